Context: an optimization exercise on an open-source flow, tuned for small area, a short achievable clock period and few clock cycles. The choices shown serve that exercise and are no tape-out recipe. In this exercise RTL edits were held to simulation tests only and were not proved equivalent to the original. The runs stand in the order in which they began. Some may have run side by side, so a run need not build on the results above it, and the first need not be the original design. Not every run is shown, and edits may drop behaviour that the tests do not exercise. Power is estimated from default activity; no workload was simulated.

### design.v
package mpms_pkg;
  localparam int PIX_W  = 16;
  localparam int POS_W  = 24;
  localparam int DIFF_W = 47;
  localparam int WGT_W  = 15;
  localparam int DIST_W = 32;
  localparam int FAC_W  = 16;
  localparam int NSIM_W = 7;
  localparam int RANK_W = 6;
  localparam int PROD_W = FAC_W + DIST_W;
  localparam int THR_W  = PROD_W - 8;
  localparam int          DIV_STEPS  = DIFF_W;
  localparam logic [15:0] W_KNOWN    = 16'd100;
  localparam logic [15:0] W_UNKNOWN  = 16'd1;
  localparam int          CFG_IDX_W    = 2;
  localparam logic [1:0]  CFG_N_SIMILAR    = 2'd0;
  localparam logic [1:0]  CFG_MAIN_FACTOR  = 2'd1;
  localparam logic [1:0]  CFG_PRIOR_FACTOR = 2'd2;
  localparam logic [NSIM_W-1:0] NSIM_RESET   = 7'd25;
  localparam logic [FAC_W-1:0]  FACTOR_RESET = 16'd256;
  typedef struct packed {
    logic [POS_W-1:0]  pos;
    logic              in_main;
    logic              in_prior;
    logic [RANK_W-1:0] rank;
  } res_t;
endpackage
module masked_patch_match_select #(
  parameter int MAX_CANDIDATES = 64
) (
  input  logic                          clk,
  input  logic                          rst_n,
  input  logic                          in_valid,
  output logic                          in_ready,
  input  logic [mpms_pkg::PIX_W-1:0]    in_ref_value,
  input  logic [mpms_pkg::PIX_W-1:0]    in_cand_value,
  input  logic                          in_ref_known,
  input  logic                          in_cand_known,
  input  logic [mpms_pkg::POS_W-1:0]    in_cand_position,
  input  logic                          in_last_element,
  input  logic                          in_last_candidate,
  output logic                          out_valid,
  input  logic                          out_ready,
  output logic [mpms_pkg::POS_W-1:0]    out_position,
  output logic                          out_in_main_group,
  output logic                          out_in_prior_group,
  output logic [mpms_pkg::RANK_W-1:0]   out_rank,
  output logic                          out_last,
  input  logic                          cfg_write_en,
  input  logic [mpms_pkg::CFG_IDX_W-1:0] cfg_index,
  input  logic [mpms_pkg::FAC_W-1:0]    cfg_data
);
  localparam int IW = $clog2(MAX_CANDIDATES);
  localparam int CW = $clog2(MAX_CANDIDATES + 1);
  localparam int XW = (CW > mpms_pkg::NSIM_W) ? CW : mpms_pkg::NSIM_W;
  localparam logic [4:0] S_IDLE    = 5'd0;
  localparam logic [4:0] S_MUL     = 5'd1;
  localparam logic [4:0] S_ACC     = 5'd2;
  localparam logic [4:0] S_DIV     = 5'd3;
  localparam logic [4:0] S_STORE   = 5'd4;
  localparam logic [4:0] S_RK_LDI  = 5'd5;
  localparam logic [4:0] S_RK_GETI = 5'd6;
  localparam logic [4:0] S_RK_LDJ  = 5'd7;
  localparam logic [4:0] S_RK_CMP  = 5'd8;
  localparam logic [4:0] S_RK_WR   = 5'd9;
  localparam logic [4:0] S_TH_ORD  = 5'd10;
  localparam logic [4:0] S_TH_DST  = 5'd11;
  localparam logic [4:0] S_TH_MUL  = 5'd12;
  localparam logic [4:0] S_TH_CHK  = 5'd13;
  localparam logic [4:0] S_TH_PA   = 5'd14;
  localparam logic [4:0] S_TH_PA2  = 5'd15;
  localparam logic [4:0] S_TH_PTH  = 5'd16;
  localparam logic [4:0] S_EM_ORD  = 5'd17;
  localparam logic [4:0] S_EM_DST  = 5'd18;
  localparam logic [4:0] S_EM_CHK  = 5'd19;
  localparam logic [4:0] S_EM_PUSH = 5'd20;
  localparam logic [4:0] S_EM_FIN  = 5'd21;
  logic [4:0] state_r, state_nxt;
  logic [mpms_pkg::NSIM_W-1:0] nsim_r;
  logic [mpms_pkg::FAC_W-1:0]  mf_r, pf_r;
  logic [mpms_pkg::PIX_W-1:0]  absd_r;
  logic                        both_r, end_r, lc_r;
  logic [mpms_pkg::POS_W-1:0]  pos_r;
  logic [mpms_pkg::PROD_W-1:0] prod_r;
  logic [mpms_pkg::DIFF_W-1:0] acc_r, quo_r;
  logic [mpms_pkg::WGT_W-1:0]  wacc_r;
  logic [mpms_pkg::WGT_W:0]    rem_r;
  logic [5:0]                  dcnt_r;
  logic [CW-1:0]               count_r, i_r, j_r, rcnt_r, sel_r, rr_r, eff_r;
  logic [mpms_pkg::DIST_W-1:0] di_r, chosen_r;
  logic [mpms_pkg::THR_W-1:0]  mth_r, pth_r;
  logic                        pend_v_r;
  mpms_pkg::res_t              pend_r, cap_r;
  logic                        out_valid_r, out_last_r;
  mpms_pkg::res_t              out_r;
  logic [mpms_pkg::DIST_W-1:0] dist_mem [MAX_CANDIDATES];
  logic [mpms_pkg::POS_W-1:0]  pos_mem  [MAX_CANDIDATES];
  logic [IW-1:0]               ord_mem  [MAX_CANDIDATES];
  logic [mpms_pkg::DIST_W-1:0] dist_q;
  logic [mpms_pkg::POS_W-1:0]  pos_q;
  logic [IW-1:0]               ord_q;
  logic [IW-1:0]               rd_addr, ord_addr;
  logic [mpms_pkg::FAC_W-1:0]  mul_a;
  logic [mpms_pkg::DIST_W-1:0] mul_b;
  logic                        mul_en;
  logic [mpms_pkg::PROD_W-1:0] mul_p;
  logic [38:0]                 p39, term;
  logic [mpms_pkg::DIFF_W:0]   sum_w;
  logic [mpms_pkg::DIFF_W-1:0] acc_sat;
  logic [mpms_pkg::WGT_W:0]    wsum;
  logic [mpms_pkg::WGT_W-1:0]  wsat;
  logic [mpms_pkg::WGT_W:0]    rem_sh, rem_n;
  logic                        div_ge;
  logic [mpms_pkg::DIST_W-1:0] dist_w;
  logic [XW-1:0]               nsx, nclamp;
  logic [CW-1:0]               eff_c;
  logic [mpms_pkg::THR_W-1:0]  thr_c, dq_x;
  logic                        hit_m, hit_p, slot_free, push_v, push_last;
  logic [mpms_pkg::PIX_W:0]    dif17;
  logic                        cnt_less;
  assign in_ready  = (state_r == S_IDLE);
  assign slot_free = !out_valid_r || out_ready;
  assign dif17 = {1'b0, in_ref_value} - {1'b0, in_cand_value};
  always_comb begin
    mul_a  = '0;
    mul_b  = '0;
    mul_en = 1'b0;
    case (state_r)
      S_MUL: begin
        mul_a  = absd_r;
        mul_b  = {16'b0, absd_r};
        mul_en = 1'b1;
      end
      S_TH_MUL: begin
        mul_a  = mf_r;
        mul_b  = dist_q;
        mul_en = 1'b1;
      end
      S_TH_PA: begin
        mul_a  = pf_r;
        mul_b  = chosen_r;
        mul_en = 1'b1;
      end
      default: ;
    endcase
  end
  assign mul_p = {32'b0, mul_a} * {16'b0, mul_b};
  assign p39     = {7'b0, prod_r[31:0]};
  assign term    = both_r ? ((p39 << 6) + (p39 << 5) + (p39 << 2)) : p39;
  assign sum_w   = {1'b0, acc_r} + {9'b0, term};
  assign acc_sat = sum_w[mpms_pkg::DIFF_W] ? '1 : sum_w[mpms_pkg::DIFF_W-1:0];
  assign wsum    = {1'b0, wacc_r} + (both_r ? mpms_pkg::W_KNOWN : mpms_pkg::W_UNKNOWN);
  assign wsat    = wsum[mpms_pkg::WGT_W] ? '1 : wsum[mpms_pkg::WGT_W-1:0];
  assign rem_sh = {rem_r[mpms_pkg::WGT_W-1:0], quo_r[mpms_pkg::DIFF_W-1]};
  assign div_ge = rem_sh >= {1'b0, wacc_r};
  assign rem_n  = div_ge ? (rem_sh - {1'b0, wacc_r}) : rem_sh;
  assign dist_w = (|quo_r[mpms_pkg::DIFF_W-1:mpms_pkg::DIST_W]) ? '1
                                                               : quo_r[mpms_pkg::DIST_W-1:0];
  assign nsx    = XW'(nsim_r);
  assign nclamp = (nsx < XW'(2)) ? XW'(2) : nsx;
  assign eff_c  = (nclamp > XW'(count_r)) ? count_r : CW'(nclamp);
  assign thr_c = prod_r[mpms_pkg::PROD_W-1:8];
  assign dq_x  = {8'b0, dist_q};
  assign hit_m = dq_x <= mth_r;
  assign hit_p = dq_x <= pth_r;
  assign cnt_less = (dist_q < di_r) || ((dist_q == di_r) && (j_r < i_r));
  assign push_v    = ((state_r == S_EM_PUSH) && pend_v_r && slot_free) ||
                     ((state_r == S_EM_FIN) && slot_free);
  assign push_last = (state_r == S_EM_FIN);
  always_comb begin
    rd_addr  = '0;
    ord_addr = '0;
    case (state_r)
      S_RK_LDI: rd_addr = i_r[IW-1:0];
      S_RK_LDJ: rd_addr = j_r[IW-1:0];
      S_TH_ORD: ord_addr = sel_r[IW-1:0];
      S_TH_DST: rd_addr = ord_q;
      S_TH_PA:  ord_addr = IW'(eff_r - CW'(1));
      S_TH_PA2: rd_addr = ord_q;
      S_EM_ORD: ord_addr = rr_r[IW-1:0];
      S_EM_DST: rd_addr = ord_q;
      default: ;
    endcase
  end
  always_ff @(posedge clk) begin
    dist_q <= dist_mem[rd_addr];
    pos_q  <= pos_mem[rd_addr];
    ord_q  <= ord_mem[ord_addr];
    if ((state_r == S_STORE) && (count_r < CW'(MAX_CANDIDATES))) begin
      dist_mem[count_r[IW-1:0]] <= dist_w;
      pos_mem[count_r[IW-1:0]]  <= pos_r;
    end
    if (state_r == S_RK_WR) begin
      ord_mem[rcnt_r[IW-1:0]] <= i_r[IW-1:0];
    end
  end
  always_comb begin
    state_nxt = state_r;
    case (state_r)
      S_IDLE:    if (in_valid) state_nxt = S_MUL;
      S_MUL:     state_nxt = S_ACC;
      S_ACC:     state_nxt = end_r ? S_DIV : S_IDLE;
      S_DIV:     if (dcnt_r == 6'(mpms_pkg::DIV_STEPS - 1)) state_nxt = S_STORE;
      S_STORE:   state_nxt = lc_r ? S_RK_LDI : S_IDLE;
      S_RK_LDI:  state_nxt = S_RK_GETI;
      S_RK_GETI: state_nxt = S_RK_LDJ;
      S_RK_LDJ:  state_nxt = S_RK_CMP;
      S_RK_CMP:  state_nxt = (j_r + CW'(1) == count_r) ? S_RK_WR : S_RK_LDJ;
      S_RK_WR:   state_nxt = (i_r + CW'(1) == count_r) ? S_TH_ORD : S_RK_LDI;
      S_TH_ORD:  state_nxt = S_TH_DST;
      S_TH_DST:  state_nxt = S_TH_MUL;
      S_TH_MUL:  state_nxt = S_TH_CHK;
      S_TH_CHK:  state_nxt = ((thr_c == '0) && (rr_r < eff_r)) ? S_TH_ORD : S_TH_PA;
      S_TH_PA:   state_nxt = S_TH_PA2;
      S_TH_PA2:  state_nxt = S_TH_PTH;
      S_TH_PTH:  state_nxt = S_EM_ORD;
      S_EM_ORD:  state_nxt = S_EM_DST;
      S_EM_DST:  state_nxt = S_EM_CHK;
      S_EM_CHK: begin
        if (hit_m || hit_p) begin
          state_nxt = S_EM_PUSH;
        end else begin
          state_nxt = (rr_r + CW'(1) == count_r) ? S_EM_FIN : S_EM_ORD;
        end
      end
      S_EM_PUSH: begin
        if (!pend_v_r || slot_free) begin
          state_nxt = (rr_r + CW'(1) == count_r) ? S_EM_FIN : S_EM_ORD;
        end
      end
      S_EM_FIN:  if (slot_free) state_nxt = S_IDLE;
      default:   state_nxt = S_IDLE;
    endcase
  end
  always_ff @(posedge clk) begin
    if (mul_en) prod_r <= mul_p;
    case (state_r)
      S_IDLE: begin
        absd_r <= dif17[mpms_pkg::PIX_W] ? (in_cand_value - in_ref_value)
                                         : dif17[mpms_pkg::PIX_W-1:0];
        both_r <= in_ref_known && in_cand_known;
        end_r  <= in_last_element || in_last_candidate;
        lc_r   <= in_last_candidate;
        pos_r  <= in_cand_position;
      end
      S_ACC: begin
        quo_r  <= acc_sat;
        rem_r  <= '0;
        dcnt_r <= '0;
      end
      S_DIV: begin
        rem_r  <= rem_n;
        quo_r  <= {quo_r[mpms_pkg::DIFF_W-2:0], div_ge};
        dcnt_r <= dcnt_r + 6'd1;
      end
      S_RK_GETI: begin
        di_r   <= dist_q;
        j_r    <= '0;
        rcnt_r <= '0;
      end
      S_RK_CMP: begin
        if (cnt_less) rcnt_r <= rcnt_r + CW'(1);
        j_r <= j_r + CW'(1);
      end
      S_RK_WR: begin
        if (i_r + CW'(1) == count_r) begin
          sel_r <= (count_r >= CW'(2)) ? CW'(1) : CW'(0);
        end
      end
      S_TH_MUL: chosen_r <= dist_q;
      S_TH_CHK: begin
        mth_r <= thr_c;
        if ((thr_c == '0) && (rr_r < eff_r)) begin
          sel_r <= rr_r;
        end
      end
      S_TH_PTH: pth_r <= (thr_c > dq_x) ? thr_c : dq_x;
      S_EM_CHK: begin
        cap_r.pos      <= pos_q;
        cap_r.in_main  <= hit_m;
        cap_r.in_prior <= hit_p;
        cap_r.rank     <= mpms_pkg::RANK_W'(rr_r);
      end
      default: ;
    endcase
    if (push_v) begin
      out_r      <= pend_r;
      out_last_r <= push_last;
    end
    if ((state_r == S_EM_PUSH) && (!pend_v_r || slot_free)) pend_r <= cap_r;
  end
  always_ff @(posedge clk) begin
    if (!rst_n) begin
      state_r     <= S_IDLE;
      nsim_r      <= mpms_pkg::NSIM_RESET;
      mf_r        <= mpms_pkg::FACTOR_RESET;
      pf_r        <= mpms_pkg::FACTOR_RESET;
      acc_r       <= '0;
      wacc_r      <= '0;
      count_r     <= '0;
      i_r         <= '0;
      rr_r        <= '0;
      eff_r       <= '0;
      pend_v_r    <= 1'b0;
      out_valid_r <= 1'b0;
    end else begin
      state_r <= state_nxt;
      if (cfg_write_en) begin
        case (cfg_index)
          mpms_pkg::CFG_N_SIMILAR:    nsim_r <= cfg_data[mpms_pkg::NSIM_W-1:0];
          mpms_pkg::CFG_MAIN_FACTOR:  mf_r   <= cfg_data;
          mpms_pkg::CFG_PRIOR_FACTOR: pf_r   <= cfg_data;
          default: ;
        endcase
      end
      case (state_r)
        S_ACC: begin
          acc_r  <= acc_sat;
          wacc_r <= wsat;
        end
        S_STORE: begin
          acc_r  <= '0;
          wacc_r <= '0;
          if (count_r < CW'(MAX_CANDIDATES)) count_r <= count_r + CW'(1);
          i_r <= '0;
        end
        S_RK_WR: begin
          i_r <= i_r + CW'(1);
          if (i_r + CW'(1) == count_r) begin
            rr_r  <= CW'(2);
            eff_r <= eff_c;
          end
        end
        S_TH_CHK: begin
          if ((thr_c == '0) && (rr_r < eff_r)) rr_r <= rr_r + CW'(1);
        end
        S_TH_PTH: rr_r <= '0;
        S_EM_CHK: begin
          if (!(hit_m || hit_p)) rr_r <= rr_r + CW'(1);
        end
        S_EM_PUSH: begin
          if (!pend_v_r || slot_free) begin
            rr_r     <= rr_r + CW'(1);
            pend_v_r <= 1'b1;
          end
        end
        S_EM_FIN: begin
          if (slot_free) begin
            pend_v_r <= 1'b0;
            count_r  <= '0;
          end
        end
        default: ;
      endcase
      if (push_v) begin
        out_valid_r <= 1'b1;
      end else if (out_ready) begin
        out_valid_r <= 1'b0;
      end
    end
  end
  assign out_valid          = out_valid_r;
  assign out_position       = out_r.pos;
  assign out_in_main_group  = out_r.in_main;
  assign out_in_prior_group = out_r.in_prior;
  assign out_rank           = out_r.rank;
  assign out_last           = out_last_r;
endmodule
### run.sh
#!/bin/bash
# synth_recipe.tcl (not shown) runs the flow's synth.tcl, then flattens the netlist and writes it again
# the make line also repeats each setting of config.mk as NAME=value (left out here)
make -C /OpenROAD-flow-scripts/flow DESIGN_CONFIG=/design/flow/config.mk WORK_HOME=/design/flow/orfs CLKGATE_MAP_FILE= SYNTH_SCRIPT=/design/flow/synth_recipe.tcl finish
### config.mk
export PLATFORM = sky130hd
export DESIGN_NAME = masked_patch_match_select
export DESIGN_NICKNAME = masked_patch_match_select
export VERILOG_FILES = /design/flow/design.v
export SDC_FILE = /design/flow/constraint.sdc
export NUM_CORES = 4
export LEC_CHECK = 0
export CAP_MARGIN = 20
export CORE_MARGIN = 2
export CORE_UTILIZATION = 45
export PLACE_DENSITY = 0.6
export SLEW_MARGIN = 20
### constraint.sdc
create_clock -name core_clock -period 10.0 [get_ports {clk}]
set_input_delay 2.0000 -clock core_clock [delete_from_list [all_inputs] [get_ports {clk}]]
set_output_delay 2.0000 -clock core_clock [all_outputs]
set_load 0.01 [all_outputs]
==> results of run 1 <==
-- layer usage --
layer / wire length [µm] / part of all wire
met1: 270000 / 0.41
met3: 58200 / 0.089
met5: 57 / 0.000087
met2: 302000 / 0.46
met4: 24500 / 0.037
-- area by class of cell --
class | instances | area, µm²
fill | 39600 | 228000
tap | 6149 | 7690
clock inverter | 260 | 2400
timing repair buffer | 528 | 4920
multi-input combinational | 10700 | 64800
sequential | 4585 | 136000
antenna | 52 | 130
inverter | 706 | 2650
clock buffer | 611 | 12500
-- registers in the layout (all words and copies together), names as in the netlist, 15 cells and up --
register / count
absd_r: 16
rem_r: 15
pos_r: 24
chosen_r: 32
dist_q: 32
wacc_r: 15
pth_r: 40
pos_q: 24
prod_r: 48
out_r: 32
quo_r: 47
pos_mem: 1536
mf_r: 16
pend_r: 32
di_r: 32
cap_r: 32
pf_r: 16
dist_mem: 2048
mth_r: 40
ord_mem: 384
acc_r: 47
-- per-stage QoR --
step                      cells  cell area (µm²)
after floorplan           17100           207000
after global placement    22700           215000
after detailed placement  22700           216000
after CTS                 23500           231000
after global routing      23600           231000
final                     23600           231000
-- Yosys cell counts (17+ instances only) --
cell,count
edfxtp_1,4387
and3_1,261
inv_1,700
buf_4,34
nand2_1,4271
o21a_1,27
mux2i_1,142
xnor2_1,125
nor3_1,71
or2_2,45
buf_1,51
o21bai_1,18
a21o_1,132
o21ai_0,158
or3_1,17
nand3_1,1849
o21ai_1,29
clkbuf_1,605
and2_1,75
and2_0,45
nand2b_1,37
nor4_1,30
ha_1,414
a22oi_1,55
xor2_1,51
fa_1,451
a22o_1,20
nor2_1,631
o221ai_1,26
a211oi_1,250
nor2b_1,47
a21oi_1,446
a31oi_1,180
dfxtp_1,198
nand4_1,53
buf_2,365
mux2_2,19
a311oi_1,548
-- power by group through the flow --
stage	combinational (mW)	sequential, mW	clock, mW
3_5_place_dp	8.88	23.3	0
3_3_place_gp	8.85	23.3	0
5_1_grt	9.91	22.9	18.1
4_1_cts	8.94	22.9	17.4
6_report	9.05	22.9	17.2
2_1_floorplan	5.52	23.4	0
-- worst max-delay path, delay by kind of cell, from the launching register on --
family | cells | cell delay [ns]
flip-flops | 1 | 0.32
adder cells (fa/ha/maj) | 7 | 3.34
AO/OA/AOI/OAI | 8 | 2.27
AND/OR/NAND/NOR | 8 | 2.16
XOR/XNOR | 1 | 0.14
buffers and inverters | 4 | 0.71
-- worst paths after layout --
kind | depth (start not counted) | end | slack (ns)
worst max-delay path | 28 | prod_r[47] | 0.79
worst min-delay path | 0 | cap_r[26] | 0.37
worst max register to register | 28 | prod_r[47] | 0.79
worst min register to register | 0 | cap_r[26] | 0.37
-- cells by family (layout without fill, tap and decap cells) --
family                     after synthesis  in the layout  synth area share
AOI/OAI and AO/OA                     2028           2028            0.0695
other                                    0             52                 0
muxes                                  161            161           0.00790
DFF                                   4585           4585             0.656
and+or+nand+nor                       7475           7475             0.156
adders and majority gates              865            865            0.0686
buffers and inverters                 1771           2105            0.0353
xor gates and xnor gates               176            176           0.00745
==> results.json, run 1 <==
{
  "grt_pass1_wl_um": 938000,
  "synth_flop_cell": "edfxtp_1",
  "synthCells": 17100,
  "cpMostUsedCell": "fa_1",
  "p_seq_frac": 0.466,
  "pwr-share-comb": 0.184,
  "start_util": 0.451,
  "p_leak_nw": 78.7,
  "cts_setup_buffers": 0,
  "rsz0062_at_grt": "no",
  "final_common_cell": "edfxtp_1",
  "viasPerCell": 5.92,
  "cts_tree": "done",
  "cp_max_fo": 42,
  "tightest_slew_ns": 1.21,
  "end_kind": "flop",
  "grt_pass1_vias": 130000,
  "grt_util_met3": 0.0433,
  "hp-class": "flop to flop",
  "core_area_um2": 459000,
  "yosys.area.top_type": "edfxtp_1",
  "setup.worst_path.start": "state_r[3]",
  "syn_avg_cell_area_um2": 12.1,
  "grt.busiest_layer": "met2",
  "drt_first_pass_iters": 8,
  "area_growth_pct": 11.5,
  "die_y_um": 682,
  "drt_wl_total_um": 655000,
  "drt_iter0_markers": 17200,
  "slew_headroom": 0.195,
  "die_w_um": 682,
  "use_met2": 0.432,
  "hold_viol_final": 0,
  "drc_errors": 0,
  "async_reset_ff_frac": 0,
  "holdWs_ns": 0.374,
  "io_pins": 118,
  "maxCapViolCount": 0,
  "grt_max_degree": 190,
  "cp.arrival_ns": 9.97,
  "worstHoldStart": "pos_q[18]",
  "syn_area_um2": 207000,
  "cts_made_buffers": 465,
  "reg2reg_from": "state_r[3]",
  "power_mw": 49.1,
  "yosys_warnings": 1,
  "antenna_found_initial": 24,
  "skew_ns": 0.0790,
  "slew_violations": 0,
  "fin_util": 0.503,
  "place_hpwl_um": 378000,
  "finalSetupTns_ns": 0,
  "power_switching_mw": 14.3,
  "synth_area_leaders": "edfxtp_1 64%, nand2_1 7.7%, nand3_1 4.5%",
  "cts_max_level": 5,
  "slowest_stage": "buf_4",
  "num_rows": 249,
  "p_int_mw": 34.9,
  "ys_ff_latch": 4585,
  "via_count": 140000,
  "cts-resized-gates": 0,
  "track_usage": 0.275,
  "gp_congestion": 0.903,
  "ys_seq_area_frac": 0.656,
  "swShare": 0.291,
  "grt_overflow": 0,
  "synth_cell_type_count": 97,
  "cp_slowest_stage_delay_ns": 0.56,
  "clock_latency_ns": 1.06,
  "antenna_left": 0,
  "port_buffers": 117,
  "clockRootBuffer": "clkbuf_16",
  "min_period_ns": 9.21,
  "gr-usage-met1": 0.391,
  "required_ns": 10.76,
  "cts_buffer_depth": 4,
  "crit_path_start_kind": "flop",
  "period_share": 0.921,
  "pwr-share-clk": 0.350,
  "layout.cells.most_common_list": "4,387 x edfxtp_1, 4,269 x nand2_1, 1,848 x nand3_1, 699 x inv_1, 554 x nor2_1",
  "worst-setup-path-type": "flop to flop",
  "cts_hold_buf": 0,
  "clock.fmax_ghz": 0.109,
  "dpl_worst_slack_ns": 0.830,
  "clk_pin_slew_ns": 0.06,
  "layout_setup_ws_ns": 0.795,
  "synth_enable_flop_cells": 4387,
  "finalSetupViolations": 0,
  "drive_above_1_share": 0.0728,
  "status": "finished clean",
  "synth_top_area_frac": 0.636,
  "powerDensity_nw_per_um2": 213,
  "clock_sinks": 4585,
  "die_area_um2": 465000,
  "ir_drop_uv": 208,
  "wl_per_cell_um": 27.7,
  "layout.nets": 17900
}
Testbench counts, summed over its fixed seeds: cycles 155,719.
==> inputs of run 2 (changes only) <==
==> design.v (replaced) <==
package mpms_pkg;
  localparam int PIX_W  = 16;
  localparam int POS_W  = 24;
  localparam int DIFF_W = 47;
  localparam int WGT_W  = 15;
  localparam int DIST_W = 32;
  localparam int FAC_W  = 16;
  localparam int NSIM_W = 7;
  localparam int RANK_W = 6;
  localparam int PROD_W = FAC_W + DIST_W;
  localparam int THR_W  = PROD_W - 8;
  localparam int          DIV_STEPS  = DIFF_W;
  localparam logic [15:0] W_KNOWN    = 16'd100;
  localparam logic [15:0] W_UNKNOWN  = 16'd1;
  localparam int          CFG_IDX_W    = 2;
  localparam logic [1:0]  CFG_N_SIMILAR    = 2'd0;
  localparam logic [1:0]  CFG_MAIN_FACTOR  = 2'd1;
  localparam logic [1:0]  CFG_PRIOR_FACTOR = 2'd2;
  localparam logic [NSIM_W-1:0] NSIM_RESET   = 7'd25;
  localparam logic [FAC_W-1:0]  FACTOR_RESET = 16'd256;
  typedef struct packed {
    logic [POS_W-1:0]  pos;
    logic              in_main;
    logic              in_prior;
    logic [RANK_W-1:0] rank;
  } res_t;
endpackage
module masked_patch_match_select #(
  parameter int MAX_CANDIDATES = 64
) (
  input  logic                          clk,
  input  logic                          rst_n,
  input  logic                          in_valid,
  output logic                          in_ready,
  input  logic [mpms_pkg::PIX_W-1:0]    in_ref_value,
  input  logic [mpms_pkg::PIX_W-1:0]    in_cand_value,
  input  logic                          in_ref_known,
  input  logic                          in_cand_known,
  input  logic [mpms_pkg::POS_W-1:0]    in_cand_position,
  input  logic                          in_last_element,
  input  logic                          in_last_candidate,
  output logic                          out_valid,
  input  logic                          out_ready,
  output logic [mpms_pkg::POS_W-1:0]    out_position,
  output logic                          out_in_main_group,
  output logic                          out_in_prior_group,
  output logic [mpms_pkg::RANK_W-1:0]   out_rank,
  output logic                          out_last,
  input  logic                          cfg_write_en,
  input  logic [mpms_pkg::CFG_IDX_W-1:0] cfg_index,
  input  logic [mpms_pkg::FAC_W-1:0]    cfg_data
);
  localparam int N      = MAX_CANDIDATES;
  localparam int IW     = $clog2(N);
  localparam int CW     = $clog2(N + 1);
  localparam int DW     = mpms_pkg::DIST_W;
  localparam int AW     = mpms_pkg::DIFF_W;
  localparam int WW     = mpms_pkg::WGT_W;
  localparam int PW     = mpms_pkg::POS_W;
  localparam int FW     = mpms_pkg::FAC_W;
  localparam int DIV_R4 = 2;                   
  localparam int DIV_IT = DW / (2 * DIV_R4);   
  localparam int MUL_B  = 4;                   
  localparam int MUL_IT = FW / MUL_B;
  logic [mpms_pkg::NSIM_W-1:0] nsim_r, snap_nsim;
  logic [FW-1:0]               mf_r, pf_r, snap_mf, snap_pf;
  logic [1:0]                  pend_r;        
  logic                        thr_done;
  logic                        in_ready_r;
  logic                        acc_in, acc_close, acc_lc;
  logic                        a_v, a_both, a_close, a_lc;
  logic [15:0]                 a_ref, a_cand;
  logic                        b_v, b_both, b_close, b_lc;
  logic [15:0]                 b_d;
  logic                        c_v, c_both, c_close, c_lc;
  logic [15:0]                 c_hh, c_hl, c_ll;
  logic                        q_v, q_both, q_close, q_lc;
  logic [31:0]                 q_sq;
  logic                        d_v, d_both, d_close, d_lc;
  logic [38:0]                 d_term;
  logic                        e_fresh;
  logic [AW-1:0]               acc_r;
  logic [WW-1:0]               wgt_r;
  logic [AW-1:0]               cq_acc [2];
  logic [WW-1:0]               cq_wgt [2];
  logic                        cq_lc  [2];
  logic                        cq_wp, cq_rp;
  logic [1:0]                  cq_cnt;
  logic                        cq_push, cq_pop;
  logic [PW-1:0]               pf_mem [4];
  logic [1:0]                  pf_wp, pf_rp;
  logic                        dv_busy, dv_done, dv_sat, dv_lc;
  localparam int DVC_W = $clog2(DIV_IT + 1);
  logic [DVC_W-1:0]            dv_cnt;
  logic [WW-1:0]               dv_rem, dv_w;
  logic [WW+1:0]               dv_w2, dv_w3;
  logic [DW-1:0]               dv_q;
  logic [DW-1:0]               dv_dist;
  logic                        dv_free;
  logic [DW-1:0]               st_dist [N];
  logic [PW-1:0]               st_pos  [N];
  logic [IW-1:0]               st_rank [N];
  logic [N-1:0]                valid_r;
  logic [CW-1:0]               count_r;
  localparam logic [3:0] S_IDLE = 4'd0;
  localparam logic [3:0] S_BS   = 4'd1;    
  localparam logic [3:0] S_INS  = 4'd2;    
  localparam logic [3:0] S_TH0  = 4'd3;
  localparam logic [3:0] S_LK   = 4'd4;    
  localparam logic [3:0] S_MM   = 4'd5;    
  localparam logic [3:0] S_MCHK = 4'd6;
  localparam logic [3:0] S_PM   = 4'd7;    
  localparam logic [3:0] S_LKE  = 4'd8;    
  localparam logic [3:0] S_PTH  = 4'd9;
  localparam logic [3:0] S_EM   = 4'd10;
  localparam logic [3:0] S_EMD  = 4'd11;   
  logic [3:0]                  st_state;
  logic                        ins_start, bs_cnt_mode, ins_lc_r, ins_keep_r;
  logic [DW-1:0]               key_r;
  logic [PW-1:0]               ins_pos_r;
  logic [CW-1:0]               p_r, step_r;
  logic [CW-1:0]               eff_r, r_r, em_k, em_m;
  logic [DW-1:0]               lk_dist;
  logic [PW-1:0]               lk_pos;
  logic [IW-1:0]               lk_idx_r;      
  logic                        bs_ok_r;       
  logic [DW-1:0]               l_r;           
  logic [DW-1:0]               mth_r, pth_r;
  logic [47:0]                 mp_r;
  logic [FW-1:0]               mf_sh;
  localparam int MC_W = $clog2(MUL_IT + 1);
  logic [MC_W-1:0]             mcnt;
  logic                        f_v, f_last;
  logic [DW-1:0]               f_dist;
  logic [PW-1:0]               f_pos;
  logic [IW-1:0]               f_rank;
  logic                        f_move, em_fetch;
  logic                        out_valid_r, o_main, o_prior, o_last;
  logic [PW-1:0]               o_pos;
  logic [IW-1:0]               o_rank;
  assign in_ready  = in_ready_r;
  assign acc_in    = rst_n && in_valid && in_ready_r;
  assign acc_close = in_last_element || in_last_candidate;
  assign acc_lc    = in_last_candidate;
  assign thr_done = (st_state == S_PTH);
  always_ff @(posedge clk) begin
    if (!rst_n) begin
      nsim_r <= mpms_pkg::NSIM_RESET;
      mf_r   <= mpms_pkg::FACTOR_RESET;
      pf_r   <= mpms_pkg::FACTOR_RESET;
      pend_r <= 2'd0;
    end else begin
      if (cfg_write_en) begin
        case (cfg_index)
          mpms_pkg::CFG_N_SIMILAR:    nsim_r <= cfg_data[mpms_pkg::NSIM_W-1:0];
          mpms_pkg::CFG_MAIN_FACTOR:  mf_r   <= cfg_data;
          mpms_pkg::CFG_PRIOR_FACTOR: pf_r   <= cfg_data;
          default: ;
        endcase
      end
      pend_r <= pend_r + 2'(acc_in && acc_lc) - 2'(thr_done);
    end
  end
  always_ff @(posedge clk) begin
    if ((pend_r == 2'd0) || (thr_done && ((pend_r == 2'd2) || (acc_in && acc_lc)))) begin
      snap_nsim <= nsim_r;
      snap_mf   <= mf_r;
      snap_pf   <= pf_r;
    end
  end
  logic [16:0]   ab_diff;
  logic [16:0]   ba_diff;
  logic [38:0]   sq39;
  logic [AW:0]   acc_sum;
  logic [AW-1:0] acc_n;
  logic [WW:0]   wgt_sum;
  logic [WW-1:0] wgt_n;
  assign ab_diff = {1'b0, a_ref} - {1'b0, a_cand};
  assign ba_diff = {1'b0, a_cand} - {1'b0, a_ref};
  assign sq39    = {7'b0, q_sq};
  assign acc_sum = {1'b0, (e_fresh ? {AW{1'b0}} : acc_r)} + {9'b0, d_term};
  assign acc_n   = acc_sum[AW] ? {AW{1'b1}} : acc_sum[AW-1:0];
  assign wgt_sum = {1'b0, (e_fresh ? {WW{1'b0}} : wgt_r)} +
                   (!d_v ? (WW+1)'(0) : d_both ? (WW+1)'(100) : (WW+1)'(1));
  assign wgt_n   = wgt_sum[WW] ? {WW{1'b1}} : wgt_sum[WW-1:0];
  always_ff @(posedge clk) begin
    a_ref   <= in_ref_value;
    a_cand  <= in_cand_value;
    a_both  <= in_ref_known && in_cand_known;
    a_close <= acc_close;
    a_lc    <= acc_lc;
    b_d     <= ab_diff[16] ? ba_diff[15:0] : ab_diff[15:0];
    b_both  <= a_both;
    b_close <= a_close;
    b_lc    <= a_lc;
    c_hh    <= b_v ? b_d[15:8] * b_d[15:8] : 16'd0;
    c_hl    <= b_v ? b_d[15:8] * b_d[7:0]  : 16'd0;
    c_ll    <= b_v ? b_d[7:0]  * b_d[7:0]  : 16'd0;
    c_both  <= b_both;
    c_close <= b_close;
    c_lc    <= b_lc;
    q_sq    <= {c_hh, 16'd0} + {7'd0, c_hl, 9'd0} + {16'd0, c_ll};
    q_both  <= c_both;
    q_close <= c_close;
    q_lc    <= c_lc;
    d_term  <= q_both ? ((sq39 << 6) + (sq39 << 5) + (sq39 << 2)) : sq39;
    d_both  <= q_both;
    d_close <= q_close;
    d_lc    <= q_lc;
    acc_r   <= acc_n;
    wgt_r   <= wgt_n;
  end
  always_ff @(posedge clk) begin
    if (!rst_n) begin
      a_v <= 1'b0;
      b_v <= 1'b0;
      c_v <= 1'b0;
      q_v <= 1'b0;
      d_v <= 1'b0;
      e_fresh <= 1'b1;
    end else begin
      a_v <= acc_in;
      b_v <= a_v;
      c_v <= b_v;
      q_v <= c_v;
      d_v <= q_v;
      if (d_v) e_fresh <= d_close;
    end
  end
  assign cq_push = d_v && d_close;
  assign cq_pop  = (cq_cnt != 2'd0) && dv_free;
  always_ff @(posedge clk) begin
    if (cq_push) begin
      cq_acc[cq_wp] <= acc_n;
      cq_wgt[cq_wp] <= wgt_n;
      cq_lc[cq_wp]  <= d_lc;
    end
  end
  always_ff @(posedge clk) begin
    if (!rst_n) begin
      cq_wp  <= 1'b0;
      cq_rp  <= 1'b0;
      cq_cnt <= 2'd0;
    end else begin
      if (cq_push) cq_wp <= ~cq_wp;
      if (cq_pop)  cq_rp <= ~cq_rp;
      cq_cnt <= cq_cnt + 2'(cq_push) - 2'(cq_pop);
    end
  end
  logic [2:0] closes_held;
  logic [1:0] cq_cnt_next;
  logic       pend_two;
  assign cq_cnt_next = cq_cnt + 2'(cq_push) - 2'(cq_pop);
  assign closes_held = 3'(a_v && a_close) + 3'(b_v && b_close) + 3'(c_v && c_close) +
                       3'(q_v && q_close) + 3'(cq_cnt_next);
  assign pend_two    = !thr_done && ((pend_r == 2'd2) || ((pend_r == 2'd1) && acc_in && acc_lc));
  always_ff @(posedge clk) begin
    if (!rst_n) in_ready_r <= 1'b0;
    else        in_ready_r <= ((closes_held == 3'd0) || ((closes_held == 3'd1) && !(acc_in && acc_close))) &&
                              !pend_two;
  end
  always_ff @(posedge clk) begin
    if (acc_in && acc_close) pf_mem[pf_wp] <= in_cand_position;
  end
  always_ff @(posedge clk) begin
    if (!rst_n) begin
      pf_wp <= 2'd0;
      pf_rp <= 2'd0;
    end else begin
      if (acc_in && acc_close) pf_wp <= pf_wp + 2'd1;
      if (ins_start)           pf_rp <= pf_rp + 2'd1;
    end
  end
  assign dv_free = !dv_busy || (dv_done && ins_start);
  assign dv_dist = dv_sat ? {DW{1'b1}} : dv_q;
  logic [WW-1:0] rem_s [DIV_R4+1];
  logic [DW-1:0] q_s   [DIV_R4+1];
  logic [WW+1:0] dx    [DIV_R4];
  logic [WW+2:0] dd1   [DIV_R4];
  logic [WW+2:0] dd2   [DIV_R4];
  logic [WW+2:0] dd3   [DIV_R4];
  always_comb begin
    rem_s[0] = dv_rem;
    q_s[0]   = dv_q;
    for (int s = 0; s < DIV_R4; s++) begin
      dx[s]  = {rem_s[s], q_s[s][DW-1:DW-2]};
      dd1[s] = {1'b0, dx[s]} - {3'b0, dv_w};
      dd2[s] = {1'b0, dx[s]} - {1'b0, dv_w2};
      dd3[s] = {1'b0, dx[s]} - {1'b0, dv_w3};
      if (!dd3[s][WW+2]) begin
        rem_s[s+1] = dd3[s][WW-1:0];
        q_s[s+1]   = {q_s[s][DW-3:0], 2'd3};
      end else if (!dd2[s][WW+2]) begin
        rem_s[s+1] = dd2[s][WW-1:0];
        q_s[s+1]   = {q_s[s][DW-3:0], 2'd2};
      end else if (!dd1[s][WW+2]) begin
        rem_s[s+1] = dd1[s][WW-1:0];
        q_s[s+1]   = {q_s[s][DW-3:0], 2'd1};
      end else begin
        rem_s[s+1] = dx[s][WW-1:0];
        q_s[s+1]   = {q_s[s][DW-3:0], 2'd0};
      end
    end
  end
  always_ff @(posedge clk) begin
    if (cq_pop) begin
      dv_w   <= cq_wgt[cq_rp];
      dv_w2  <= {1'b0, cq_wgt[cq_rp], 1'b0};
      dv_w3  <= {1'b0, cq_wgt[cq_rp], 1'b0} + {2'b0, cq_wgt[cq_rp]};
      dv_rem <= cq_acc[cq_rp][AW-1:DW];
      dv_q   <= cq_acc[cq_rp][DW-1:0];
      dv_sat <= cq_acc[cq_rp][AW-1:DW] >= cq_wgt[cq_rp];
      dv_lc  <= cq_lc[cq_rp];
    end else if (dv_busy && !dv_done) begin
      dv_rem <= rem_s[DIV_R4];
      dv_q   <= q_s[DIV_R4];
    end
  end
  always_ff @(posedge clk) begin
    if (!rst_n) begin
      dv_busy <= 1'b0;
      dv_done <= 1'b0;
      dv_cnt  <= '0;
    end else begin
      if (cq_pop) begin
        dv_busy <= 1'b1;
        dv_done <= 1'b0;
        dv_cnt  <= '0;
      end else if (dv_busy && !dv_done) begin
        dv_cnt <= dv_cnt + 1'b1;
        if (dv_cnt == DVC_W'(DIV_IT - 1)) dv_done <= 1'b1;
      end else if (dv_done && ins_start) begin
        dv_busy <= 1'b0;
        dv_done <= 1'b0;
      end
    end
  end
  assign ins_start = dv_done && (st_state == S_IDLE);
  always_comb begin
    lk_dist = '0;
    lk_pos  = '0;
    for (int j = 0; j < N; j++) begin
      if (valid_r[j] && (st_rank[j] == lk_idx_r)) begin
        lk_dist = lk_dist | st_dist[j];
        lk_pos  = lk_pos  | st_pos[j];
      end
    end
  end
  logic [CW-1:0] step_init;
  always_comb begin
    step_init = '0;
    for (int b = 0; b < CW; b++) if (count_r[b]) step_init = CW'(1) << b;
  end
  logic          bs_take;
  logic [CW-1:0] p_next, half;
  logic [CW:0]   nx_take, nx_keep;
  assign bs_take = bs_ok_r && (lk_dist <= key_r);
  assign p_next  = bs_take ? p_r + step_r : p_r;
  assign half    = step_r >> 1;
  assign nx_take = {1'b0, p_r} + {1'b0, step_r} + {1'b0, half};    
  assign nx_keep = {1'b0, p_r} + {1'b0, half};                     
  genvar gj;
  generate
    for (gj = 0; gj < N; gj++) begin : g_ent
      always_ff @(posedge clk) begin
        if ((st_state == S_INS) && ins_keep_r && (count_r == CW'(gj))) begin
          st_dist[gj] <= key_r;
          st_pos[gj]  <= ins_pos_r;
          st_rank[gj] <= p_r[IW-1:0];
        end else if ((st_state == S_INS) && ins_keep_r && valid_r[gj] &&
                     (st_rank[gj] >= p_r[IW-1:0])) begin
          st_rank[gj] <= st_rank[gj] + 1'b1;
        end
      end
    end
  endgenerate
  logic [CW-1:0] eff_c;
  logic [mpms_pkg::NSIM_W-1:0] nclamp;
  assign nclamp = (snap_nsim < mpms_pkg::NSIM_W'(2)) ? mpms_pkg::NSIM_W'(2) : snap_nsim;
  assign eff_c  = ({1'b0, nclamp} > 8'(count_r)) ? count_r : CW'(nclamp);
  logic [47:0]         mp_next;
  logic [DW+MUL_B-1:0] mp_pp;
  assign mp_pp   = {{MUL_B{1'b0}}, l_r} * {{DW{1'b0}}, mf_sh[FW-1:FW-MUL_B]};
  assign mp_next = {mp_r[47-MUL_B:0], {MUL_B{1'b0}}} + {{(48-DW-MUL_B){1'b0}}, mp_pp};
  logic [DW-1:0] mp_sat, pth_max;
  assign mp_sat  = (|mp_r[47:40]) ? {DW{1'b1}} : mp_r[39:8];
  assign pth_max = (pth_r > l_r) ? pth_r : l_r;
  assign f_move   = f_v && (!out_valid_r || out_ready);
  assign em_fetch = (st_state == S_EM) && (!f_v || f_move);
  always_ff @(posedge clk) begin
    if (!rst_n) begin
      st_state    <= S_IDLE;
      count_r     <= '0;
      valid_r     <= '0;
      bs_cnt_mode <= 1'b0;
      lk_idx_r    <= '0;
      bs_ok_r     <= 1'b0;
      ins_lc_r    <= 1'b0;
      ins_keep_r  <= 1'b0;
      p_r         <= '0;
      step_r      <= '0;
      em_k        <= '0;
      em_m        <= '0;
      eff_r       <= '0;
      r_r         <= '0;
      mcnt        <= '0;
    end else begin
      case (st_state)
        S_IDLE: begin
          if (ins_start) begin
            ins_lc_r    <= dv_lc;
            ins_keep_r  <= (count_r != CW'(N));
            bs_cnt_mode <= 1'b0;
            p_r         <= '0;
            step_r      <= step_init;
            lk_idx_r    <= IW'(step_init - CW'(1));
            bs_ok_r     <= 1'b1;
            st_state    <= ((count_r == CW'(0)) || (count_r == CW'(N))) ? S_INS : S_BS;
          end
        end
        S_BS: begin
          p_r    <= p_next;
          step_r <= half;
          if (bs_take) begin
            lk_idx_r <= IW'(nx_take - 1'b1);
            bs_ok_r  <= (nx_take <= {1'b0, count_r});
          end else begin
            lk_idx_r <= IW'(nx_keep - 1'b1);
            bs_ok_r  <= (nx_keep <= {1'b0, count_r});
          end
          if (step_r == CW'(1)) begin
            if (bs_cnt_mode) begin
              em_m     <= p_next;
              em_k     <= '0;
              lk_idx_r <= '0;
              st_state <= S_EM;
            end else begin
              st_state <= S_INS;
            end
          end
        end
        S_INS: begin
          if (ins_keep_r) begin
            count_r          <= count_r + 1'b1;
            valid_r[count_r[IW-1:0]] <= 1'b1;
          end
          st_state <= ins_lc_r ? S_TH0 : S_IDLE;
        end
        S_TH0: begin
          eff_r    <= eff_c;
          r_r      <= (count_r >= CW'(2)) ? CW'(1) : CW'(0);
          lk_idx_r <= (count_r >= CW'(2)) ? IW'(1) : IW'(0);
          st_state <= S_LK;
        end
        S_LK: begin
          mcnt     <= '0;
          st_state <= S_MM;
        end
        S_MM: begin
          mcnt <= mcnt + 1'b1;
          if (mcnt == MC_W'(MUL_IT - 1)) st_state <= S_MCHK;
        end
        S_MCHK: begin
          if ((mp_r[47:8] == '0) && (r_r + CW'(1) < eff_r)) begin
            r_r      <= r_r + CW'(1);
            lk_idx_r <= IW'(r_r + CW'(1));
            st_state <= S_LK;
          end else begin
            mcnt     <= '0;
            st_state <= S_PM;
          end
        end
        S_PM: begin
          mcnt <= mcnt + 1'b1;
          if (mcnt == MC_W'(MUL_IT - 1)) begin
            lk_idx_r <= IW'(eff_r - CW'(1));
            st_state <= S_LKE;
          end
        end
        S_LKE: st_state <= S_PTH;
        S_PTH: begin
          bs_cnt_mode <= 1'b1;
          p_r         <= '0;
          step_r      <= step_init;
          lk_idx_r    <= IW'(step_init - CW'(1));
          bs_ok_r     <= 1'b1;
          st_state    <= S_BS;
        end
        S_EM: begin
          if (em_fetch) begin
            em_k     <= em_k + 1'b1;
            lk_idx_r <= IW'(em_k + 1'b1);
            if (em_k + CW'(1) == em_m) st_state <= S_EMD;
          end
        end
        S_EMD: begin
          if (!f_v || f_move) begin
            st_state <= S_IDLE;
            count_r  <= '0;
            valid_r  <= '0;
          end
        end
        default: st_state <= S_IDLE;
      endcase
    end
  end
  always_ff @(posedge clk) begin
    case (st_state)
      S_IDLE: begin key_r <= dv_dist; ins_pos_r <= pf_mem[pf_rp]; end
      S_LK:   begin l_r <= lk_dist; mp_r <= '0; mf_sh <= snap_mf; end
      S_MM:   begin mp_r <= mp_next; mf_sh <= mf_sh << MUL_B; end
      S_MCHK: begin mth_r <= mp_sat; mp_r <= '0; mf_sh <= snap_pf; end
      S_PM:   begin mp_r <= mp_next; mf_sh <= mf_sh << MUL_B; end
      S_LKE:  begin l_r <= lk_dist; pth_r <= mp_sat; end
      S_PTH:  begin
        pth_r <= pth_max;
        key_r <= (mth_r > pth_max) ? mth_r : pth_max;
      end
      default: ;
    endcase
  end
  always_ff @(posedge clk) begin
    if (em_fetch) begin
      f_dist <= lk_dist;
      f_pos  <= lk_pos;
      f_rank <= em_k[IW-1:0];
      f_last <= (em_k + CW'(1) == em_m);
    end
    if (f_move) begin
      o_pos   <= f_pos;
      o_main  <= f_dist <= mth_r;
      o_prior <= f_dist <= pth_r;
      o_rank  <= f_rank;
      o_last  <= f_last;
    end
  end
  always_ff @(posedge clk) begin
    if (!rst_n) begin
      f_v         <= 1'b0;
      out_valid_r <= 1'b0;
    end else begin
      if (em_fetch)    f_v <= 1'b1;
      else if (f_move) f_v <= 1'b0;
      if (f_move)         out_valid_r <= 1'b1;
      else if (out_ready) out_valid_r <= 1'b0;
    end
  end
  assign out_valid          = out_valid_r;
  assign out_position       = o_pos;
  assign out_in_main_group  = o_main;
  assign out_in_prior_group = o_prior;
  assign out_rank           = o_rank;
  assign out_last           = o_last;
endmodule
--- a/config.mk
+++ b/config.mk
@@ -9,4 +9,5 @@
 export CORE_MARGIN = 2
-export CORE_UTILIZATION = 45
+export CORE_UTILIZATION = 40
 export PLACE_DENSITY = 0.6
+export SETUP_SLACK_MARGIN = 5
 export SLEW_MARGIN = 20
==> run 2 against run 1 <==
Compared with the run above:
- non-clock buffer count up 431
- via count up 14%
- final cell count up 4.5%
- first-iteration DRC count up 70%
- sequential share of layout area down 3.1 points
- clock-buffer cell count up 78
- global-route usage up 2.8 points
- hold slack worse by 0.051 ns
- combinational power up 73%
- setup slack better by 3.0 ns
- critical path type unchanged
- largest cell class unchanged
- highest routed layer unchanged
==> results.json, run 2 <==
{
  "status": "finished clean",
  "yosys.area.top_type": "edfxtp_1",
  "ys_ff_latch": 5056,
  "die_y_um": 754,
  "syn_area_um2": 225000,
  "finalSetupTns_ns": 0,
  "synth_enable_flop_cells": 4621,
  "register_area_um2": 148000,
  "cts_made_buffers": 535,
  "powerDensity_nw_per_um2": 232,
  "final_common_cell": "edfxtp_1",
  "cp_slowest_stage_delay_ns": 0.65,
  "clock.fmax_ghz": 0.161,
  "place_area_um2": 237000,
  "slew_headroom": 0.125,
  "yosys_warnings": 10,
  "io_pins": 118,
  "port_buffers": 117,
  "end_kind": "flop",
  "cts_buffer_depth": 4,
  "crit_family": "compound AO/OA/AOI/OAI gates",
  "area_growth_pct": 17.7,
  "synth_flop_cell": "edfxtp_1",
  "synth_area_leaders": "edfxtp_1 62%, ha_1 5.9%, dfxtp_1 3.9%",
  "cp.arrival_ns": 7.25,
  "dpl_worst_slack_ns": 2.24,
  "die_area_um2": 569000,
  "cts_max_level": 6,
  "async_reset_ff_frac": 0,
  "via_count": 159000,
  "r2r_slack_ns": 3.78,
  "slowest_stage": "a22oi_2",
  "drt_iter0_markers": 29300,
  "cp_num_buf_inv": 7,
  "drc_errors": 0,
  "reg2reg_depth": 25,
  "synth_top_area_frac": 0.616,
  "worstHoldStart": "c_ll[0]",
  "dp_cells": 23100,
  "grt_overflow": 0,
  "yosys.area_share.simple": 0.0688,
  "clk_pin_slew_ns": 0.06,
  "track_usage": 0.303,
  "clockRootBuffer": "clkbuf_16",
  "final_area_um2": 265000,
  "hold_viol_final": 0,
  "viasPerCell": 6.47,
  "drt_first_pass_iters": 8,
  "synthCells": 15900,
  "antenna_found_initial": 64,
  "ir_drop_uv": 302,
  "gp_congestion": 0.869,
  "cpMostUsedCell": "buf_12",
  "synth_comb_area_leader": "compound AO/OA/AOI/OAI gates",
  "cp.depth": 25,
  "synth_common_cells": "4,621 x edfxtp_1, 1,065 x ha_1, 953 x nand2_1, 901 x a221oi_1, 897 x a22o_1",
  "hp-class": "flop to flop",
  "drt_wl_total_um": 912000,
  "timing.rr.end": "lk_idx_r[4]",
  "min_to": "q_sq[0]",
  "maxCapViolCount": 0,
  "wl_per_cell_um": 37.0,
  "grt_max_degree": 85,
  "instances_no_fill": 24600,
  "rsz0062_at_grt": "yes",
  "required_ns": 11.03,
  "min_period_ns": 6.22,
  "synth_most_common_cell": "edfxtp_1",
  "start_util": 0.401,
  "worst-setup-path-type": "flop to flop",
  "finalSetupViolations": 0,
  "p_leak_nw": 93.5,
  "die_w_um": 754,
  "layout.nets": 18000,
  "cts_tree": "done",
  "layout_setup_ws_ns": 3.78,
  "num_rows": 275,
  "synth_compound_area_frac": 0.124,
  "multi_input_area_um2": 76300,
  "synthMuxAreaShare": 0.0114,
  "tightest_slew_ns": 1.31,
  "synth_xor_area_frac": 0.0368,
  "largest_reg_flops": 2048,
  "synth_cell_type_count": 101,
  "yosys.area_share.adder": 0.0793,
  "antenna_left": 0,
  "n_fill_cell": 48300,
  "ys_seq_area_frac": 0.655,
  "whs_path_depth": 0,
  "clock_latency_ns": 1.23,
  "layout.cells.most_common_list": "4,621 x edfxtp_1, 1,011 x ha_1, 944 x nand2_1, 896 x a22o_1, 767 x a221oi_1",
  "skew_ns": 0.133,
  "grt_pass1_vias": 144000,
  "cp_max_fo": 56,
  "core_area_um2": 561000,
  "drive_above_1_share": 0.139,
  "crit_path_start_kind": "flop",
  "grt_pass1_wl_um": 1200000,
  "reg2reg_from": "lk_idx_r[1]",
  "cts_hold_buf": 0,
  "period_share": 0.622,
  "place_hpwl_um": 456000,
  "clock_sinks": 5056,
  "syn_avg_cell_area_um2": 14.2,
  "slew_violations": 0
}
[run 2: changes by cell type in the layout (fill, tap and decap cells not counted), moves of 217 or more]
cell / previous run / this run
nand2_1: 4269 / 944
nand3_1: 1848 / 217
a22o_1: 20 / 896
a221oi_1: 6 / 767
ha_1: 414 / 1011
a311oi_1: 548 / 3
xnor2_1: 125 / 573
o21ai_0: 158 / 593
nand4_1: 53 / 352
xor2_1: 51 / 330
edfxtp_1: 4387 / 4621
fa_1: 451 / 223
a211oi_1: 250 / 33
[run 2: how the worst max path moves through the flow]
stage / start / endpoint / slack, ns
after floorplan: lk_idx_r[0] / lk_idx_r[1] / 5.00
after global placement: lk_idx_r[2] / lk_idx_r[4] / 2.21
after detailed placement: lk_idx_r[2] / lk_idx_r[4] / 2.24
after CTS: lk_idx_r[0] / lk_idx_r[4] / 4.05
after global routing: lk_idx_r[0] / lk_idx_r[4] / 3.95
final: lk_idx_r[1] / lk_idx_r[4] / 3.78
[run 2: per-layer routing]
layer,up-vias,GRT usage,routed length (µm)
met4,43,0.177,68600
met1,79100,0.389,319000
met3,3214,0.0954,136000
li1,63200,-,-
met5,-,0.00244,1140
met2,13900,0.452,388000
[run 2: power by group]
group,internal (mW),leakage [nW],switching (mW),total (mW)
Combinational,6.47,41.3,9.27,15.7
Sequential,25.3,43.9,0.558,25.9
Clock,11.0,8.32,8.88,19.9
[run 2: kinds of logic (layout without fill, tap and decap cells)]
kind of cell | after synthesis | in the layout
mux | 221 | 221
flops | 5056 | 5056
fa+ha+maj | 1291 | 1291
simple gates | 3136 | 3137
other cells | 0 | 97
xor+xnor | 946 | 946
buf+inv | 1420 | 2591
compound gates | 3829 | 3830
[run 2: cell type report]
class	instances	share of cell area
Inverter	667	0.0109
Timing Repair Buffer	959	0.0437
Clock buffer	689	0.0543
Clock inverter	276	0.0102
Antenna cell	97	0.000916
Sequential cell	5056	0.557
Multi-Input combinational cell	9425	0.288
Tap cell	7479	0.0353
[run 2: worst register-to-register path, cell delays in order, from the launching register on]
cell and delay, ns:
dfxtp_4 0.45, buf_6 0.23, buf_12 0.18, buf_12 0.13, xnor2_1 0.07, nand4_1 0.11, nor4_2 0.07, buf_12 0.21
a221oi_2 0.89, nand4_1 0.26, or4_4 0.57, ha_4 0.29, a21o_1 0.10, a21o_1 0.10, a21o_1 0.12, a21oi_2 0.06
nor2b_2 0.23, o41ai_2 0.13, a22oi_2 0.65, buf_6 0.26, buf_12 0.12, buf_12 0.10, mux2_2 0.32, a21oi_1 0.14
a21oi_1 0.05, o211ai_1 0.26
[run 2: repair_timing]
action                                 4_1_cts  5_1_grt
setup endpoints to repair                  109      243
endpoints found under the hold margin        0        0
gates cloned                                55       26
setup buffers                              263      146
pin swaps                                  198      183
resized for setup                          577      438
[run 2: metrics by stage]
step / hold slack (ns) / util / power (mW)
floorplan: 0.310 / - / 35.6
global placement: 0.310 / 0.422 / 38.9
detailed placement: 0.312 / 0.422 / 39.1
CTS: 0.321 / 0.465 / 60.4
global route: 0.331 / 0.472 / 63.9
finish: 0.323 / 0.473 / 61.5
Testbench counts for the RTL of run 2, summed over its fixed seeds: cycles 15,508.
==> inputs of run 3 (changes only) <==
--- a/design.v
+++ b/design.v
@@ -60,4 +60,3 @@
   localparam int FW     = mpms_pkg::FAC_W;
-  localparam int DIV_R4 = 2;                   
-  localparam int DIV_IT = DW / (2 * DIV_R4);   
+  localparam int DIV_IT = DW / 2;              
   localparam int MUL_B  = 4;                   
@@ -91,8 +90,10 @@
   logic [1:0]                  pf_wp, pf_rp;
-  logic                        dv_busy, dv_done, dv_sat, dv_lc;
-  localparam int DVC_W = $clog2(DIV_IT + 1);
-  logic [DVC_W-1:0]            dv_cnt;
-  logic [WW-1:0]               dv_rem, dv_w;
-  logic [WW+1:0]               dv_w2, dv_w3;
-  logic [DW-1:0]               dv_q;
+  localparam int NDV = 2;
+  logic [NDV-1:0]              dv_busy, dv_done, dv_sat, dv_lc;
+  logic [3:0]                  dv_cnt  [NDV];
+  logic [WW-1:0]               dv_rem  [NDV];
+  logic [WW-1:0]               dv_w    [NDV];
+  logic [WW+1:0]               dv_w3   [NDV];
+  logic [DW-1:0]               dv_q    [NDV];
+  logic                        dv_in, dv_out;    
   logic [DW-1:0]               dv_dist;
@@ -101,4 +102,3 @@
   logic [PW-1:0]               st_pos  [N];
-  logic [IW-1:0]               st_rank [N];
-  logic [N-1:0]                valid_r;
+  logic [IW-1:0]               ord     [N];   
   logic [CW-1:0]               count_r;
@@ -107,3 +107,3 @@
   localparam logic [3:0] S_INS  = 4'd2;    
-  localparam logic [3:0] S_TH0  = 4'd3;
+  localparam logic [3:0] S_LK0  = 4'd3;    
   localparam logic [3:0] S_LK   = 4'd4;    
@@ -115,5 +115,4 @@
   localparam logic [3:0] S_EM   = 4'd10;
-  localparam logic [3:0] S_EMD  = 4'd11;   
   logic [3:0]                  st_state;
-  logic                        ins_start, bs_cnt_mode, ins_lc_r, ins_keep_r;
+  logic                        ins_start, ins_lc_r, ins_keep_r;
   logic [DW-1:0]               key_r;
@@ -121,8 +120,7 @@
   logic [CW-1:0]               p_r, step_r;
-  logic [CW-1:0]               eff_r, r_r, em_k, em_m;
+  logic [CW-1:0]               eff_r, r_r, em_k;
   logic [DW-1:0]               lk_dist;
   logic [PW-1:0]               lk_pos;
-  logic [IW-1:0]               lk_idx_r;      
+  logic [N-1:0]                sel_r;         
   logic                        bs_ok_r;       
-  logic [DW-1:0]               l_r;           
   logic [DW-1:0]               mth_r, pth_r;
@@ -130,6 +128,5 @@
   logic [FW-1:0]               mf_sh;
-  localparam int MC_W = $clog2(MUL_IT + 1);
+  localparam int MC_W = $clog2(MUL_IT + 2);
   logic [MC_W-1:0]             mcnt;
-  logic                        f_v, f_last;
-  logic [DW-1:0]               f_dist;
+  logic                        f_v, f_main, f_prior;
   logic [PW-1:0]               f_pos;
@@ -273,67 +270,70 @@
   end
-  assign dv_free = !dv_busy || (dv_done && ins_start);
-  assign dv_dist = dv_sat ? {DW{1'b1}} : dv_q;
-  logic [WW-1:0] rem_s [DIV_R4+1];
-  logic [DW-1:0] q_s   [DIV_R4+1];
-  logic [WW+1:0] dx    [DIV_R4];
-  logic [WW+2:0] dd1   [DIV_R4];
-  logic [WW+2:0] dd2   [DIV_R4];
-  logic [WW+2:0] dd3   [DIV_R4];
-  always_comb begin
-    rem_s[0] = dv_rem;
-    q_s[0]   = dv_q;
-    for (int s = 0; s < DIV_R4; s++) begin
-      dx[s]  = {rem_s[s], q_s[s][DW-1:DW-2]};
-      dd1[s] = {1'b0, dx[s]} - {3'b0, dv_w};
-      dd2[s] = {1'b0, dx[s]} - {1'b0, dv_w2};
-      dd3[s] = {1'b0, dx[s]} - {1'b0, dv_w3};
-      if (!dd3[s][WW+2]) begin
-        rem_s[s+1] = dd3[s][WW-1:0];
-        q_s[s+1]   = {q_s[s][DW-3:0], 2'd3};
-      end else if (!dd2[s][WW+2]) begin
-        rem_s[s+1] = dd2[s][WW-1:0];
-        q_s[s+1]   = {q_s[s][DW-3:0], 2'd2};
-      end else if (!dd1[s][WW+2]) begin
-        rem_s[s+1] = dd1[s][WW-1:0];
-        q_s[s+1]   = {q_s[s][DW-3:0], 2'd1};
-      end else begin
-        rem_s[s+1] = dx[s][WW-1:0];
-        q_s[s+1]   = {q_s[s][DW-3:0], 2'd0};
+  assign dv_free = !dv_busy[dv_in] || (dv_done[dv_in] && ins_start && (dv_out == dv_in));
+  assign dv_dist = dv_sat[dv_out] ? {DW{1'b1}} : dv_q[dv_out];
+  genvar gd;
+  generate
+    for (gd = 0; gd < NDV; gd++) begin : g_div
+      logic [WW+1:0] dx;
+      logic [WW+2:0] dd1, dd2, dd3;
+      logic          ld;
+      assign ld  = cq_pop && (dv_in == 1'(gd));
+      assign dx  = {dv_rem[gd], dv_q[gd][DW-1:DW-2]};
+      assign dd1 = {1'b0, dx} - {3'b0, dv_w[gd]};
+      assign dd2 = {1'b0, dx} - {2'b0, dv_w[gd], 1'b0};
+      assign dd3 = {1'b0, dx} - {1'b0, dv_w3[gd]};
+      always_ff @(posedge clk) begin
+        if (ld) begin
+          dv_w[gd]   <= cq_wgt[cq_rp];
+          dv_w3[gd]  <= {1'b0, cq_wgt[cq_rp], 1'b0} + {2'b0, cq_wgt[cq_rp]};
+          dv_rem[gd] <= cq_acc[cq_rp][AW-1:DW];
+          dv_q[gd]   <= cq_acc[cq_rp][DW-1:0];
+          dv_sat[gd] <= cq_acc[cq_rp][AW-1:DW] >= cq_wgt[cq_rp];
+          dv_lc[gd]  <= cq_lc[cq_rp];
+        end else if (dv_busy[gd] && !dv_done[gd]) begin
+          if (!dd3[WW+2]) begin
+            dv_rem[gd] <= dd3[WW-1:0];
+            dv_q[gd]   <= {dv_q[gd][DW-3:0], 2'd3};
+          end else if (!dd2[WW+2]) begin
+            dv_rem[gd] <= dd2[WW-1:0];
+            dv_q[gd]   <= {dv_q[gd][DW-3:0], 2'd2};
+          end else if (!dd1[WW+2]) begin
+            dv_rem[gd] <= dd1[WW-1:0];
+            dv_q[gd]   <= {dv_q[gd][DW-3:0], 2'd1};
+          end else begin
+            dv_rem[gd] <= dx[WW-1:0];
+            dv_q[gd]   <= {dv_q[gd][DW-3:0], 2'd0};
+          end
+        end
+      end
+      always_ff @(posedge clk) begin
+        if (!rst_n) begin
+          dv_busy[gd] <= 1'b0;
+          dv_done[gd] <= 1'b0;
+          dv_cnt[gd]  <= '0;
+        end else begin
+          if (ld) begin
+            dv_busy[gd] <= 1'b1;
+            dv_done[gd] <= 1'b0;
+            dv_cnt[gd]  <= '0;
+          end else if (dv_busy[gd] && !dv_done[gd]) begin
+            dv_cnt[gd] <= dv_cnt[gd] + 1'b1;
+            if (dv_cnt[gd] == 4'(DIV_IT - 1)) dv_done[gd] <= 1'b1;
+          end else if (dv_done[gd] && ins_start && (dv_out == 1'(gd))) begin
+            dv_busy[gd] <= 1'b0;
+            dv_done[gd] <= 1'b0;
+          end
+        end
       end
     end
-  end
-  always_ff @(posedge clk) begin
-    if (cq_pop) begin
-      dv_w   <= cq_wgt[cq_rp];
-      dv_w2  <= {1'b0, cq_wgt[cq_rp], 1'b0};
-      dv_w3  <= {1'b0, cq_wgt[cq_rp], 1'b0} + {2'b0, cq_wgt[cq_rp]};
-      dv_rem <= cq_acc[cq_rp][AW-1:DW];
-      dv_q   <= cq_acc[cq_rp][DW-1:0];
-      dv_sat <= cq_acc[cq_rp][AW-1:DW] >= cq_wgt[cq_rp];
-      dv_lc  <= cq_lc[cq_rp];
-    end else if (dv_busy && !dv_done) begin
-      dv_rem <= rem_s[DIV_R4];
-      dv_q   <= q_s[DIV_R4];
-    end
-  end
+  endgenerate
   always_ff @(posedge clk) begin
     if (!rst_n) begin
-      dv_busy <= 1'b0;
-      dv_done <= 1'b0;
-      dv_cnt  <= '0;
+      dv_in  <= 1'b0;
+      dv_out <= 1'b0;
     end else begin
-      if (cq_pop) begin
-        dv_busy <= 1'b1;
-        dv_done <= 1'b0;
-        dv_cnt  <= '0;
-      end else if (dv_busy && !dv_done) begin
-        dv_cnt <= dv_cnt + 1'b1;
-        if (dv_cnt == DVC_W'(DIV_IT - 1)) dv_done <= 1'b1;
-      end else if (dv_done && ins_start) begin
-        dv_busy <= 1'b0;
-        dv_done <= 1'b0;
-      end
+      if (cq_pop)    dv_in  <= ~dv_in;
+      if (ins_start) dv_out <= ~dv_out;
     end
   end
-  assign ins_start = dv_done && (st_state == S_IDLE);
+  assign ins_start = dv_done[dv_out] && (st_state == S_IDLE);
   always_comb begin
@@ -342,3 +342,3 @@
     for (int j = 0; j < N; j++) begin
-      if (valid_r[j] && (st_rank[j] == lk_idx_r)) begin
+      if (sel_r[j]) begin
         lk_dist = lk_dist | st_dist[j];
@@ -354,5 +354,9 @@
   logic          bs_take;
-  logic [CW-1:0] p_next, half;
+  logic [CW-1:0] p_next, half, quarter;
+  logic [IW-1:0] bs_ra, bs_rb;           
+  logic [CW:0]   nxa_take, nxb_take, nxa_keep, nxb_keep;
   logic [CW:0]   nx_take, nx_keep;
-  assign bs_take = bs_ok_r && (lk_dist <= key_r);
+  logic          bs_le;
+  mpms_le #(.W(DW)) u_bs_le (.a(lk_dist), .b(key_r), .le(bs_le));
+  assign bs_take = bs_ok_r && bs_le;
   assign p_next  = bs_take ? p_r + step_r : p_r;
@@ -361,2 +365,7 @@
   assign nx_keep = {1'b0, p_r} + {1'b0, half};                     
+  assign quarter  = half >> 1;
+  assign nxa_take = nx_take + {1'b0, quarter};
+  assign nxb_take = {1'b0, p_r} + {1'b0, step_r} + {1'b0, quarter};
+  assign nxa_keep = nx_keep + {1'b0, quarter};
+  assign nxb_keep = {1'b0, p_r} + {1'b0, quarter};
   genvar gj;
@@ -368,6 +377,8 @@
           st_pos[gj]  <= ins_pos_r;
-          st_rank[gj] <= p_r[IW-1:0];
-        end else if ((st_state == S_INS) && ins_keep_r && valid_r[gj] &&
-                     (st_rank[gj] >= p_r[IW-1:0])) begin
-          st_rank[gj] <= st_rank[gj] + 1'b1;
+        end
+      end
+      always_ff @(posedge clk) begin
+        if ((st_state == S_INS) && ins_keep_r && (CW'(gj) >= p_r)) begin
+          if (CW'(gj) == p_r) ord[gj] <= count_r[IW-1:0];
+          else                ord[gj] <= ord[(gj > 0) ? gj - 1 : 0];
         end
@@ -376,15 +387,81 @@
   endgenerate
-  logic [CW-1:0] eff_c;
+  logic [CW-1:0] eff_c, count_nx;
   logic [mpms_pkg::NSIM_W-1:0] nclamp;
-  assign nclamp = (snap_nsim < mpms_pkg::NSIM_W'(2)) ? mpms_pkg::NSIM_W'(2) : snap_nsim;
-  assign eff_c  = ({1'b0, nclamp} > 8'(count_r)) ? count_r : CW'(nclamp);
+  assign count_nx = count_r + CW'(ins_keep_r);
+  assign nclamp   = (snap_nsim < mpms_pkg::NSIM_W'(2)) ? mpms_pkg::NSIM_W'(2) : snap_nsim;
+  assign eff_c    = ({1'b0, nclamp} > 8'(count_nx)) ? count_nx : CW'(nclamp);
   logic [47:0]         mp_next;
-  logic [DW+MUL_B-1:0] mp_pp;
-  assign mp_pp   = {{MUL_B{1'b0}}, l_r} * {{DW{1'b0}}, mf_sh[FW-1:FW-MUL_B]};
-  assign mp_next = {mp_r[47-MUL_B:0], {MUL_B{1'b0}}} + {{(48-DW-MUL_B){1'b0}}, mp_pp};
+  logic [DW+MUL_B-1:0] mp_pp, pp_r;
+  assign mp_pp   = {{MUL_B{1'b0}}, key_r} * {{DW{1'b0}}, mf_sh[FW-1:FW-MUL_B]};
+  assign mp_next = (mcnt == '0) ? 48'd0 :
+                   {mp_r[47-MUL_B:0], {MUL_B{1'b0}}} + {{(48-DW-MUL_B){1'b0}}, pp_r};
+  always_ff @(posedge clk) pp_r <= mp_pp;
   logic [DW-1:0] mp_sat, pth_max;
   assign mp_sat  = (|mp_r[47:40]) ? {DW{1'b1}} : mp_r[39:8];
-  assign pth_max = (pth_r > l_r) ? pth_r : l_r;
-  assign f_move   = f_v && (!out_valid_r || out_ready);
-  assign em_fetch = (st_state == S_EM) && (!f_v || f_move);
+  assign pth_max = (pth_r > key_r) ? pth_r : key_r;
+  logic em_main, em_prior, em_q, o_free, em_done;
+  mpms_le #(.W(DW)) u_main_le  (.a(lk_dist), .b(mth_r), .le(em_main));
+  mpms_le #(.W(DW)) u_prior_le (.a(lk_dist), .b(pth_r), .le(em_prior));
+  assign em_q     = (em_k < count_r) && (em_main || em_prior);
+  assign o_free   = !out_valid_r || out_ready;
+  assign f_move   = (st_state == S_EM) && f_v && o_free;
+  assign em_fetch = (st_state == S_EM) && (!f_v || o_free);
+  assign em_done  = em_fetch && !em_q;
+  logic          lk_ld;
+  logic [IW-1:0] nr_a, nr_b;
+  logic [N-1:0]  eq_a, eq_b;
+  always_comb begin
+    lk_ld = 1'b0;
+    nr_a  = '0;
+    nr_b  = bs_rb;
+    case (st_state)
+      S_IDLE: begin lk_ld = ins_start; nr_a = stm1_r; end
+      S_BS:   begin lk_ld = 1'b1;      nr_a = bs_ra; end
+      S_LK0:  begin lk_ld = 1'b1;      nr_a = nra_r; end
+      S_MCHK: begin lk_ld = 1'b1;      nr_a = nra_r; end
+      S_PM:   begin lk_ld = 1'b1;      nr_a = nra_r; end
+      S_PTH:  begin lk_ld = 1'b1;      nr_a = nra_r; end
+      S_EM:   begin lk_ld = em_fetch;  nr_a = nra_r; end
+      default: ;
+    endcase
+  end
+  logic [IW-1:0] nra_r, stm1_r;
+  logic [CW-1:0] count_d, stinit_d;
+  always_comb begin
+    count_d = count_r;
+    if ((st_state == S_INS) && ins_keep_r) count_d = count_r + 1'b1;
+    stinit_d = '0;
+    for (int b = 0; b < CW; b++) if (count_d[b]) stinit_d = CW'(1) << b;
+  end
+  always_ff @(posedge clk) begin
+    stm1_r <= IW'(stinit_d - 1'b1);
+    case (st_state)
+      S_INS:  nra_r <= (count_nx >= CW'(2)) ? IW'(1) : IW'(0);
+      S_MM:   nra_r <= IW'(r_r + CW'(1));
+      S_MCHK: nra_r <= IW'(eff_r - CW'(1));
+      S_LKE:  nra_r <= '0;
+      S_PTH:  nra_r <= IW'(1);
+      S_EM:   if (em_fetch) nra_r <= IW'(em_k + 2'd2);
+      default: ;
+    endcase
+  end
+  logic [N-1:0]  rk_a, rk_b;
+  logic [IW-1:0] en_a, en_b;
+  always_comb begin
+    en_a = '0;
+    en_b = '0;
+    for (int k = 0; k < N; k++) begin
+      rk_a[k] = (nr_a == IW'(k));
+      rk_b[k] = (nr_b == IW'(k));
+      if (rk_a[k]) en_a = en_a | ord[k];
+      if (rk_b[k]) en_b = en_b | ord[k];
+    end
+    for (int j = 0; j < N; j++) begin
+      eq_a[j] = (en_a == IW'(j));
+      eq_b[j] = (en_b == IW'(j));
+    end
+  end
+  always_ff @(posedge clk) begin
+    if (lk_ld) sel_r <= ((st_state == S_BS) && !bs_take) ? eq_b : eq_a;
+  end
   always_ff @(posedge clk) begin
@@ -393,5 +470,2 @@
       count_r     <= '0;
-      valid_r     <= '0;
-      bs_cnt_mode <= 1'b0;
-      lk_idx_r    <= '0;
       bs_ok_r     <= 1'b0;
@@ -402,3 +476,2 @@
       em_k        <= '0;
-      em_m        <= '0;
       eff_r       <= '0;
@@ -410,8 +483,8 @@
           if (ins_start) begin
-            ins_lc_r    <= dv_lc;
+            ins_lc_r    <= dv_lc[dv_out];
             ins_keep_r  <= (count_r != CW'(N));
-            bs_cnt_mode <= 1'b0;
             p_r         <= '0;
             step_r      <= step_init;
-            lk_idx_r    <= IW'(step_init - CW'(1));
+            bs_ra       <= IW'(step_init + (step_init >> 1) - 1'b1);
+            bs_rb       <= IW'((step_init >> 1) - 1'b1);
             bs_ok_r     <= 1'b1;
@@ -423,33 +496,14 @@
           step_r <= half;
-          if (bs_take) begin
-            lk_idx_r <= IW'(nx_take - 1'b1);
-            bs_ok_r  <= (nx_take <= {1'b0, count_r});
-          end else begin
-            lk_idx_r <= IW'(nx_keep - 1'b1);
-            bs_ok_r  <= (nx_keep <= {1'b0, count_r});
-          end
-          if (step_r == CW'(1)) begin
-            if (bs_cnt_mode) begin
-              em_m     <= p_next;
-              em_k     <= '0;
-              lk_idx_r <= '0;
-              st_state <= S_EM;
-            end else begin
-              st_state <= S_INS;
-            end
-          end
+          bs_ok_r <= bs_take ? (nx_take <= {1'b0, count_r}) : (nx_keep <= {1'b0, count_r});
+          bs_ra   <= bs_take ? IW'(nxa_take - 1'b1) : IW'(nxa_keep - 1'b1);
+          bs_rb   <= bs_take ? IW'(nxb_take - 1'b1) : IW'(nxb_keep - 1'b1);
+          if (step_r == CW'(1)) st_state <= S_INS;
         end
         S_INS: begin
-          if (ins_keep_r) begin
-            count_r          <= count_r + 1'b1;
-            valid_r[count_r[IW-1:0]] <= 1'b1;
-          end
-          st_state <= ins_lc_r ? S_TH0 : S_IDLE;
-        end
-        S_TH0: begin
+          if (ins_keep_r) count_r <= count_r + 1'b1;
           eff_r    <= eff_c;
-          r_r      <= (count_r >= CW'(2)) ? CW'(1) : CW'(0);
-          lk_idx_r <= (count_r >= CW'(2)) ? IW'(1) : IW'(0);
-          st_state <= S_LK;
+          r_r      <= (count_nx >= CW'(2)) ? CW'(1) : CW'(0);
+          st_state <= ins_lc_r ? S_LK0 : S_IDLE;
         end
+        S_LK0: st_state <= S_LK;
         S_LK: begin
@@ -460,3 +514,3 @@
           mcnt <= mcnt + 1'b1;
-          if (mcnt == MC_W'(MUL_IT - 1)) st_state <= S_MCHK;
+          if (mcnt == MC_W'(MUL_IT)) st_state <= S_MCHK;
         end
@@ -465,3 +519,2 @@
             r_r      <= r_r + CW'(1);
-            lk_idx_r <= IW'(r_r + CW'(1));
             st_state <= S_LK;
@@ -474,6 +527,3 @@
           mcnt <= mcnt + 1'b1;
-          if (mcnt == MC_W'(MUL_IT - 1)) begin
-            lk_idx_r <= IW'(eff_r - CW'(1));
-            st_state <= S_LKE;
-          end
+          if (mcnt == MC_W'(MUL_IT)) st_state <= S_LKE;
         end
@@ -481,21 +531,10 @@
         S_PTH: begin
-          bs_cnt_mode <= 1'b1;
-          p_r         <= '0;
-          step_r      <= step_init;
-          lk_idx_r    <= IW'(step_init - CW'(1));
-          bs_ok_r     <= 1'b1;
-          st_state    <= S_BS;
+          em_k     <= '0;
+          st_state <= S_EM;
         end
         S_EM: begin
-          if (em_fetch) begin
-            em_k     <= em_k + 1'b1;
-            lk_idx_r <= IW'(em_k + 1'b1);
-            if (em_k + CW'(1) == em_m) st_state <= S_EMD;
-          end
-        end
-        S_EMD: begin
-          if (!f_v || f_move) begin
+          if (em_fetch) em_k <= em_k + 1'b1;
+          if (em_done) begin
             st_state <= S_IDLE;
             count_r  <= '0;
-            valid_r  <= '0;
           end
@@ -509,11 +548,8 @@
       S_IDLE: begin key_r <= dv_dist; ins_pos_r <= pf_mem[pf_rp]; end
-      S_LK:   begin l_r <= lk_dist; mp_r <= '0; mf_sh <= snap_mf; end
+      S_LK:   begin key_r <= lk_dist; mf_sh <= snap_mf; end
       S_MM:   begin mp_r <= mp_next; mf_sh <= mf_sh << MUL_B; end
-      S_MCHK: begin mth_r <= mp_sat; mp_r <= '0; mf_sh <= snap_pf; end
+      S_MCHK: begin mth_r <= mp_sat; mf_sh <= snap_pf; end
       S_PM:   begin mp_r <= mp_next; mf_sh <= mf_sh << MUL_B; end
-      S_LKE:  begin l_r <= lk_dist; pth_r <= mp_sat; end
-      S_PTH:  begin
-        pth_r <= pth_max;
-        key_r <= (mth_r > pth_max) ? mth_r : pth_max;
-      end
+      S_LKE:  begin key_r <= lk_dist; pth_r <= mp_sat; end
+      S_PTH:  pth_r <= pth_max;
       default: ;
@@ -523,6 +559,6 @@
     if (em_fetch) begin
-      f_dist <= lk_dist;
-      f_pos  <= lk_pos;
-      f_rank <= em_k[IW-1:0];
-      f_last <= (em_k + CW'(1) == em_m);
+      f_pos   <= lk_pos;
+      f_main  <= em_main;
+      f_prior <= em_prior;
+      f_rank  <= em_k[IW-1:0];
     end
@@ -530,6 +566,6 @@
       o_pos   <= f_pos;
-      o_main  <= f_dist <= mth_r;
-      o_prior <= f_dist <= pth_r;
+      o_main  <= f_main;
+      o_prior <= f_prior;
       o_rank  <= f_rank;
-      o_last  <= f_last;
+      o_last  <= !em_q;
     end
@@ -541,4 +577,3 @@
     end else begin
-      if (em_fetch)    f_v <= 1'b1;
-      else if (f_move) f_v <= 1'b0;
+      if (em_fetch) f_v <= em_q;
       if (f_move)         out_valid_r <= 1'b1;
@@ -554 +589,27 @@
 endmodule
+module mpms_le #(
+  parameter int W = 32
+) (
+  input  logic [W-1:0] a,
+  input  logic [W-1:0] b,
+  output logic         le
+);
+  localparam int L = $clog2(W);
+  logic [W-1:0] g [L+1];    
+  logic [W-1:0] e [L+1];    
+  always_comb begin
+    for (int l = 0; l <= L; l++) begin
+      g[l] = '0;
+      e[l] = '0;
+    end
+    g[0] = a & ~b;
+    e[0] = ~(a ^ b);
+    for (int l = 1; l <= L; l++) begin
+      for (int i = 0; i < (W >> l); i++) begin
+        g[l][i] = g[l-1][2*i+1] | (e[l-1][2*i+1] & g[l-1][2*i]);
+        e[l][i] = e[l-1][2*i+1] & e[l-1][2*i];
+      end
+    end
+    le = ~g[L][0];
+  end
+endmodule
--- a/config.mk
+++ b/config.mk
@@ -9,3 +9,4 @@
 export CORE_MARGIN = 2
-export CORE_UTILIZATION = 40
+export CORE_UTILIZATION = 45
+export CTS_BUF_LIST = sky130_fd_sc_hd__clkbuf_4 sky130_fd_sc_hd__clkbuf_8
 export PLACE_DENSITY = 0.6
@@ -13 +14,2 @@
 export SLEW_MARGIN = 20
+export TNS_END_PERCENT = 10
==> run 3 against run 2 <==
Compared with the run above:
- still clean on timing, DRC and antenna
- sequential share of layout area up 3.9 points
- combinational power increased by 66%
- sequential cell count rose by 71
- register-to-register slack gained 0.75 ns
- global-route usage rose by 7.7 points
- via count down 0.11%
- final cell count is 6.3% lower
- total power rose by 16%
- critical path depth shrank 16
- final area down 5.1%
- wire length up 7.1%
- largest power group unchanged
- highest routed layer unchanged
==> results.json, run 3 <==
{
  "instances_no_fill": 23100,
  "cts_buffer_depth": 4,
  "cts_made_buffers": 819,
  "hold_viol_final": 0,
  "grt_pass1_vias": 146000,
  "clockRootBuffer": "clkbuf_8",
  "drt_first_pass_iters": 8,
  "viasPerCell": 6.89,
  "track_usage": 0.380,
  "port_buffers": 117,
  "drc_errors": 0,
  "synth_most_common_cell": "edfxtp_1",
  "drive_above_1_share": 0.163,
  "clock.fmax_ghz": 0.183,
  "end_kind": "flop",
  "gp_congestion": 1.10,
  "cts_tree": "done",
  "drt_iter0_markers": 30300,
  "clock_latency_ns": 1.44,
  "finalSetupViolations": 0,
  "slew_violations": 0,
  "syn_avg_cell_area_um2": 14.5,
  "crit_path_start_kind": "flop",
  "antenna_found_initial": 97,
  "layout.cells.most_common_list": "4,720 x edfxtp_1, 928 x a22o_1, 911 x nand2_1, 870 x a221oi_1, 852 x clkbuf_8",
  "via_count": 159000,
  "io_pins": 118,
  "synth_top_area_frac": 0.647,
  "dpl_worst_slack_ns": 2.54,
  "cts_hold_buf": 0,
  "maxCapViolCount": 0,
  "start_util": 0.451,
  "grt_pass1_wl_um": 1270000,
  "synth_enable_flop_cells": 4720,
  "clk_pin_slew_ns": 0.06,
  "final_common_cell": "edfxtp_1",
  "worst-setup-path-type": "flop to flop",
  "skew_ns": 0.194,
  "powerDensity_nw_per_um2": 284,
  "min_period_ns": 5.46,
  "async_reset_ff_frac": 0,
  "grt_overflow": 0,
  "wl_per_cell_um": 42.3,
  "die_w_um": 702,
  "largest_reg_flops": 2048,
  "num_rows": 256,
  "cts_max_level": 6,
  "ir_drop_uv": 280,
  "finalSetupTns_ns": 0,
  "yosys.area.top_type": "edfxtp_1",
  "layout.nets": 16900,
  "ys_seq_area_frac": 0.685,
  "syn_area_um2": 219000,
  "area_growth_pct": 14.9,
  "power_mw": 71.4,
  "hp-class": "flop to flop",
  "clock_sinks": 5127,
  "dp_cells": 21400,
  "synth_flop_cell": "edfxtp_1",
  "p_leak_nw": 88.9,
  "period_share": 0.546,
  "place_hpwl_um": 569000,
  "cp.arrival_ns": 6.36,
  "die_y_um": 702,
  "drt_wl_total_um": 977000,
  "synth_common_cells": "4,720 x edfxtp_1, 931 x a221oi_1, 929 x a22o_1, 922 x nand2_1, 677 x nor2_1",
  "grt_max_degree": 70,
  "antenna_left": 0,
  "synth_area_leaders": "edfxtp_1 65%, ha_1 3.8%, a221oi_1 3.7%",
  "tightest_slew_ns": 1.36,
  "die_area_um2": 492000,
  "layout_setup_ws_ns": 4.54,
  "n_fill_cell": 40600,
  "yosys_warnings": 12,
  "synthCells": 15100,
  "cp_max_fo": 34,
  "status": "finished clean",
  "synth_cell_type_count": 99,
  "core_area_um2": 485000,
  "rsz0062_at_grt": "yes",
  "ys_ff_latch": 5127,
  "required_ns": 10.90,
  "slew_headroom": 0.0921
}
[run 3: cell count changes after synthesis, moves of 92 or more]
cell,previous run,this run
mux2_2,51,165
a22oi_1,28,197
nand2b_1,181,84
nor2b_1,244,149
ha_1,1065,661
xnor2_1,574,222
a21oi_1,664,461
buf_1,117,209
xor2_1,372,124
edfxtp_1,4621,4720
[run 3: report_power, final]
group	total, mW	internal, mW	switching [mW]
sequential	27.2	26.5	0.649
clock	18.2	9.45	8.73
combinational	26.1	8.46	17.6
total	71.4	44.4	27.0
[run 3: cell families after synthesis]
family | share of synthesized area
muxes | 0.0182
DFF | 0.685
buffers and inverters | 0.0247
adders and majority gates | 0.0556
AOI/OAI and AO/OA | 0.134
and+or+nand+nor | 0.0687
xor gates and xnor gates | 0.0138
other | 0.0000171
[run 3: final cells by class]
type	instances	area [µm²]	share of cell area
timing repair buffer	873	9190	0.0365
multi-input combinational	8525	65900	0.262
inverter	595	2240	0.00892
tap	6450	8070	0.0321
clock inverter	297	2010	0.00800
antenna	65	163	0.000646
clock buffer	1172	14100	0.0560
sequential	5127	150000	0.596
[run 3: repair_timing]
item,4_1_cts,5_1_grt
resized for setup,357,267
setup buffers,72,84
hold endpoints to repair,0,0
gates cloned,23,21
pin swaps,42,83
endpoints found under the setup margin,724,456
[run 3: worst max-delay path, cell delays in order, from the launching register on]
cell	delay (ns)
dfxtp_1	0.32
buf_4	0.59
clkinv_4	0.57
buf_4	0.46
nor2_1	0.16
buf_4	0.27
nand3_1	0.65
nor2_4	0.57
buf_4	0.63
buf_8	0.60
[run 3: layer usage]
| metal | track usage | wire length (µm) | vias up |
|---|---|---|---|
| li1 | - | - | 61500 |
| met1 | 0.494 | 346000 | 80000 |
| met2 | 0.562 | 416000 | 14400 |
| met3 | 0.121 | 145000 | 3346 |
| met4 | 0.221 | 69900 | 72 |
| met5 | 0.00275 | 622 | - |
[run 3: final timing paths]
check / start / end / slack (ns) / depth (start not counted)
setup / recovery: count_r[3] / st_dist[63][27] / 4.54 / 9
hold / removal: b_lc / c_lc / 0.31 / 0
setup reg to reg: count_r[3] / st_dist[63][27] / 4.54 / 9
hold reg to reg: b_lc / c_lc / 0.31 / 0
[run 3: stage by stage]
stage | util | hold WS [ns] | cell area [µm²]
global route | 0.518 | 0.307 | 251000
global placement | 0.475 | 0.311 | 230000
floorplan | - | 0.310 | 219000
detailed placement | 0.475 | 0.312 | 230000
finish | 0.519 | 0.310 | 252000
CTS | 0.514 | 0.320 | 249000
Testbench counts for the RTL of run 3, summed over its fixed seeds: cycles 15,408.

what the ideal ports hide:
In the flow no input, the clock included, has a driving cell. The finished layouts below were timed again as built, in two steps. Step 1, drivers: a clkbuf_16 drives clk and a buf_2 each remaining input, both assumed. Step 2 times the ports against the registers' clock, not the clock port: input delays grow and output delays shrink by t, the midpoint of the rising clock arrivals with the driver on. Three values: no drivers, after step 1, after step 2; two values: the first two.
run | shift t [ns] | setup WS [ns] | worst setup path at the end | latest minus earliest clock arrival (ns)
run 1 | 1.120 | 0.795 / 0.795 / 0.795 | register to register | 0.116 / 0.116
run 2 | 1.263 | 3.783 / 3.783 / 3.783 | register to register | 0.147 / 0.148
run 3 | 1.446 | 4.537 / 4.537 / 4.537 | register to register | 0.220 / 0.220
After both steps every run listed still meets setup and hold.
